What follows belongs to an exercise in optimizing a design on an open flow for small area; a production flow would make more cautious choices. Where RTL was checked, it was by simulation tests only, not by an equivalence proof against the original. Runs are listed by start time; runs that overlapped did not see each other's results, and the first one shown may already differ from the original design. Some runs may be left out. An edit can pass the tests and still lose a function that they never use. Only the layout flow was run in run 10; the RTL was not checked for function there. Power figures rest on the tool's default switching activity, not on a simulated workload.

==> design.v <==
package fft_pkg;
    localparam int unsigned N_POINTS = 16;
    localparam int unsigned DATA_W   = 16;
    localparam int unsigned LOG2N    = 4;
    localparam int unsigned CNT_W    = LOG2N + 1;
    typedef struct packed {
        logic [DATA_W-1:0] re;
        logic [DATA_W-1:0] im;
    } sample_t;
    typedef enum logic {
        ST_FILL = 1'b0,
        ST_FULL = 1'b1
    } load_state_t;
    function automatic logic [LOG2N-1:0] bitrev(input logic [LOG2N-1:0] idx);
        logic [LOG2N-1:0] r;
        r = '0;
        for (int i = 0; i < LOG2N; i++) begin
            r[i] = idx[LOG2N-1-i];
        end
        bitrev = r;
    endfunction
endpackage
module toggle_detect (
    input  logic clk,
    input  logic rst,
    input  logic level,
    output logic level_q,
    output logic change_c
);
    always_ff @(posedge clk) begin
        if (rst) begin
            level_q <= 1'b0;
        end else begin
            level_q <= level;
        end
    end
    assign change_c = level != level_q;
endmodule
import fft_pkg::*;
module fft_input_loader (
    input  logic                       clk,
    input  logic                       rst,
    input  logic                       s_valid,
    output logic                       s_ready,
    input  logic [DATA_W-1:0]          s_real,
    input  logic [DATA_W-1:0]          s_imag,
    output logic [N_POINTS*DATA_W-1:0] frame_real,
    output logic [N_POINTS*DATA_W-1:0] frame_imag,
    output logic                       new_input_flag,
    input  logic                       fft_ready_flag,
    output logic                       fft_busy,
    output logic [15:0]                frames_launched
);
    fft_pkg::load_state_t                       state;
    fft_pkg::load_state_t                       state_nxt;
    logic [CNT_W-1:0]                  fill_cnt;
    logic [N_POINTS-1:0][DATA_W-1:0]   fill_real;
    logic [N_POINTS-1:0][DATA_W-1:0]   fill_imag;
    logic [LOG2N-1:0]                  lane_c;
    logic                              accept_c;
    logic                              launch_c;
    logic                              ready_q;
    logic                              ready_tgl_c;
    assign s_ready  = !rst && (fill_cnt != CNT_W'(N_POINTS));
    assign lane_c = fft_pkg::bitrev(fill_cnt[LOG2N-1:0]);
    toggle_detect u_ready_det (
        .clk      (clk),
        .rst      (rst),
        .level    (fft_ready_flag),
        .level_q  (ready_q),
        .change_c (ready_tgl_c)
    );
    always_ff @(posedge clk) begin
        if (rst) begin
            state <= ST_FILL;
        end else begin
            state <= state_nxt;
        end
    end
    always_comb begin
        state_nxt = state;
        accept_c  = 1'b0;
        launch_c  = 1'b0;
        case (state)
            ST_FILL: begin
                accept_c = s_valid && s_ready;
                if (accept_c && (fill_cnt == CNT_W'(N_POINTS - 1))) begin
                    state_nxt = ST_FULL;
                end
            end
            ST_FULL: begin
                if (!fft_busy) begin
                    launch_c  = 1'b1;
                    state_nxt = ST_FILL;
                end
            end
            default: state_nxt = ST_FILL;
        endcase
    end
    always_ff @(posedge clk) begin
        if (rst) begin
            fill_cnt        <= '0;
            fill_real       <= '0;
            fill_imag       <= '0;
            frame_real      <= '0;
            frame_imag      <= '0;
            new_input_flag  <= 1'b0;
            fft_busy        <= 1'b0;
            frames_launched <= '0;
        end else begin
            if (accept_c) begin
                fill_real[lane_c] <= s_real;
                fill_imag[lane_c] <= s_imag;
                fill_cnt          <= fill_cnt + CNT_W'(1);
            end
            if (launch_c) begin
                frame_real      <= fill_real;
                frame_imag      <= fill_imag;
                new_input_flag  <= ~new_input_flag;
                fill_cnt        <= '0;
                frames_launched <= frames_launched + 16'd1;
            end
            if (launch_c) begin
                fft_busy <= 1'b1;
            end else if (ready_tgl_c) begin
                fft_busy <= 1'b0;
            end
        end
    end
endmodule
==> run.sh <==
#!/bin/bash
# synth_recipe.tcl (not shown) runs the flow's synth.tcl, then flattens the netlist and writes it again
# the make line also repeats each setting of config.mk as NAME=value (left out here)
make -C /OpenROAD-flow-scripts/flow DESIGN_CONFIG=/design/flow/config.mk WORK_HOME=/design/flow/orfs CLKGATE_MAP_FILE= SYNTH_SCRIPT=/design/flow/synth_recipe.tcl finish
==> config.mk <==
export PLATFORM = sky130hd
export DESIGN_NAME = fft_input_loader
export DESIGN_NICKNAME = fft_input_loader
export VERILOG_FILES = /design/flow/design.v
export SDC_FILE = /design/flow/constraint.sdc
export NUM_CORES = 4
export LEC_CHECK = 0
export CAP_MARGIN = 20
export CORE_MARGIN = 2
export CORE_UTILIZATION = 40
export PLACE_DENSITY = 0.6
export SLEW_MARGIN = 20
==> constraint.sdc <==
create_clock -name core_clock -period 6.0 [get_ports {clk}]
set_input_delay 1.2000 -clock core_clock [delete_from_list [all_inputs] [get_ports {clk}]]
set_output_delay 1.2000 -clock core_clock [all_outputs]
set_load 0.01 [all_outputs]
==> results of run 1 <==
==> metal layers <==
layer  track usage  vias up  routed length [um]
li1              -    15540                   -
met4       0.08354        0                3599
met2        0.4103     1109               59310
met1        0.3521    15690               55880
met3       0.04228      171                8817
met5             0        -                   0
==> power breakdown <==
part           internal (uW)  switching (uW)  total, uW
Clock                   4240            2830       7070
Sequential              6980            7.96       6990
Combinational           92.8             403        496
==> registers in the layout (all words and copies together), names as in the netlist <==
register	flops
new_input_flag	1
u_ready_det.level_q	1
fft_busy	1
frame_real	256
fill_imag	256
fill_cnt	5
frame_imag	256
frames_launched	16
state	1
fill_real	256
==> worst paths after layout <==
path                  start              end  slack (ns)
max             fill_cnt[3]          s_ready        1.31
min          fill_imag[171]  frame_imag[171]        0.43
max reg2reg     fill_cnt[3]    fill_real[56]        1.79
min reg2reg  fill_imag[171]  frame_imag[171]        0.43
==> cells by family after synthesis <==
group	after synthesis	share of synthesized area
compound gates	1234	0.1833
simple gates	1633	0.1857
xor+xnor	19	0.004461
flops	1049	0.5630
buf+inv	414	0.04548
fa+ha+maj	7	0.002348
mux	56	0.01570
==> worst min-delay path: cells and delay by family, from the launching register on <==
| family | cells | cell delay, ns |
|---|---|---|
| compound gates | 1 | 0.05 |
| flops | 1 | 0.30 |
| simple gates | 1 | 0.05 |
==> area by class of cell <==
class                   count  share of cell area
diodes                      1          0.00005270
clock buffers             169             0.06943
clock inverters            32            0.009880
inverters                  10           0.0007904
multi-input cells        2949              0.3099
flip-flops and latches   1049              0.4422
well taps                1254             0.03304
repair buffers            647              0.1347
==> layout by cell type (no fill, tap or decap), types with 9 or more instances in the layout <==
cell / count
sky130_fd_sc_hd__dfxtp_1: 1049
sky130_fd_sc_hd__nand3_1: 215
sky130_fd_sc_hd__nand2b_1: 69
sky130_fd_sc_hd__buf_4: 71
sky130_fd_sc_hd__bufinv_16: 11
sky130_fd_sc_hd__inv_1: 9
sky130_fd_sc_hd__o21ai_0: 225
sky130_fd_sc_hd__clkbuf_8: 28
sky130_fd_sc_hd__a22o_1: 128
sky130_fd_sc_hd__clkinv_2: 17
sky130_fd_sc_hd__clkdlybuf4s50_1: 563
sky130_fd_sc_hd__nand4_1: 29
sky130_fd_sc_hd__nor2b_1: 11
sky130_fd_sc_hd__nand2_1: 1228
sky130_fd_sc_hd__clkbuf_1: 29
sky130_fd_sc_hd__a21oi_1: 847
sky130_fd_sc_hd__clkbuf_16: 112
sky130_fd_sc_hd__nor3_1: 9
sky130_fd_sc_hd__xnor2_1: 15
sky130_fd_sc_hd__nor2_1: 27
sky130_fd_sc_hd__mux2i_1: 48
==> per-stage QoR <==
step | cell area [um^2] | hold WS [ns] | cells | total power (uW)
floorplan | 37300 | 0.4273 | 4412 | 7407
CTS | 47430 | 0.4338 | 6108 | 14650
detailed placement | 43660 | 0.4381 | 5907 | 7629
finish | 47490 | 0.4336 | 6111 | 14550
global route | 47490 | 0.4511 | 6110 | 14960
global placement | 43660 | 0.4329 | 5907 | 7629
==> flow_summary.rst, run 1 <==
.. list-table::
   :header-rows: 1

   * - Metric
     - Value
   * - Die Outline Area
     - around 96,000 um^2
   * - Cell types with the largest area share after synthesis
     - sky130_fd_sc_hd__dfxtp_1, sky130_fd_sc_hd__nand2_1, sky130_fd_sc_hd__a21oi_1, sky130_fd_sc_hd__clkbuf_1, sky130_fd_sc_hd__o21ai_0
   * - Number of cells traversed by the worst register-to-register path
     - 6
   * - Proportion of layout cells with a drive suffix above 1
     - 0.06260
   * - Post-CTS Setup Bufs
     - 0
   * - Slowest Stage Delay on Critical Path
     - approximately 0.64 ns
   * - Pwr dens
     - 306.3 nW/um^2
   * - Commonest cells in the netlist
     - sky130_fd_sc_hd__nand2_1, sky130_fd_sc_hd__dfxtp_1, sky130_fd_sc_hd__a21oi_1, sky130_fd_sc_hd__clkbuf_1, sky130_fd_sc_hd__o21ai_0
   * - Peak fanout along the critical path
     - 19
   * - Result of the run
     - timing/DRC/antenna clean
   * - Maximum clock path buffer count
     - 3
   * - Library cells used by synthesis
     - about 60
   * - Gate family responsible for the most delay along the worst path
     - buffers and inverters
   * - Count of final hold-check violations
     - 0
   * - Number of global-route vias before repair
     - between 20,000 and 30,000
   * - Clock edge transition at the registers on the reported setup and hold paths
     - 0.06 ns
   * - Critical path depth in cells
     - 5
   * - Number of fill cells
     - 8,795
   * - Number of enable-type register cells in the synthesized netlist
     - 0
   * - Multi-input gate area
     - between 10,000 and 15,000 um^2
   * - IR Drop Worst-Case VDD
     - 218.0 uV
   * - Total number of nets in the final design
     - 4,809
   * - Post-route fraction of the period consumed by the critical path
     - 0.7815
   * - DRT Pass-1 Iters
     - 5
   * - Fin crit period
     - 4.689 ns
   * - Clock root buffer
     - sky130_fd_sc_hd__clkbuf_16
   * - Setup slack of the critical path after layout
     - ~1.3 ns
   * - Netlist area before placement
     - 37,300 um^2
   * - Synthesized area divided by synthesized cell count
     - between 8 and 9 um^2
   * - Routed wire length
     - 127,600 um
   * - Crit start category
     - flip-flop
   * - Leakage power
     - 0.01554 uW
   * - Area of the core
     - 92,910 um^2
   * - Overflow after GRT
     - 0
   * - Most repeated cell in the gate-level netlist after synthesis
     - sky130_fd_sc_hd__nand2_1
   * - Post-Place Worst Slack
     - 1.635 ns
   * - CTS buffer count
     - 109
   * - YS warnings
     - 2
   * - Setup repair after global routing missed its margin
     - no
   * - Ys async rst share
     - 0
   * - Boundary Pins
     - 567
   * - First-pass GRT wire length
     - 189,300 um
   * - DR vias
     - 32,500
   * - Maximum number of pins on one net before global-route repair
     - about 230
   * - Path category of the worst min-delay check
     - flip-flop to flip-flop
   * - Die Span X
     - 309.4 um
   * - Count of buffer and inverter cells on the critical path
     - 2
   * - Layout-stage area growth over the synthesis result
     - 27.31%
   * - Wire per inst
     - 20.88 um
   * - Worst-case headroom to the max-slew limit
     - 0.2065
   * - Critical Path Slowest Stage Cell
     - sky130_fd_sc_hd__clkdlybuf4s50_1
   * - CTS tree
     - built
   * - Post-cts hold buffer count
     - 0
   * - Starting utilization of the core area
     - 0.4015
   * - Placed wire-length estimate
     - 75,090 um
   * - Site row count
     - 112
   * - Quantity of I/O buffers inserted on ports
     - 566
   * - Final estimated routing congestion in global placement
     - about 0.8
   * - Area used by sequential logic in the layout
     - around 21,000 um^2
   * - Share of the core filled with cells
     - 0.5111
   * - CTS H-Tree Depth
     - 3
   * - Y dimension of the die
     - 309.4 um
   * - Synthesized instance count
     - 4,412
   * - Dominant cell type by area after synthesis
     - sky130_fd_sc_hd__dfxtp_1
   * - Number of antenna violations at the first check in global routing
     - 1
   * - Fmax achieved
     - 213.3 MHz
   * - Signal arrival time at the worst endpoint
     - approximately 3.5 ns
   * - Violation count after the first detailed-routing iteration
     - approximately 3,000
   * - Sequential-to-total area share from yosys stat
     - 0.5630
   * - Max-cap violation count
     - 0
   * - Share of the synthesized area in the top cell type
     - 0.5630
   * - Vias per std cell
     - 5.319
   * - Critical path type
     - flip-flop to output pin
   * - Setup crit end kind
     - output pin
   * - Slew at the pin with the worst max-slew slack
     - 1.190 ns
   * - Setup TNS
     - 0 ns
   * - Number of resized instances in the post-cts repair step
     - 0
   * - Crit-path cells
     - clkinv_1 > ha_1 > and3_1 > nor2_1 > clkdlybuf4s50_1
   * - Most used flip-flop cell after synthesis
     - sky130_fd_sc_hd__dfxtp_1
   * - GRT Total Usage
     - 0.2563
   * - Detail Route Antenna Nets
     - 0
   * - Final setup vio count
     - 0
   * - Remaining routing DRC violations
     - 0
   * - Required time at the worst-slack endpoint
     - 4.80 ns
   * - Number of stages on the worst hold path
     - 2
   * - Count of pins over their slew limit
     - 0
   * - Worst-Skew Late Latency
     - 0.69 ns
   * - Number of storage elements in the synthesis netlist
     - 1,049
   * - Final worst clock skew
     - around 0.025 ns
   * - Count of clock tree sinks
     - 1,049
==> inputs of run 2 (changes only) <==
--- a/design.v
+++ b/design.v
@@ -53,4 +53,2 @@
 );
-    fft_pkg::load_state_t                       state;
-    fft_pkg::load_state_t                       state_nxt;
     logic [CNT_W-1:0]                  fill_cnt;
@@ -59,2 +57,3 @@
     logic [LOG2N-1:0]                  lane_c;
+    logic                              full_c;
     logic                              accept_c;
@@ -63,3 +62,10 @@
     logic                              ready_tgl_c;
-    assign s_ready  = !rst && (fill_cnt != CNT_W'(N_POINTS));
+    logic                              ld_c;
+    logic                              hold_c;
+    logic [N_POINTS-1:0]               wr_c;
+    logic [N_POINTS-1:0]               keep_c;
+    assign full_c   = fill_cnt[LOG2N];
+    assign s_ready  = !rst && !full_c;
+    assign accept_c = s_valid && s_ready;
+    assign launch_c = full_c && !fft_busy;
     assign lane_c = fft_pkg::bitrev(fill_cnt[LOG2N-1:0]);
@@ -72,28 +78,43 @@
     );
-    always_ff @(posedge clk) begin
-        if (rst) begin
-            state <= ST_FILL;
-        end else begin
-            state <= state_nxt;
+    always_comb begin
+        for (int k = 0; k < N_POINTS; k++) begin
+            wr_c[k]   = accept_c && (lane_c == LOG2N'(k));
+            keep_c[k] = !rst && !wr_c[k];
         end
     end
-    always_comb begin
-        state_nxt = state;
-        accept_c  = 1'b0;
-        launch_c  = 1'b0;
-        case (state)
-            ST_FILL: begin
-                accept_c = s_valid && s_ready;
-                if (accept_c && (fill_cnt == CNT_W'(N_POINTS - 1))) begin
-                    state_nxt = ST_FULL;
-                end
-            end
-            ST_FULL: begin
-                if (!fft_busy) begin
-                    launch_c  = 1'b1;
-                    state_nxt = ST_FILL;
-                end
-            end
-            default: state_nxt = ST_FILL;
-        endcase
+    assign ld_c   = !rst && launch_c;
+    assign hold_c = !rst && !launch_c;
+    logic [N_POINTS-1:0][DATA_W-1:0]   fill_real_d;
+    logic [N_POINTS-1:0][DATA_W-1:0]   fill_imag_d;
+    logic [N_POINTS*DATA_W-1:0]        frame_real_d;
+    logic [N_POINTS*DATA_W-1:0]        frame_imag_d;
+    for (genvar k = 0; k < N_POINTS; k++) begin : g_lane
+        for (genvar b = 0; b < DATA_W; b++) begin : g_bit
+            ao22_bit u_fill_re (
+                .a1 (wr_c[k]),   .a2 (s_real[b]),
+                .b1 (keep_c[k]), .b2 (fill_real[k][b]),
+                .y  (fill_real_d[k][b])
+            );
+            ao22_bit u_fill_im (
+                .a1 (wr_c[k]),   .a2 (s_imag[b]),
+                .b1 (keep_c[k]), .b2 (fill_imag[k][b]),
+                .y  (fill_imag_d[k][b])
+            );
+            ao22_bit u_frame_re (
+                .a1 (ld_c),   .a2 (fill_real[k][b]),
+                .b1 (hold_c), .b2 (frame_real[k*DATA_W+b]),
+                .y  (frame_real_d[k*DATA_W+b])
+            );
+            ao22_bit u_frame_im (
+                .a1 (ld_c),   .a2 (fill_imag[k][b]),
+                .b1 (hold_c), .b2 (frame_imag[k*DATA_W+b]),
+                .y  (frame_imag_d[k*DATA_W+b])
+            );
+        end
+    end
+    always_ff @(posedge clk) begin
+        fill_real  <= fill_real_d;
+        fill_imag  <= fill_imag_d;
+        frame_real <= frame_real_d;
+        frame_imag <= frame_imag_d;
     end
@@ -102,6 +123,2 @@
             fill_cnt        <= '0;
-            fill_real       <= '0;
-            fill_imag       <= '0;
-            frame_real      <= '0;
-            frame_imag      <= '0;
             new_input_flag  <= 1'b0;
@@ -111,9 +128,5 @@
             if (accept_c) begin
-                fill_real[lane_c] <= s_real;
-                fill_imag[lane_c] <= s_imag;
-                fill_cnt          <= fill_cnt + CNT_W'(1);
+                fill_cnt <= fill_cnt + CNT_W'(1);
             end
             if (launch_c) begin
-                frame_real      <= fill_real;
-                frame_imag      <= fill_imag;
                 new_input_flag  <= ~new_input_flag;
@@ -130 +143,10 @@
 endmodule
+module ao22_bit (
+    input  logic a1,
+    input  logic a2,
+    input  logic b1,
+    input  logic b2,
+    output logic y
+);
+    assign y = (a1 & a2) | (b1 & b2);
+endmodule
==> flow/run.sh (new file) <==
#!/bin/bash
# Standard ORFS layout (standard.sh) with area-oriented settings:
# smallest port buffers, small clock buffers without dummy loads, no
# pre-placement upsizing, and power (area) recovery after routing.
set -e
cat >> config.mk <<'EOT'
export BUFFER_PORTS_ARGS = -buffer_cell sky130_fd_sc_hd__buf_1
export CTS_ARGS = -sink_clustering_enable -repair_clock_nets -buf_list sky130_fd_sc_hd__clkbuf_4 -dont_use_dummy_load
export REMOVE_ABC_BUFFERS = 1
export RECOVER_POWER = 100
EOT
bash standard.sh > standard.log 2>&1
==> standard.sh (new file) <==
#!/bin/bash
# synth_recipe.tcl (not shown) runs the flow's synth.tcl, then flattens the netlist and writes it again
# the make line also repeats each setting of config.mk as NAME=value (left out here)
make -C /OpenROAD-flow-scripts/flow DESIGN_CONFIG=/design/flow/config.mk WORK_HOME=/design/flow/orfs CLKGATE_MAP_FILE= SYNTH_SCRIPT=/design/flow/synth_recipe.tcl "${@:-finish}"
--- a/config.mk
+++ b/config.mk
@@ -9,4 +9,10 @@
 export CORE_MARGIN = 2
-export CORE_UTILIZATION = 40
-export PLACE_DENSITY = 0.6
+export CORE_UTILIZATION = 60
+export PLACE_DENSITY = 0.7
 export SLEW_MARGIN = 20
+export SYNTH_HIERARCHICAL = 1
+export SYNTH_MINIMUM_KEEP_SIZE = 0
+export BUFFER_PORTS_ARGS = -buffer_cell sky130_fd_sc_hd__buf_1
+export CTS_ARGS = -sink_clustering_enable -repair_clock_nets -buf_list sky130_fd_sc_hd__clkbuf_4 -dont_use_dummy_load
+export REMOVE_ABC_BUFFERS = 1
+export RECOVER_POWER = 100
removed: run.sh
==> run 2 against run 1 <==
Effect of this change:
- register-to-register slack worse by 0.36 ns
- via count shrank 26%
- critical endpoint is now fill_imag[115]
- clock power is 41% lower
- first-iteration DRC count shrank 27%
- now fails the layout checks on max-capacitance violations, max-slew violations
- highest routed layer unchanged
- final cell count shrank 39%
- die area is 44% lower
==> flow_summary.rst, run 2 <==
.. list-table::
   :header-rows: 1

   * - Metric
     - Value
   * - Worst-case headroom to the max-slew limit
     - -1.025 (-1.232)
   * - Share of the synthesized area in the top cell type
     - 0.6814 (+0.1184)
   * - Placed wire-length estimate
     - 59,500 um (-21%)
   * - Die Outline Area
     - 53,150 um^2 (-44%)
   * - Sequential-to-total area share from yosys stat
     - 0.6814 (+0.1184)
   * - Most used flip-flop cell after synthesis
     - sky130_fd_sc_hd__dfxtp_1
   * - Clock root buffer
     - sky130_fd_sc_hd__clkbuf_4
   * - Quantity of I/O buffers inserted on ports
     - 566 (unchanged)
   * - Starting utilization of the core area
     - 0.6039 (+0.2024)
   * - Final setup vio count
     - 0 (unchanged)
   * - Count of clock tree sinks
     - 1,048 (-0.095%)
   * - Number of resized instances in the post-cts repair step
     - 0 (unchanged)
   * - Setup slack of the critical path after layout
     - 1.426 ns (+0.1147 ns)
   * - Library cells used by synthesis
     - 35 (-41%)
   * - YS warnings
     - 8 (+6)
   * - Number of enable-type register cells in the synthesized netlist
     - 0 (unchanged)
   * - Result of the run
     - failed layout checks
   * - Clock edge transition at the registers on the reported setup and hold paths
     - 0.07 ns (about the same)
   * - Vias per std cell
     - 6.408 (+20%)
   * - Most common cell after layout, fill and taps aside
     - sky130_fd_sc_hd__dfxtp_1
   * - Pwr dens
     - 319.3 nW/um^2 (+4.2%)
   * - Gate family responsible for the most delay along the worst path
     - buffers and inverters
   * - Proportion of layout cells with a drive suffix above 1
     - 0.09524 (+0.03264)
   * - Number of storage elements in the synthesis netlist
     - 1,048 (-0.095%)
   * - Dominant cell type by area after synthesis
     - sky130_fd_sc_hd__dfxtp_1
   * - Wire per inst
     - 26.52 um (+27%)
   * - Boundary Pins
     - 567 (unchanged)
   * - Required time at the worst-slack endpoint
     - 6.94 ns (+2.14 ns)
   * - Netlist area before placement
     - 30,790 um^2 (-17%)
   * - First-pass GRT wire length
     - 145,900 um (-23%)
   * - Ys async rst share
     - 0 (unchanged)
   * - Remaining routing DRC violations
     - 0 (unchanged)
   * - Path category of the worst min-delay check
     - flip-flop to flip-flop
   * - Total number of nets in the final design
     - 3,089 (-36%)
   * - Area of the core
     - 50,990 um^2 (-45%)
   * - Number of global-route vias before repair
     - 23,030 (-23%)
   * - Crit-path cells
     - nor3b_1 > and3_1 > and2_0 > clkbuf_1 > a22o_1
   * - Critical path type
     - flip-flop to flip-flop
   * - Violation count after the first detailed-routing iteration
     - 2,225 (-27%)
   * - Site row count
     - 83 (-26%)
   * - Count of final hold-check violations
     - 0 (unchanged)
   * - Post-Place Worst Slack
     - 2.073 ns (+0.4372 ns)
   * - Overflow after GRT
     - 0 (unchanged)
   * - Most repeated cell in the gate-level netlist after synthesis
     - sky130_fd_sc_hd__dfxtp_1
   * - Commonest cells in the netlist
     - sky130_fd_sc_hd__dfxtp_1, sky130_fd_sc_hd__a22o_1, sky130_fd_sc_hd__nor2_1, sky130_fd_sc_hd__and2_1, sky130_fd_sc_hd__xor2_1
   * - Layout-stage area growth over the synthesis result
     - 16.95%
   * - GRT Total Usage
     - 0.3613 (+0.1050)
   * - Peak fanout along the critical path
     - 32 (+13)
   * - IR Drop Worst-Case VDD
     - 176.8 uV (-19%)
   * - Critical Path Slowest Stage Cell
     - sky130_fd_sc_hd__clkbuf_1
   * - Violated layout checks
     - max-capacitance violations, max-slew violations
   * - Routed wire length
     - 98,860 um (-23%)
   * - Total power of the final layout
     - 11,500 uW (-21%)
   * - Post-cts hold buffer count
     - 0 (unchanged)
   * - Maximum clock path buffer count
     - 3 (unchanged)
   * - Leakage power
     - 0.01395 uW (-10%)
   * - Final worst clock skew
     - 0.05769 ns (+0.03254 ns)
   * - Synthesized area divided by synthesized cell count
     - 13.93 um^2 (+65%)
   * - Synthesized instance count
     - 2,210 (-50%)
   * - Maximum number of pins on one net before global-route repair
     - 262 (+15%)
   * - Worst-Skew Late Latency
     - 1.06 ns (+0.37 ns)
   * - Max-cap violation count
     - 15 (+15)
   * - Post-route fraction of the period consumed by the critical path
     - 0.7624 (-0.01912)
   * - CTS buffer count
     - 241 (+120%)
   * - CTS tree
     - built
   * - Die Span X
     - 230.5 um (-25%)
   * - Number of antenna violations at the first check in global routing
     - 2 (+1)
   * - Crit start category
     - flip-flop
   * - Post-CTS Setup Bufs
     - 0 (unchanged)
   * - Slew at the pin with the worst max-slew slack
     - 3.026 ns (+1.836 ns)
   * - Setup crit end kind
     - flip-flop
   * - Fin crit period
     - 4.574 ns (-0.1147 ns)
   * - Signal arrival time at the worst endpoint
     - 5.51 ns (+2.02 ns)
   * - Detail Route Antenna Nets
     - 0 (unchanged)
   * - Leading cell types in the layout, fill and taps excluded
     - sky130_fd_sc_hd__dfxtp_1, sky130_fd_sc_hd__a22o_1, sky130_fd_sc_hd__buf_1
   * - Cell types with the largest area share after synthesis
     - sky130_fd_sc_hd__dfxtp_1, sky130_fd_sc_hd__a22o_1, sky130_fd_sc_hd__nor2_1, sky130_fd_sc_hd__and2_1, sky130_fd_sc_hd__xor2_1
   * - Final estimated routing congestion in global placement
     - 0.8551 (+7.5%)
   * - Setup repair after global routing missed its margin
     - no
   * - Count of buffer and inverter cells on the critical path
     - 1 (-1)
   * - Slowest Stage Delay on Critical Path
     - 2.09 ns (+1.45 ns)
   * - DRT Pass-1 Iters
     - 5 (unchanged)
   * - Y dimension of the die
     - 230.5 um (-25%)
   * - Count of pins over their slew limit
     - 639 (+639)
   * - DR vias
     - 23,890 (-26%)
   * - CTS H-Tree Depth
     - 4 (+1)
   * - Fmax achieved
     - 218.6 MHz (+2.5%)
run 2: kinds of logic after synthesis:
logic type / count (synthesis) / synth area share
xor gates and xnor gates: 15 / 0.004267
muxes: 3 / 0.001056
AOI/OAI and AO/OA: 1037 / 0.2938
DFF: 1048 / 0.6814
and+or+nand+nor: 89 / 0.01552
adders and majority gates: 6 / 0.002438
buffers and inverters: 12 / 0.001544
run 2: final cells by class:
cell class / instances / area [um^2]
clock buffer: 241 / 1809
sequential: 1048 / 20980
tap: 680 / 850.8
inverter: 5 / 26.28
antenna: 3 / 7.507
multi-input combinational: 1150 / 9873
timing repair buffer: 601 / 2464
fill: 3897 / 14980
run 2: metal layers:
metal | part of all wire | up-vias | track usage
met5 | 0 | - | 0
met4 | 0.040 | 0 | 0.1740
met3 | 0.097 | 192 | 0.1059
met2 | 0.45 | 1243 | 0.5480
met1 | 0.41 | 11880 | 0.4755
li1 | - | 10580 | -
run 2: worst reg2reg max path, stage by stage, from the launching register on:
cell	delay (ns)
sky130_fd_sc_hd__dfxtp_1	0.38
sky130_fd_sc_hd__nor3b_1	1.05
sky130_fd_sc_hd__and3_1	0.36
sky130_fd_sc_hd__and2_0	0.24
sky130_fd_sc_hd__clkbuf_1	2.09
sky130_fd_sc_hd__a22o_1	0.38
run 2: worst paths after layout:
check	start	end	slack [ns]	cells past startpoint
max	fill_cnt[4]	fill_imag[115]	1.43	5
min	fill_imag[7]	frame_imag[7]	0.43	1
max reg2reg	fill_cnt[4]	fill_imag[115]	1.43	5
min reg2reg	fill_imag[7]	frame_imag[7]	0.43	1
run 2: stage by stage:
step	TNS [ns]	cells	hold WS (ns)	area, um^2	utilization
after floorplan	-6972.79	2203	0.4399	30760	-
after global placement	0	3479	0.4496	34180	0.6704
after detailed placement	0	3482	0.4507	34270	0.6720
after CTS	0	3723	0.3563	36080	0.7075
after global routing	0	3728	0.4158	36010	0.7062
final	0	3728	0.4319	36010	0.7062
run 2: modules after synthesis, one instance, submodules excluded:
module	flip-flops and latches	times used	cells
fft_input_loader	1047	1	1183
ao22_bit	0	1024	1
toggle_detect	1	1	3
run 2: where the power goes:
group          switching, uW  internal, uW  leakage (uW)
Clock                   2360          1810       0.00111
Sequential              18.3          6990       0.00844
Combinational            268          55.8       0.00440
Total                   2640          8860        0.0140
==> inputs of run 3 (changes only) <==
==> flow/run.sh (replaced) <==
#!/bin/bash
# Standard ORFS layout (standard.sh) with area-oriented settings:
# smallest port buffers, small clock buffers without dummy loads and no
# pre-placement upsizing.
set -e
cat >> config.mk <<'EOT'
export BUFFER_PORTS_ARGS = -buffer_cell sky130_fd_sc_hd__buf_1
export CTS_ARGS = -sink_clustering_enable -repair_clock_nets -buf_list sky130_fd_sc_hd__clkbuf_8 -dont_use_dummy_load -sink_clustering_size 20 -sink_clustering_max_diameter 50
export REMOVE_ABC_BUFFERS = 1
EOT
bash standard.sh > standard.log 2>&1
--- a/config.mk
+++ b/config.mk
@@ -15,4 +15,3 @@
 export BUFFER_PORTS_ARGS = -buffer_cell sky130_fd_sc_hd__buf_1
-export CTS_ARGS = -sink_clustering_enable -repair_clock_nets -buf_list sky130_fd_sc_hd__clkbuf_4 -dont_use_dummy_load
+export CTS_ARGS = -sink_clustering_enable -repair_clock_nets -buf_list sky130_fd_sc_hd__clkbuf_8 -dont_use_dummy_load -sink_clustering_size 20 -sink_clustering_max_diameter 50
 export REMOVE_ABC_BUFFERS = 1
-export RECOVER_POWER = 100
==> run 3 against run 2 <==
Effect of this change:
- the run now finishes clean
- largest power group unchanged
- clock power fell by 26%
- area after synthesis did not move
- first-iteration DRC count rose by 7.8%
- die area did not move
==> flow_summary.rst, run 3 <==
.. list-table::
   :header-rows: 1

   * - Metric
     - Value
   * - Routed wire length
     - 96,710 um (-2.2%)
   * - Proportion of layout cells with a drive suffix above 1
     - 0.05115 (-0.04409)
   * - Commonest cells in the netlist
     - sky130_fd_sc_hd__dfxtp_1, sky130_fd_sc_hd__a22o_1, sky130_fd_sc_hd__nor2_1, sky130_fd_sc_hd__and2_1, sky130_fd_sc_hd__xor2_1
   * - Post-cts hold buffer count
     - 0 (unchanged)
   * - Pwr dens
     - 295.5 nW/um^2 (-7.4%)
   * - Result of the run
     - timing/DRC/antenna clean
   * - DRT Pass-1 Iters
     - 5 (unchanged)
   * - Library cells used by synthesis
     - 35 (unchanged)
   * - Post-CTS Setup Bufs
     - 0 (unchanged)
   * - Diodes inserted
     - 0 (-3)
   * - Layout-stage area growth over the synthesis result
     - 14.60%
   * - Final Instance Area
     - 35,290 um^2 (-2.0%)
   * - Most common cell after layout, fill and taps aside
     - sky130_fd_sc_hd__dfxtp_1
   * - Die Outline Area
     - 53,150 um^2 (unchanged)
   * - Required time at the worst-slack endpoint
     - 4.80 ns (-2.14 ns)
   * - Boundary Pins
     - 567 (unchanged)
   * - Signal arrival time at the worst endpoint
     - 2.14 ns (-3.37 ns)
   * - Sequential-to-total area share from yosys stat
     - 0.6814 (unchanged)
   * - Dominant cell type by area after synthesis
     - sky130_fd_sc_hd__dfxtp_1
   * - Count of pins over their slew limit
     - 0 (-100%)
   * - Quantity of I/O buffers inserted on ports
     - 566 (unchanged)
   * - Fmax achieved
     - 299.4 MHz (+37%)
   * - Leading cell types in the layout, fill and taps excluded
     - sky130_fd_sc_hd__dfxtp_1, sky130_fd_sc_hd__a22o_1, sky130_fd_sc_hd__buf_1
   * - Number of antenna violations at the first check in global routing
     - 0 (-2)
   * - Area of the core
     - 50,990 um^2 (unchanged)
   * - Final worst clock skew
     - 0.05305 ns (-0.004643 ns)
   * - Total power of the final layout
     - 10,430 uW (-9.3%)
   * - Max-cap violation count
     - 0 (-15)
   * - Final setup vio count
     - 0 (unchanged)
   * - Starting utilization of the core area
     - 0.6039 (unchanged)
   * - DR vias
     - 22,910 (-4.1%)
   * - Die Span X
     - 230.5 um (unchanged)
   * - Detail Route Antenna Nets
     - 0 (unchanged)
   * - Y dimension of the die
     - 230.5 um (unchanged)
   * - Leakage power
     - 0.01344 uW (-3.7%)
   * - Post-route fraction of the period consumed by the critical path
     - 0.5566 (-0.2057)
   * - Count of final hold-check violations
     - 0 (unchanged)
   * - First-pass GRT wire length
     - 141,900 um (-2.8%)
   * - Fin crit period
     - 3.340 ns (-1.234 ns)
   * - Maximum number of pins on one net before global-route repair
     - 262 (unchanged)
   * - Synthesized area divided by synthesized cell count
     - 13.93 um^2 (unchanged)
   * - Peak fanout along the critical path
     - 40 (+25%)
   * - Crit start category
     - primary input
   * - Maximum clock path buffer count
     - 3 (unchanged)
   * - Worst-case headroom to the max-slew limit
     - 0.2318 (+1.257)
   * - Share of the synthesized area in the top cell type
     - 0.6814 (unchanged)
   * - Vias per std cell
     - 6.447 (+0.61%)
   * - Wire per inst
     - 27.21 um (+2.6%)
   * - Critical path type
     - primary input to output pin
   * - Number of global-route vias before repair
     - 21,340 (-7.3%)
   * - YS warnings
     - 8 (unchanged)
   * - Most used flip-flop cell after synthesis
     - sky130_fd_sc_hd__dfxtp_1
   * - Post-Place Worst Slack
     - 2.073 ns (unchanged)
   * - Standard cell area after detailed placement
     - 34,270 um^2 (unchanged)
   * - Number of enable-type register cells in the synthesized netlist
     - 0 (unchanged)
   * - Netlist area before placement
     - 30,790 um^2 (unchanged)
   * - IR Drop Worst-Case VDD
     - 222.8 uV (+26%)
   * - Overflow after GRT
     - 0 (unchanged)
   * - GRT Total Usage
     - 0.3508 (-0.01056)
   * - Setup crit end kind
     - output pin
   * - CTS buffer count
     - 70 (-71%)
   * - Setup TNS
     - 0 ns (unchanged)
   * - Remaining routing DRC violations
     - 0 (unchanged)
   * - Cell types with the largest area share after synthesis
     - sky130_fd_sc_hd__dfxtp_1, sky130_fd_sc_hd__a22o_1, sky130_fd_sc_hd__nor2_1, sky130_fd_sc_hd__and2_1, sky130_fd_sc_hd__xor2_1
   * - Setup slack of the critical path after layout
     - 2.660 ns (+1.234 ns)
   * - Most repeated cell in the gate-level netlist after synthesis
     - sky130_fd_sc_hd__dfxtp_1
   * - Count of clock tree sinks
     - 1,048 (unchanged)
   * - Setup repair after global routing missed its margin
     - no
   * - Violation count after the first detailed-routing iteration
     - 2,399 (+7.8%)
   * - Synthesized instance count
     - 2,210 (unchanged)
   * - Total number of nets in the final design
     - 2,918 (-5.5%)
   * - Clock edge transition at the registers on the reported setup and hold paths
     - 0.11 ns (+0.04 ns)
   * - Path category of the worst min-delay check
     - flip-flop to flip-flop
   * - Number of storage elements in the synthesis netlist
     - 1,048 (unchanged)
   * - CTS tree
     - built
   * - Worst-Skew Late Latency
     - 0.68 ns (-0.38 ns)
   * - Ys async rst share
     - 0 (unchanged)
   * - Number of resized instances in the post-cts repair step
     - 0 (unchanged)
   * - Placed wire-length estimate
     - 59,500 um (unchanged)
   * - Clock root buffer
     - sky130_fd_sc_hd__clkbuf_8
   * - Site row count
     - 83 (unchanged)
   * - Slew at the pin with the worst max-slew slack
     - 1.150 ns (-1.877 ns)
   * - Share of the core filled with cells
     - 0.6920 (-0.01421)
   * - Final estimated routing congestion in global placement
     - 0.8551 (unchanged)
   * - CTS H-Tree Depth
     - 3 (-1)
[run 3: cell count changes in the layout (fill, tap and decap cells not counted), moves of 9 or more]
| cell | previous run | this run |
|---|---|---|
| sky130_fd_sc_hd__clkbuf_1 | 29 | 0 |
| sky130_fd_sc_hd__and2_2 | 7 | 16 |
| sky130_fd_sc_hd__and2_0 | 9 | 0 |
| sky130_fd_sc_hd__buf_4 | 14 | 26 |
| sky130_fd_sc_hd__clkbuf_4 | 241 | 0 |
| sky130_fd_sc_hd__clkbuf_8 | 0 | 70 |
| sky130_fd_sc_hd__buf_1 | 548 | 564 |
[run 3: Yosys stat by module, one instance, submodules excluded]
module | copies in the design | cell area (um^2) | cells inside | flip-flops and latches
ao22_bit | 1024 | 8.758 | 1 | 0
fft_input_loader | 1 | 21790 | 1183 | 1047
toggle_detect | 1 | 35.03 | 3 | 1
[run 3: cell families after synthesis]
family,count (synthesis),synth area share
adders and majority gates,6,0.002438
xor gates and xnor gates,15,0.004267
DFF,1048,0.6814
and+or+nand+nor,89,0.01552
muxes,3,0.001056
AOI/OAI and AO/OA,1037,0.2938
buffers and inverters,12,0.001544
[run 3: final timing paths]
| path | cells after the start | startpoint | slack [ns] | to |
|---|---|---|---|---|
| setup / recovery | 4 | rst | 2.66 | s_ready |
| hold / removal | 1 | fill_real[48] | 0.43 | frame_real[48] |
| setup reg to reg | 5 | fill_cnt[4] | 2.89 | fill_real[172] |
| hold reg to reg | 1 | fill_real[48] | 0.43 | frame_real[48] |
[run 3: worst max-delay path, stage by stage]
cell                       delay (ns)
sky130_fd_sc_hd__clkbuf_2        0.10
sky130_fd_sc_hd__buf_4           0.58
sky130_fd_sc_hd__nor2_1          0.09
sky130_fd_sc_hd__buf_1           0.16
[run 3: final cells by class]
cell class | instances | area (um^2)
Tap cell | 680 | 850.8
Sequential cell | 1048 | 20980
Multi-Input combinational cell | 1150 | 9926
Inverter | 5 | 26.28
Fill cell | 3877 | 15700
Clock buffer | 70 | 963.4
Timing Repair Buffer | 601 | 2540
[run 3: per-stage QoR]
step / hold WS, ns / std cells
finish: 0.4291 / 3554
global route: 0.4495 / 3554
CTS: 0.4281 / 3552
detailed placement: 0.4507 / 3482
global placement: 0.4496 / 3479
floorplan: 0.4399 / 2203
[run 3: report_power, final]
part | leakage, uW | internal (uW) | switching (uW) | total, uW
combinational | 0.00449 | 57.4 | 268 | 326
sequential | 0.00844 | 6980 | 18.4 | 7000
clock | 0.000503 | 1060 | 2040 | 3100
[run 3: layer usage]
metal | vias up | share of wire | GRT usage
met5 | - | 0 | 0
li1 | 10170 | - | -
met1 | 11530 | 0.42 | 0.4796
met3 | 194 | 0.086 | 0.08115
met2 | 1015 | 0.45 | 0.5323
met4 | 0 | 0.046 | 0.1587
==> inputs of run 4 (changes only) <==
--- a/flow/run.sh
+++ b/flow/run.sh
@@ -7,3 +7,3 @@
 export BUFFER_PORTS_ARGS = -buffer_cell sky130_fd_sc_hd__buf_1
-export CTS_ARGS = -sink_clustering_enable -repair_clock_nets -buf_list sky130_fd_sc_hd__clkbuf_8 -dont_use_dummy_load -sink_clustering_size 20 -sink_clustering_max_diameter 50
+export CTS_ARGS = -sink_clustering_enable -repair_clock_nets -buf_list sky130_fd_sc_hd__clkbuf_8 -dont_use_dummy_load -sink_clustering_size 16 -sink_clustering_max_diameter 40
 export REMOVE_ABC_BUFFERS = 1
--- a/config.mk
+++ b/config.mk
@@ -15,3 +15,3 @@
 export BUFFER_PORTS_ARGS = -buffer_cell sky130_fd_sc_hd__buf_1
-export CTS_ARGS = -sink_clustering_enable -repair_clock_nets -buf_list sky130_fd_sc_hd__clkbuf_8 -dont_use_dummy_load -sink_clustering_size 20 -sink_clustering_max_diameter 50
+export CTS_ARGS = -sink_clustering_enable -repair_clock_nets -buf_list sky130_fd_sc_hd__clkbuf_8 -dont_use_dummy_load -sink_clustering_size 16 -sink_clustering_max_diameter 40
 export REMOVE_ABC_BUFFERS = 1
==> run 4 against run 3 <==
Effect of this change:
- worst hold slack improved by 0.014 ns
- clock skew shrank 0.0028 ns
- sequential share of layout area decreased by 0.89 points
- utilization rose by 1.1 points
- count of clock-buffer cells in the layout grew 39
- first-iteration DRC count fell by 3.9%
- critical path depth stayed put
- fmax rose by 0.11%
- combinational power about the same
- register-to-register slack improved by 0.02 ns
- wire length is 0.88% higher
- critical endpoint unchanged
- largest power group unchanged
==> flow_summary.rst, run 4 <==
.. list-table::
   :header-rows: 1

   * - Metric
     - Value
   * - Result of the run
     - timing/DRC/antenna clean
   * - Maximum number of pins on one net before global-route repair
     - 262 (unchanged)
   * - Seq pwr share
     - 0.629 (-0.042)
   * - CTS buffer count
     - 109 (+56%)
   * - Signal arrival time at the worst endpoint
     - 2.14 ns (about the same)
   * - Sequential-to-total area share from yosys stat
     - 0.6814 (unchanged)
   * - Die Outline Area
     - 53,150 um^2 (unchanged)
   * - Detail Route Antenna Nets
     - 0 (unchanged)
   * - Required time at the worst-slack endpoint
     - 4.80 ns (about the same)
   * - Cell types with the largest area share after synthesis
     - sky130_fd_sc_hd__dfxtp_1, sky130_fd_sc_hd__a22o_1, sky130_fd_sc_hd__nor2_1, sky130_fd_sc_hd__and2_1, sky130_fd_sc_hd__xor2_1
   * - Area of the core
     - 50,990 um^2 (unchanged)
   * - Count of clock tree sinks
     - 1,048 (unchanged)
   * - Y dimension of the die
     - 230.5 um (unchanged)
   * - Number of fill cells
     - 3,824 (-1.4%)
   * - Number of resized instances in the post-cts repair step
     - 0 (unchanged)
   * - Synthesized instance count
     - 2,210 (unchanged)
   * - Fin crit period
     - 3.336 ns (-0.003760 ns)
   * - Slew at the pin with the worst max-slew slack
     - 1.162 ns (+0.01204 ns)
   * - Start point of the critical path
     - rst
   * - Routed wire length
     - 97,560 um (+0.88%)
   * - Standard cell area after detailed placement
     - 34,270 um^2 (unchanged)
   * - CTS H-Tree Depth
     - 3 (unchanged)
   * - Post-Place Worst Slack
     - 2.073 ns (unchanged)
   * - Most used flip-flop cell after synthesis
     - sky130_fd_sc_hd__dfxtp_1
   * - Proportion of layout cells with a drive suffix above 1
     - 0.06385 (+0.01270)
   * - DRT Pass-1 Iters
     - 7 (+2)
   * - Number of storage elements in the synthesis netlist
     - 1,048 (unchanged)
   * - Switching share of total power
     - 0.2235 (about the same)
   * - Clock root buffer
     - sky130_fd_sc_hd__clkbuf_8
   * - Most common cell after layout, fill and taps aside
     - sky130_fd_sc_hd__dfxtp_1
   * - Cell-internal power
     - 8649 uW (+6.8%)
   * - Most repeated cell in the gate-level netlist after synthesis
     - sky130_fd_sc_hd__dfxtp_1
   * - Final setup vio count
     - 0 (unchanged)
   * - Remaining routing DRC violations
     - 0 (unchanged)
   * - Crit Reg-Reg Startpoint
     - fill_cnt[4]
   * - Critical hold path startpoint
     - fill_real[185]
   * - Ys async rst share
     - 0 (unchanged)
   * - Crit start category
     - primary input
   * - Share of the core filled with cells
     - 0.7026 (+0.01053)
   * - Count of final hold-check violations
     - 0 (unchanged)
   * - Clock share of power
     - 0.342 (+0.045)
   * - Leading cell types in the layout, fill and taps excluded
     - sky130_fd_sc_hd__dfxtp_1, sky130_fd_sc_hd__a22o_1, sky130_fd_sc_hd__buf_1
   * - Number of antenna violations at the first check in global routing
     - 0 (unchanged)
   * - Netlist area before placement
     - 30,790 um^2 (unchanged)
   * - Leakage power
     - 0.01372 uW (+2.1%)
   * - Critical path type
     - primary input to output pin
   * - Post-route fraction of the period consumed by the critical path
     - 0.5560 (-0.0006267)
   * - Max-cap violation count
     - 0 (unchanged)
   * - Clock edge transition at the registers on the reported setup and hold paths
     - 0.09 ns (-0.02 ns)
   * - Quantity of I/O buffers inserted on ports
     - 566 (unchanged)
   * - Die Span X
     - 230.5 um (unchanged)
   * - GRT Total Usage
     - 0.3541 (+0.003360)
   * - YS warnings
     - 8 (unchanged)
   * - Peak fanout along the critical path
     - 40 (unchanged)
   * - Maximum clock path buffer count
     - 3 (unchanged)
   * - Placed wire-length estimate
     - 59,500 um (unchanged)
   * - Count of pins over their slew limit
     - 0 (unchanged)
   * - Synthesized area divided by synthesized cell count
     - 13.93 um^2 (unchanged)
   * - Site row count
     - 83 (unchanged)
   * - Vias per std cell
     - 6.481 (+0.52%)
   * - CTS tree
     - built
   * - Worst-case headroom to the max-slew limit
     - 0.2254 (-0.006318)
   * - Final Instance Area
     - 35,820 um^2 (+1.5%)
   * - IR Drop Worst-Case VDD
     - 202.2 uV (-9.2%)
   * - Final worst clock skew
     - 0.05025 ns (-0.002802 ns)
   * - Post-CTS Setup Bufs
     - 0 (unchanged)
   * - Overflow after GRT
     - 0 (unchanged)
   * - Library cells used by synthesis
     - 35 (unchanged)
   * - Commonest cells in the netlist
     - sky130_fd_sc_hd__dfxtp_1, sky130_fd_sc_hd__a22o_1, sky130_fd_sc_hd__nor2_1, sky130_fd_sc_hd__and2_1, sky130_fd_sc_hd__xor2_1
   * - Boundary Pins
     - 567 (unchanged)
   * - DR vias
     - 23,290 (+1.6%)
   * - Total number of nets in the final design
     - 2,957 (+1.3%)
   * - Starting utilization of the core area
     - 0.6039 (unchanged)
   * - Final estimated routing congestion in global placement
     - 0.8551 (unchanged)
   * - Share of the synthesized area in the top cell type
     - 0.6814 (unchanged)
   * - Setup crit end kind
     - output pin
   * - Fraction of power consumed by combinational cells
     - 0.029 (-0.002)
   * - Minimum hold slack
     - 0.4428 ns (+0.01368 ns)
   * - Dominant cell type by area after synthesis
     - sky130_fd_sc_hd__dfxtp_1
   * - Post-cts hold buffer count
     - 0 (unchanged)
   * - Number of enable-type register cells in the synthesized netlist
     - 0 (unchanged)
   * - Number of standard cells in the final layout excluding fillers
     - 3,593 (+1.1%)
   * - Fmax achieved
     - 299.8 MHz (+0.11%)
   * - Worst-Skew Late Latency
     - 0.73 ns (+0.05 ns)
   * - Pwr dens
     - 310.9 nW/um^2 (+5.2%)
   * - Placed Cells
     - 3,482 (unchanged)
   * - Path category of the worst min-delay check
     - flip-flop to flip-flop
   * - Diodes inserted
     - 0 (unchanged)
   * - Setup slack of the critical path after layout
     - 2.664 ns (+0.003760 ns)
   * - Wire per inst
     - 27.15 um (-0.22%)
   * - Layout-stage area growth over the synthesis result
     - 16.34%
   * - Net switching power
     - 2490 uW (+6.8%)
   * - Violation count after the first detailed-routing iteration
     - 2,306 (-3.9%)
   * - First-pass GRT wire length
     - 143,400 um (+1.0%)
   * - Setup repair after global routing missed its margin
     - no
   * - Number of global-route vias before repair
     - 21,850 (+2.4%)
run 4: cell counts after synthesis:
No cell type changed its count.
run 4: worst max-delay path: stages:
cell	delay [ns]
sky130_fd_sc_hd__clkbuf_2	0.10
sky130_fd_sc_hd__buf_4	0.58
sky130_fd_sc_hd__nor2_1	0.09
sky130_fd_sc_hd__buf_1	0.16
run 4: cell families (layout without fill, tap and decap cells):
logic type      after synthesis  count (layout)  share of synthesized area
buf+inv                      12             715                   0.001544
xor+xnor                     15              15                   0.004267
compound gates             1037            1037                     0.2938
mux                           3               3                   0.001056
flops                      1048            1048                     0.6814
simple gates                 89              89                    0.01552
fa+ha+maj                     6               6                   0.002438
run 4: Yosys stat by module, one instance, submodules excluded:
module,cells inside,area [um^2],flops+latches,times used
fft_input_loader,1183,21790,1047,1
toggle_detect,3,35.03,1,1
ao22_bit,1,8.758,0,1024
run 4: per-layer routing:
metal / routed length, um / global-route usage / vias up / share of wire
li1: - / - / 10250 / -
met2: 43750 / 0.5368 / 1150 / 0.45
met4: 4582 / 0.1587 / 0 / 0.047
met1: 40520 / 0.4826 / 11690 / 0.42
met5: 0 / 0 / - / 0
met3: 8703 / 0.08609 / 198 / 0.089
run 4: layout make-up:
cell class / count / area [um^2] / area share
flip-flops and latches: 1048 / 20980 / 0.5857
multi-input cells: 1150 / 9926 / 0.2771
repair buffers: 601 / 2540 / 0.07090
clock buffers: 109 / 1500 / 0.04188
well taps: 680 / 850.8 / 0.02375
inverters: 5 / 26.28 / 0.0007335
run 4: worst paths after layout:
kind	slack, ns	endpoint	depth (start not counted)
worst max register to register	2.91	fill_real[174]	5
worst min register to register	0.44	frame_real[185]	1
worst min-delay path	0.44	frame_real[185]	1
worst max-delay path	2.66	s_ready	4
run 4: metrics by stage:
stage	setup TNS (ns)	power, uW
finish	0	11140
global placement	0	7466
floorplan	-6972.79	7270
detailed placement	0	7479
global route	0	11460
CTS	0	11170
run 4: power by group through the flow:
stage                     clock, uW  sequential (uW)  combinational [uW]
after CTS                      3850             7000                 318
final                          3810             7000                 326
after global routing           4120             7000                 336
after detailed placement          0             7160                 318
after floorplan                   0             7160                 114
after global placement            0             7160                 307
==> inputs of run 5 (changes only) <==
--- a/flow/run.sh
+++ b/flow/run.sh
@@ -7,3 +7,3 @@
 export BUFFER_PORTS_ARGS = -buffer_cell sky130_fd_sc_hd__buf_1
-export CTS_ARGS = -sink_clustering_enable -repair_clock_nets -buf_list sky130_fd_sc_hd__clkbuf_8 -dont_use_dummy_load -sink_clustering_size 16 -sink_clustering_max_diameter 40
+export CTS_ARGS = -sink_clustering_enable -repair_clock_nets -buf_list sky130_fd_sc_hd__clkbuf_8 -dont_use_dummy_load -sink_clustering_size 20 -sink_clustering_max_diameter 50
 export REMOVE_ABC_BUFFERS = 1
--- a/config.mk
+++ b/config.mk
@@ -9,4 +9,4 @@
 export CORE_MARGIN = 2
-export CORE_UTILIZATION = 60
-export PLACE_DENSITY = 0.7
+export CORE_UTILIZATION = 72
+export PLACE_DENSITY = 0.8
 export SLEW_MARGIN = 20
@@ -15,3 +15,3 @@
 export BUFFER_PORTS_ARGS = -buffer_cell sky130_fd_sc_hd__buf_1
-export CTS_ARGS = -sink_clustering_enable -repair_clock_nets -buf_list sky130_fd_sc_hd__clkbuf_8 -dont_use_dummy_load -sink_clustering_size 16 -sink_clustering_max_diameter 40
+export CTS_ARGS = -sink_clustering_enable -repair_clock_nets -buf_list sky130_fd_sc_hd__clkbuf_8 -dont_use_dummy_load -sink_clustering_size 20 -sink_clustering_max_diameter 50
 export REMOVE_ABC_BUFFERS = 1
==> run 5 against run 4 <==
Effect of this change:
- still clean on timing, DRC and antenna
- clock skew grew 0.0076 ns
- count of clock-buffer cells in the layout shrank 48
- final cell count shrank 5.4%
- synthesized cell count did not move
==> flow_summary.rst, run 5 <==
.. list-table::
   :header-rows: 1

   * - Metric
     - Value
   * - Result of the run
     - timing/DRC/antenna clean
   * - Max-cap violation count
     - 0 (unchanged)
   * - Quantity of I/O buffers inserted on ports
     - 566 (unchanged)
   * - Leakage power
     - 0.01337 uW (-2.5%)
   * - Sequential-to-total area share from yosys stat
     - 0.6814 (unchanged)
   * - Remaining routing DRC violations
     - 0 (unchanged)
   * - Leading cell types in the layout, fill and taps excluded
     - sky130_fd_sc_hd__dfxtp_1, sky130_fd_sc_hd__a22o_1, sky130_fd_sc_hd__buf_1
   * - Site row count
     - 75 (-9.6%)
   * - Worst R2R End
     - fill_imag[33]
   * - Fin crit period
     - 3.498 ns (+0.1621 ns)
   * - Final Instance Area
     - 35,020 um^2 (-2.2%)
   * - Maximum clock path buffer count
     - 3 (unchanged)
   * - Wire per inst
     - 28.29 um (+4.2%)
   * - Fmax achieved
     - 285.9 MHz (-4.6%)
   * - CTS buffer count
     - 61 (-44%)
   * - Library cells used by synthesis
     - 35 (unchanged)
   * - First-pass GRT wire length
     - 142,600 um (-0.56%)
   * - Start point of the critical path
     - rst
   * - GRT Total Usage
     - 0.4184 (+0.06421)
   * - Number of cells traversed by the worst register-to-register path
     - 5 (unchanged)
   * - Slowest Stage Delay on Critical Path
     - 1.07 ns (+0.49 ns)
   * - Proportion of layout cells with a drive suffix above 1
     - 0.04582 (-0.01803)
   * - Critical path type
     - primary input to flip-flop
   * - Clock edge transition at the registers on the reported setup and hold paths
     - 0.11 ns (+0.02 ns)
   * - Number of storage elements in the synthesis netlist
     - 1,048 (unchanged)
   * - YS warnings
     - 8 (unchanged)
   * - Most used flip-flop cell after synthesis
     - sky130_fd_sc_hd__dfxtp_1
   * - Crit Reg-Reg Startpoint
     - fill_cnt[4]
   * - Count of pins over their slew limit
     - 0 (unchanged)
   * - Ys async rst share
     - 0 (unchanged)
   * - Most repeated cell in the gate-level netlist after synthesis
     - sky130_fd_sc_hd__dfxtp_1
   * - Number of antenna violations at the first check in global routing
     - 0 (unchanged)
   * - Number of resized instances in the post-cts repair step
     - 0 (unchanged)
   * - Final setup vio count
     - 0 (unchanged)
   * - Final estimated routing congestion in global placement
     - 0.8519 (-0.37%)
   * - Detail Route Antenna Nets
     - 0 (unchanged)
   * - Layout-stage area growth over the synthesis result
     - 13.73%
   * - DR vias
     - 23,720 (+1.9%)
   * - Boundary Pins
     - 567 (unchanged)
   * - Share of the synthesized area in the top cell type
     - 0.6814 (unchanged)
   * - Overflow after GRT
     - 0 (unchanged)
   * - Setup slack of the critical path after layout
     - 2.502 ns (-0.1621 ns)
   * - Clock root buffer
     - sky130_fd_sc_hd__clkbuf_8
   * - Netlist area before placement
     - 30,790 um^2 (unchanged)
   * - Crit-path cells
     - clkbuf_2 > nor3b_2 > nand2_1 > nor2_1 > and2_2 > a22o_1
   * - Number of standard cells in the final layout excluding fillers
     - 3,398 (-5.4%)
   * - Number of global-route vias before repair
     - 22,770 (+4.2%)
   * - CTS H-Tree Depth
     - 2 (-1)
   * - Most common cell after layout, fill and taps aside
     - sky130_fd_sc_hd__dfxtp_1
   * - Dominant cell type by area after synthesis
     - sky130_fd_sc_hd__dfxtp_1
   * - Signal arrival time at the worst endpoint
     - 4.13 ns (+1.99 ns)
   * - Path category of the worst min-delay check
     - flip-flop to flip-flop
   * - Final worst clock skew
     - 0.05787 ns (+0.007622 ns)
   * - Y dimension of the die
     - 210.8 um (-8.6%)
   * - Setup crit end kind
     - flip-flop
   * - CTS tree
     - built
   * - Number of enable-type register cells in the synthesized netlist
     - 0 (unchanged)
   * - Vias per std cell
     - 6.982 (+7.7%)
   * - Placed Cells
     - 3,336 (-4.2%)
   * - Violation count after the first detailed-routing iteration
     - 2,817 (+22%)
   * - Placed wire-length estimate
     - 59,910 um (+0.68%)
   * - Routed wire length
     - 96,140 um (-1.5%)
   * - Number of stages on the worst hold path
     - 1 (unchanged)
   * - Crit start category
     - primary input
   * - Total number of nets in the final design
     - 2,903 (-1.8%)
   * - Cell types with the largest area share after synthesis
     - sky130_fd_sc_hd__dfxtp_1, sky130_fd_sc_hd__a22o_1, sky130_fd_sc_hd__nor2_1, sky130_fd_sc_hd__and2_1, sky130_fd_sc_hd__xor2_1
   * - Internal reg-to-reg setup slack
     - 2.64 ns (-0.27 ns)
   * - Count of final hold-check violations
     - 0 (unchanged)
   * - Required time at the worst-slack endpoint
     - 6.63 ns (+1.83 ns)
   * - Post-cts hold buffer count
     - 0 (unchanged)
   * - Die Outline Area
     - 44,430 um^2 (-16%)
   * - DRT Pass-1 Iters
     - 5 (-2)
   * - Count of clock tree sinks
     - 1,048 (unchanged)
   * - Synthesized area divided by synthesized cell count
     - 13.93 um^2 (unchanged)
   * - Worst-Skew Late Latency
     - 0.73 ns (about the same)
   * - Peak fanout along the critical path
     - 32 (-20%)
   * - Slew at the pin with the worst max-slew slack
     - 1.215 ns (+0.05266 ns)
   * - Area of the core
     - 42,040 um^2 (-18%)
   * - Die Span X
     - 210.8 um (-8.6%)
   * - Maximum number of pins on one net before global-route repair
     - 269 (+2.7%)
   * - Minimum hold slack
     - 0.4510 ns (+0.008191 ns)
   * - Pwr dens
     - 292.4 nW/um^2 (-6.0%)
   * - Critical Path End
     - fill_imag[33]
   * - Critical Path Slowest Stage Cell
     - sky130_fd_sc_hd__and2_2
   * - Post-CTS Setup Bufs
     - 0 (unchanged)
   * - Commonest cells in the netlist
     - sky130_fd_sc_hd__dfxtp_1, sky130_fd_sc_hd__a22o_1, sky130_fd_sc_hd__nor2_1, sky130_fd_sc_hd__and2_1, sky130_fd_sc_hd__xor2_1
   * - Standard cell area after detailed placement
     - 34,150 um^2 (-0.34%)
   * - Post-Place Worst Slack
     - 1.842 ns (-0.2304 ns)
   * - Starting utilization of the core area
     - 0.7324 (+0.1286)
   * - Post-route fraction of the period consumed by the critical path
     - 0.5830 (+0.02702)
   * - Synthesized instance count
     - 2,210 (unchanged)
   * - Setup repair after global routing missed its margin
     - no
   * - Worst-case headroom to the max-slew limit
     - 0.1903 (-0.03511)
   * - Diodes inserted
     - 0 (unchanged)
   * - IR Drop Worst-Case VDD
     - 264.8 uV (+31%)
[run 5: through the flow]
step | power, uW | setup TNS (ns) | util
finish | 10240 | 0 | 0.8330
global route | 10500 | 0 | 0.8330
CTS | 10220 | 0 | 0.8324
detailed placement | 7479 | 0 | 0.8124
global placement | 7453 | 0 | 0.8070
floorplan | 7270 | -6972.79 | -
[run 5: how the worst min path moves through the flow]
stage / from / endpoint
4_1_cts: fill_real[182] / frame_real[182]
3_5_place_dp: frame_imag[186] / frame_imag[186]
3_3_place_gp: frame_real[23] / frame_real[23]
2_1_floorplan: fill_imag[0] / fill_imag[0]
6_report: fill_real[182] / frame_real[182]
5_1_grt: fill_real[178] / frame_real[178]
[run 5: layout make-up]
type                    count  area (um^2)
flip-flops and latches   1048        20980
multi-input cells        1150         9926
fillers                  2449         7020
repair buffers            595         2574
clock buffers              61        839.6
well taps                 539        674.4
inverters                   5        26.28
[run 5: routing by layer]
metal | up-vias | part of all wire | track usage
met1 | 11770 | 0.38 | 0.5539
met5 | - | 0 | 0
li1 | 10150 | - | -
met3 | 274 | 0.11 | 0.1128
met2 | 1532 | 0.44 | 0.6328
met4 | 0 | 0.058 | 0.2207
[run 5: critical path: cells and delay by family]
kind | cells | cell delay, ns
simple gates | 4 | 2.53
compound gates | 1 | 0.27
buf+inv | 1 | 0.10
[run 5: logic make-up after synthesis]
kind of cell / Yosys count / share of synthesized area
AO/OA/AOI/OAI: 1037 / 0.2938
buffers and inverters: 12 / 0.001544
flip-flops: 1048 / 0.6814
adder cells (fa/ha/maj): 6 / 0.002438
XOR/XNOR: 15 / 0.004267
multiplexers: 3 / 0.001056
AND/OR/NAND/NOR: 89 / 0.01552
[run 5: Yosys stat by module, one instance, submodules excluded]
module            flops+latches  cell area (um^2)
ao22_bit                      0             8.758
fft_input_loader           1047             21790
toggle_detect                 1             35.03
[run 5: report_power, final]
group,switching (uW),internal [uW],leakage (uW),total [uW]
Clock,1990,913,0.000439,2910
Combinational,264,63.9,0.00449,328
Sequential,21.3,6980,0.00844,7010
==> inputs of run 6 (changes only) <==
--- a/config.mk
+++ b/config.mk
@@ -7,3 +7,3 @@
 export LEC_CHECK = 0
-export CAP_MARGIN = 20
+export CAP_MARGIN = 10
 export CORE_MARGIN = 2
@@ -11,3 +11,3 @@
 export PLACE_DENSITY = 0.8
-export SLEW_MARGIN = 20
+export SLEW_MARGIN = 10
 export SYNTH_HIERARCHICAL = 1
==> run 6 against run 5 <==
Effect of this change:
- design area fell by 0.14%
- clock power rose by 4%
- worst hold slack got worse by 0.0074 ns
- fmax fell by 2.5%
- clock skew fell by 0.00078 ns
- final cell count did not move
- critical path type unchanged
- highest routed layer unchanged
==> flow_summary.rst, run 6 <==
.. list-table::
   :header-rows: 1

   * - Metric
     - Value
   * - Number of cells traversed by the worst register-to-register path
     - 5 (unchanged)
   * - Post-cts hold buffer count
     - 0 (unchanged)
   * - Vias per std cell
     - 7.001 (+0.27%)
   * - Worst-case headroom to the max-slew limit
     - 0.1422 (-0.04813)
   * - Proportion of layout cells with a drive suffix above 1
     - 0.04582 (unchanged)
   * - Quantity of I/O buffers inserted on ports
     - 566 (unchanged)
   * - YS warnings
     - 8 (unchanged)
   * - Netlist area before placement
     - 30,790 um^2 (unchanged)
   * - Count of final hold-check violations
     - 0 (unchanged)
   * - Fmax achieved
     - 278.7 MHz (-2.5%)
   * - Met1 demand-to-capacity share in global routing
     - 0.5511 (-0.002752)
   * - Ys async rst share
     - 0 (unchanged)
   * - IR Drop Worst-Case VDD
     - 242.2 uV (-8.5%)
   * - Violation count after the first detailed-routing iteration
     - 3,026 (+7.4%)
   * - Peak fanout along the critical path
     - 32 (unchanged)
   * - Gate family responsible for the most delay along the worst path
     - simple AND/OR/NAND/NOR gates
   * - Slowest Stage Delay on Critical Path
     - 1.10 ns (+0.03 ns)
   * - Slew at the pin with the worst max-slew slack
     - 1.287 ns (+0.07219 ns)
   * - Overflow after GRT
     - 0 (unchanged)
   * - Total number of nets in the final design
     - 2,903 (unchanged)
   * - Library cells used by synthesis
     - 35 (unchanged)
   * - Clock root buffer
     - sky130_fd_sc_hd__clkbuf_8
   * - Synthesized instance count
     - 2,210 (unchanged)
   * - Number of stages on the worst hold path
     - 1 (unchanged)
   * - Setup repair after global routing missed its margin
     - no
   * - Leading cell types in the layout, fill and taps excluded
     - sky130_fd_sc_hd__dfxtp_1, sky130_fd_sc_hd__a22o_1, sky130_fd_sc_hd__buf_1
   * - Signal arrival time at the worst endpoint
     - 4.16 ns (+0.03 ns)
   * - Number of enable-type register cells in the synthesized netlist
     - 0 (unchanged)
   * - Critical Path Slowest Stage Cell
     - sky130_fd_sc_hd__and2_2
   * - Final setup vio count
     - 0 (unchanged)
   * - Most heavily used metal layer in global routing
     - met2
   * - Maximum clock path buffer count
     - 3 (unchanged)
   * - Worst-Skew Late Latency
     - 0.68 ns (-0.05 ns)
   * - Most repeated cell in the gate-level netlist after synthesis
     - sky130_fd_sc_hd__dfxtp_1
   * - Dominant cell type by area after synthesis
     - sky130_fd_sc_hd__dfxtp_1
   * - CTS H-Tree Depth
     - 3 (+1)
   * - Site row count
     - 75 (unchanged)
   * - Fin crit period
     - 3.588 ns (+0.08943 ns)
   * - Y dimension of the die
     - 210.8 um (unchanged)
   * - GRT Total Usage
     - 0.4203 (+0.001902)
   * - Crit Reg-Reg Startpoint
     - fill_cnt[4]
   * - Crit-path cells
     - clkbuf_2 > nor3b_2 > nand2_1 > nor2_1 > and2_2 > a22o_1
   * - Most used flip-flop cell after synthesis
     - sky130_fd_sc_hd__dfxtp_1
   * - First-pass GRT wire length
     - 142,400 um (-0.13%)
   * - Worst R2R End
     - fill_real[41]
   * - Number of storage elements in the synthesis netlist
     - 1,048 (unchanged)
   * - Most common cell after layout, fill and taps aside
     - sky130_fd_sc_hd__dfxtp_1
   * - Cell types with the largest area share after synthesis
     - sky130_fd_sc_hd__dfxtp_1, sky130_fd_sc_hd__a22o_1, sky130_fd_sc_hd__nor2_1, sky130_fd_sc_hd__and2_1, sky130_fd_sc_hd__xor2_1
   * - Share of the synthesized area in the top cell type
     - 0.6814 (unchanged)
   * - Standard cell area after detailed placement
     - 34,010 um^2 (-0.43%)
   * - Count of pins over their slew limit
     - 0 (unchanged)
   * - Final worst clock skew
     - 0.05710 ns (-0.0007750 ns)
   * - Number of resized instances in the post-cts repair step
     - 0 (unchanged)
   * - Critical path depth in cells
     - 6 (unchanged)
   * - CTS tree
     - built
   * - Number of global-route vias before repair
     - 22,670 (-0.46%)
   * - Met2 GRT Util
     - 0.6390 (+0.006259)
   * - Setup slack of the critical path after layout
     - 2.412 ns (-0.08943 ns)
   * - Setup crit end kind
     - flip-flop
   * - Detail Route Antenna Nets
     - 0 (unchanged)
   * - Final estimated routing congestion in global placement
     - 0.8519 (unchanged)
   * - Wire per inst
     - 28.31 um (about the same)
   * - Synthesized area divided by synthesized cell count
     - 13.93 um^2 (unchanged)
   * - Leakage power
     - 0.01335 uW (-0.13%)
   * - Minimum hold slack
     - 0.4436 ns (-0.007370 ns)
   * - Area of the core
     - 42,040 um^2 (unchanged)
   * - Die Outline Area
     - 44,430 um^2 (unchanged)
   * - Final Instance Area
     - 34,970 um^2 (-0.14%)
   * - Die Span X
     - 210.8 um (unchanged)
   * - Placed wire-length estimate
     - 58,780 um (-1.9%)
   * - Internal reg-to-reg setup slack
     - 2.58 ns (-0.06 ns)
   * - Count of buffer and inverter cells on the critical path
     - 1 (unchanged)
   * - Result of the run
     - timing/DRC/antenna clean
   * - Required time at the worst-slack endpoint
     - 6.57 ns (-0.06 ns)
   * - Post-Place Worst Slack
     - 1.885 ns (+0.04284 ns)
   * - Routed wire length
     - 96,210 um (about the same)
   * - Sequential-to-total area share from yosys stat
     - 0.6814 (unchanged)
   * - Met3 Resource Use GR
     - 0.1140 (+0.001189)
   * - Count of clock tree sinks
     - 1,048 (unchanged)
   * - Critical path type
     - primary input to flip-flop
   * - Starting utilization of the core area
     - 0.7324 (unchanged)
   * - DRT Pass-1 Iters
     - 6 (+1)
   * - Max-cap violation count
     - 0 (unchanged)
   * - Remaining routing DRC violations
     - 0 (unchanged)
   * - Post-route fraction of the period consumed by the critical path
     - 0.5979 (+0.01491)
   * - Pwr dens
     - 296.0 nW/um^2 (+1.2%)
   * - Start point of the critical path
     - rst
   * - Layout-stage area growth over the synthesis result
     - 13.58%
   * - Diodes inserted
     - 0 (unchanged)
   * - Number of antenna violations at the first check in global routing
     - 0 (unchanged)
   * - Boundary Pins
     - 567 (unchanged)
   * - Commonest cells in the netlist
     - sky130_fd_sc_hd__dfxtp_1, sky130_fd_sc_hd__a22o_1, sky130_fd_sc_hd__nor2_1, sky130_fd_sc_hd__and2_1, sky130_fd_sc_hd__xor2_1
   * - CTS buffer count
     - 66 (+8.2%)
   * - Clock edge transition at the registers on the reported setup and hold paths
     - 0.12 ns (about the same)
   * - Crit start category
     - primary input
   * - Post-CTS Setup Bufs
     - 0 (unchanged)
   * - Path category of the worst min-delay check
     - flip-flop to flip-flop
   * - Maximum number of pins on one net before global-route repair
     - 269 (unchanged)
   * - Critical Path End
     - fill_real[41]
   * - DR vias
     - 23,790 (+0.27%)
run 6: cell counts after synthesis:
No cell type changed its count.
run 6: cells by family (layout without fill, tap and decap cells):
family                   after synthesis  count (layout)  share of synthesized area
AO/OA/AOI/OAI                       1037            1037                     0.2938
XOR/XNOR                              15              15                   0.004267
adder cells (fa/ha/maj)                6               6                   0.002438
buffers and inverters                 12             661                   0.001544
flip-flops                          1048            1048                     0.6814
multiplexers                           3               3                   0.001056
AND/OR/NAND/NOR                       89              89                    0.01552
run 6: cell type report:
class                   instances  area, um^2
clock buffers                  66       908.4
repair buffers                590        2456
multi-input cells            1150        9926
fillers                      2458        7069
flip-flops and latches       1048       20980
well taps                     539       674.4
inverters                       5       26.28
run 6: per-layer routing:
layer / routed length [um] / share of wire
met1: 36440 / 0.38
met2: 43240 / 0.45
met3: 11020 / 0.11
met4: 5509 / 0.057
met5: 0 / 0
run 6: how the worst min path moves through the flow:
stage | start | end | slack, ns
after detailed placement | frame_imag[163] | frame_imag[163] | 0.45
after global routing | fill_imag[243] | frame_imag[243] | 0.49
after global placement | frame_real[23] | frame_real[23] | 0.45
after floorplan | fill_imag[0] | fill_imag[0] | 0.44
after CTS | fill_real[178] | frame_real[178] | 0.45
final | fill_real[178] | frame_real[178] | 0.44
run 6: Yosys stat by module, one instance, submodules excluded:
module            flops+latches  cells inside  times used  cell area, um^2
ao22_bit                      0             1        1024            8.758
toggle_detect                 1             3           1            35.03
fft_input_loader           1047          1183           1            21790
run 6: stage by stage:
step,instances,total power (uW),util,TNS (ns)
2_1_floorplan,2203,7270,-,-6972.79
3_3_place_gp,3327,7453,0.8070,0
3_5_place_dp,3330,7468,0.8089,0
4_1_cts,3396,10330,0.8305,0
5_1_grt,3398,10600,0.8318,0
6_report,3398,10350,0.8318,0
run 6: worst register-to-register path, cell delays in order (launching register included):
cell                      delay (ns)
sky130_fd_sc_hd__dfxtp_1        0.42
sky130_fd_sc_hd__nor3b_2        0.66
sky130_fd_sc_hd__nand2_1        0.11
sky130_fd_sc_hd__nor2_1         0.74
sky130_fd_sc_hd__and2_2         1.10
sky130_fd_sc_hd__a22o_1         0.30
run 6: power by group:
part | internal (uW) | switching (uW) | total (uW)
logic | 58.2 | 262 | 320
clock network | 1000 | 2030 | 3030
registers | 6980 | 21.3 | 7010
total | 8040 | 2310 | 10400
==> inputs of run 7 (changes only) <==
--- a/config.mk
+++ b/config.mk
@@ -7,7 +7,8 @@
 export LEC_CHECK = 0
-export CAP_MARGIN = 10
+export CAP_MARGIN = 20
 export CORE_MARGIN = 2
 export CORE_UTILIZATION = 72
+export GPL_TIMING_DRIVEN = 0
 export PLACE_DENSITY = 0.8
-export SLEW_MARGIN = 10
+export SLEW_MARGIN = 20
 export SYNTH_HIERARCHICAL = 1
==> run 7 against run 6 <==
Effect of this change:
- still clean
- worst setup slack worse by 0.18 ns
- synthesized cell count unchanged
- area after synthesis unchanged
- sequential cell count unchanged
- highest routed layer is now met5
==> flow_summary.rst, run 7 <==
.. list-table::
   :header-rows: 1

   * - Metric
     - Value
   * - Dominant combinational cell family by area after synthesis
     - compound AO/OA/AOI/OAI gates
   * - Synthesized area divided by synthesized cell count
     - 13.93 um^2 (unchanged)
   * - Crit Reg-Reg Startpoint
     - fill_cnt[4]
   * - Leakage power
     - 0.01377 uW (+3.1%)
   * - Diodes inserted
     - 0 (unchanged)
   * - Result of the run
     - timing/DRC/antenna clean
   * - Parity-gate share of the synthesized area counting xor and xnor cells
     - 0.004267 (unchanged)
   * - Setup repair after global routing missed its margin
     - no
   * - Violation count after the first detailed-routing iteration
     - 2,977 (-1.6%)
   * - Detail Route Antenna Nets
     - 0 (unchanged)
   * - Critical Path Slowest Stage Cell
     - sky130_fd_sc_hd__nor2_1
   * - Crit-path cells
     - buf_2 > nor3b_2 > nand2_1 > nor2_1 > and2_2 > buf_16 > a22o_1
   * - Critical Path End
     - fill_imag[236]
   * - Adder and majority gate portion of the synthesized area
     - 0.002438 (unchanged)
   * - Post-cts hold buffer count
     - 0 (unchanged)
   * - Fmax achieved
     - 265.2 MHz (-4.9%)
   * - Number of cells traversed by the worst register-to-register path
     - 6 (+1)
   * - Gate family responsible for the most delay along the worst path
     - simple AND/OR/NAND/NOR gates
   * - Count of final hold-check violations
     - 0 (unchanged)
   * - Post-CTS Setup Bufs
     - 0 (unchanged)
   * - Area used by sequential logic in the layout
     - 20,980 um^2 (unchanged)
   * - Fin crit period
     - 3.771 ns (+0.1831 ns)
   * - Setup slack of the critical path after layout
     - 2.229 ns (-0.1831 ns)
   * - Count of pins over their slew limit
     - 0 (unchanged)
   * - Ys async rst share
     - 0 (unchanged)
   * - Die Span X
     - 210.8 um (unchanged)
   * - Compound-cell area share of the yosys netlist
     - 0.2938 (unchanged)
   * - Path category of the worst min-delay check
     - flip-flop to flip-flop
   * - Start point of the critical path
     - rst
   * - Total number of nets in the final design
     - 2,931 (+0.96%)
   * - Worst-Skew Late Latency
     - 0.73 ns (+0.05 ns)
   * - Most repeated cell in the gate-level netlist after synthesis
     - sky130_fd_sc_hd__dfxtp_1
   * - Die Outline Area
     - 44,430 um^2 (unchanged)
   * - Setup crit end kind
     - flip-flop
   * - Area of the core
     - 42,040 um^2 (unchanged)
   * - Post-route fraction of the period consumed by the critical path
     - 0.6284 (+0.03053)
   * - Y dimension of the die
     - 210.8 um (unchanged)
   * - Number of antenna violations at the first check in global routing
     - 1 (+1)
   * - Minimum hold slack
     - 0.4759 ns (+0.03232 ns)
   * - Most used flip-flop cell after synthesis
     - sky130_fd_sc_hd__dfxtp_1
   * - Critical path type
     - primary input to flip-flop
   * - Slew at the pin with the worst max-slew slack
     - 1.124 ns (-0.1627 ns)
   * - Cell types with the largest area share after synthesis
     - sky130_fd_sc_hd__dfxtp_1, sky130_fd_sc_hd__a22o_1, sky130_fd_sc_hd__nor2_1, sky130_fd_sc_hd__and2_1, sky130_fd_sc_hd__xor2_1
   * - Final setup vio count
     - 0 (unchanged)
   * - Remaining routing DRC violations
     - 0 (unchanged)
   * - Commonest cells in the netlist
     - sky130_fd_sc_hd__dfxtp_1, sky130_fd_sc_hd__a22o_1, sky130_fd_sc_hd__nor2_1, sky130_fd_sc_hd__and2_1, sky130_fd_sc_hd__xor2_1
   * - Quantity of I/O buffers inserted on ports
     - 566 (unchanged)
   * - YS warnings
     - 8 (unchanged)
   * - Synthesized instance count
     - 2,210 (unchanged)
   * - Library cells used by synthesis
     - 35 (unchanged)
   * - Clock edge transition at the registers on the reported setup and hold paths
     - 0.12 ns (about the same)
   * - Wire per inst
     - 28.82 um (+1.8%)
   * - Number of storage elements in the synthesis netlist
     - 1,048 (unchanged)
   * - CTS H-Tree Depth
     - 2 (-1)
   * - CTS tree
     - built
   * - Slowest Stage Delay on Critical Path
     - 0.83 ns (-0.27 ns)
   * - Placed wire-length estimate
     - 65,430 um (+11%)
   * - Critical path depth in cells
     - 7 (+1)
   * - Dominant cell type by area after synthesis
     - sky130_fd_sc_hd__dfxtp_1
   * - Worst R2R End
     - fill_imag[236]
   * - Crit start category
     - primary input
   * - Starting utilization of the core area
     - 0.7324 (unchanged)
   * - Overflow after GRT
     - 0 (unchanged)
   * - Boundary Pins
     - 567 (unchanged)
   * - Peak fanout along the critical path
     - 26 (-19%)
   * - Final estimated routing congestion in global placement
     - 0.8244 (-3.2%)
   * - Layout-stage area growth over the synthesis result
     - 16.95%
   * - Proportion of layout cells with a drive suffix above 1
     - 0.05507 (+0.009254)
   * - Number of global-route vias before repair
     - 23,430 (+3.3%)
   * - Number of resized instances in the post-cts repair step
     - 0 (unchanged)
   * - Leading cell types in the layout, fill and taps excluded
     - sky130_fd_sc_hd__dfxtp_1, sky130_fd_sc_hd__a22o_1, sky130_fd_sc_hd__buf_1
   * - CTS buffer count
     - 61 (-7.6%)
   * - Simple-gate area share of the yosys netlist
     - 0.01552 (unchanged)
   * - GRT Total Usage
     - 0.4316 (+0.01131)
   * - Required time at the worst-slack endpoint
     - 6.63 ns (+0.06 ns)
   * - DRT Pass-1 Iters
     - 5 (-1)
   * - DR vias
     - 24,110 (+1.3%)
   * - Number of enable-type register cells in the synthesized netlist
     - 0 (unchanged)
   * - IR Drop Worst-Case VDD
     - 221.3 uV (-8.6%)
   * - Worst-case headroom to the max-slew limit
     - 0.2506 (+0.1084)
   * - Maximum number of pins on one net before global-route repair
     - 129 (-52%)
   * - Final worst clock skew
     - 0.05364 ns (-0.003460 ns)
   * - Vias per std cell
     - 7.036 (+0.51%)
   * - Sequential-to-total area share from yosys stat
     - 0.6814 (unchanged)
   * - Post-Place Worst Slack
     - 1.671 ns (-0.2141 ns)
   * - Signal arrival time at the worst endpoint
     - 4.40 ns (+0.24 ns)
   * - Maximum clock path buffer count
     - 3 (unchanged)
   * - Internal reg-to-reg setup slack
     - 2.65 ns (+0.07 ns)
   * - Max-cap violation count
     - 0 (unchanged)
   * - Pwr dens
     - 285.5 nW/um^2 (-3.5%)
   * - Mux cell area share after synthesis
     - 0.001057 (unchanged)
   * - Site row count
     - 75 (unchanged)
   * - Number of fill cells
     - 2,220 (-9.7%)
   * - First-pass GRT wire length
     - 146,400 um (+2.8%)
   * - Multi-input gate area
     - 9926 um^2 (unchanged)
   * - Netlist area before placement
     - 30,790 um^2 (unchanged)
   * - Share of the synthesized area in the top cell type
     - 0.6814 (unchanged)
   * - Count of buffer and inverter cells on the critical path
     - 2 (+1)
   * - Routed wire length
     - 98,750 um (+2.6%)
   * - Count of clock tree sinks
     - 1,048 (unchanged)
   * - Clock root buffer
     - sky130_fd_sc_hd__clkbuf_8
   * - Most common cell after layout, fill and taps aside
     - sky130_fd_sc_hd__dfxtp_1
==> run 7: cell count changes in the layout (fill, tap and decap cells not counted), sizes merged <==
cell,previous run,this run
clkbuf,67,61
buf,589,623
==> run 7: cells by family after synthesis <==
group                      count (synthesis)
DFF                                     1048
buffers and inverters                     12
muxes                                      3
adders and majority gates                  6
xor gates and xnor gates                  15
AOI/OAI and AO/OA                       1037
and+or+nand+nor                           89
==> run 7: worst min-delay path by stage <==
stage,from,to,slack [ns],cells past startpoint
floorplan,fill_imag[0],fill_imag[0],0.44,1
global placement,frame_real[81],frame_real[81],0.45,1
detailed placement,frame_real[76],frame_real[76],0.45,1
CTS,frame_imag[238],frame_imag[238],0.48,1
global route,frame_real[39],frame_real[39],0.49,1
finish,fill_real[231],frame_real[231],0.48,1
==> run 7: per-module statistics from Yosys (local to each module, per instance) <==
module	cell area, um^2	flops+latches	times used	cells
toggle_detect	35.03	1	1	3
fft_input_loader	21790	1047	1	1183
ao22_bit	8.758	0	1024	1
==> run 7: layer usage <==
metal / global-route usage / share of wire / vias up / wire length [um]
li1: - / - / 10210 / -
met1: 0.5505 / 0.37 / 11880 / 36450
met2: 0.6455 / 0.44 / 1662 / 43740
met3: 0.1172 / 0.11 / 356 / 11300
met4: 0.2931 / 0.073 / 2 / 7242
met5: 0 / 0.00013 / - / 13
==> run 7: metrics by stage <==
stage | TNS [ns] | total power [uW] | utilization | std cells | instance area, um^2
finish | 0 | 10280 | 0.8566 | 3426 | 36010
global route | 0 | 10500 | 0.8566 | 3426 | 36010
CTS | 0 | 10240 | 0.8566 | 3426 | 36010
detailed placement | 0 | 7505 | 0.8366 | 3365 | 35170
global placement | - | 7426 | 0.7983 | 3308 | 33560
floorplan | -6972.79 | 7270 | - | 2203 | 30760
==> run 7: layout make-up <==
type | count | area share
repair buffers | 623 | 0.09899
multi-input cells | 1150 | 0.2756
flip-flops and latches | 1048 | 0.5826
inverters | 5 | 0.0007296
well taps | 539 | 0.01873
clock buffers | 61 | 0.02331
==> run 7: where the power goes <==
group	internal, uW	total [uW]	switching (uW)
Sequential	6980	7000	19.2
Clock	914	2920	2010
Combinational	86.0	358	272
==> inputs of run 8 (changes only) <==
--- a/flow/run.sh
+++ b/flow/run.sh
@@ -7,3 +7,3 @@
 export BUFFER_PORTS_ARGS = -buffer_cell sky130_fd_sc_hd__buf_1
-export CTS_ARGS = -sink_clustering_enable -repair_clock_nets -buf_list sky130_fd_sc_hd__clkbuf_8 -dont_use_dummy_load -sink_clustering_size 20 -sink_clustering_max_diameter 50
+export CTS_ARGS = -sink_clustering_enable -repair_clock_nets -buf_list sky130_fd_sc_hd__clkbuf_8 -dont_use_dummy_load -sink_clustering_size 18 -sink_clustering_max_diameter 45
 export REMOVE_ABC_BUFFERS = 1
==> config.mk (replaced) <==
export PLATFORM = sky130hd
export DESIGN_NAME = fft_input_loader
export DESIGN_NICKNAME = fft_input_loader
export VERILOG_FILES = /design/flow/design.v
export SDC_FILE = /design/flow/constraint.sdc
export NUM_CORES = 4
export LEC_CHECK = 0
export CAP_MARGIN = 10
export CORE_MARGIN = 2
export CORE_UTILIZATION = 77
export PLACE_DENSITY = 0.84
export SLEW_MARGIN = 10
export SYNTH_HIERARCHICAL = 1
export SYNTH_MINIMUM_KEEP_SIZE = 0
export BUFFER_PORTS_ARGS = -buffer_cell sky130_fd_sc_hd__buf_1
export CTS_ARGS = -sink_clustering_enable -repair_clock_nets -buf_list sky130_fd_sc_hd__clkbuf_8 -dont_use_dummy_load -sink_clustering_size 18 -sink_clustering_max_diameter 45
export REMOVE_ABC_BUFFERS = 1
==> run 8 against run 7 <==
Effect of this change:
- worst setup slack better by 0.11 ns
- first-iteration DRC count down 1.5%
- register-to-register slack lost 0.12 ns
- via count up 0.23%
- sequential share of layout area is 1.8 points higher
- combinational power down 13%
- critical path depth shrank 1
- total power rose by 2.1%
- area after synthesis stayed put
- count of clock-buffer cells in the layout up 13
- design area down 3.0%
- clock skew is 0.0070 ns lower
- critical path type unchanged
- largest power group unchanged
==> flow_summary.rst, run 8 <==
.. list-table::
   :header-rows: 1

   * - Metric
     - Value
   * - Die Outline Area
     - 41,600 um^2 (-6.4%)
   * - Maximum clock path buffer count
     - 3 (unchanged)
   * - Count of pins over their slew limit
     - 0 (unchanged)
   * - Internal reg-to-reg setup slack
     - 2.53 ns (-0.12 ns)
   * - Worst-case headroom to the max-slew limit
     - 0.07143 (-0.1792)
   * - Die Span X
     - 204.0 um (-3.2%)
   * - Final estimated routing congestion in global placement
     - 0.8552 (+3.7%)
   * - Total number of nets in the final design
     - 2,903 (-0.96%)
   * - Proportion of layout cells with a drive suffix above 1
     - 0.04582 (-0.009254)
   * - Ys async rst share
     - 0 (unchanged)
   * - Maximum number of pins on one net before global-route repair
     - 143 (+11%)
   * - YS warnings
     - 8 (unchanged)
   * - Worst-Skew Late Latency
     - 0.68 ns (-0.05 ns)
   * - Slew at the pin with the worst max-slew slack
     - 1.390 ns (+0.2657 ns)
   * - Leakage power
     - 0.01334 uW (-3.1%)
   * - Detail Route Antenna Nets
     - 0 (unchanged)
   * - Post-CTS Setup Bufs
     - 0 (unchanged)
   * - Most used flip-flop cell after synthesis
     - sky130_fd_sc_hd__dfxtp_1
   * - Critical Path End
     - fill_real[7]
   * - Most common cell after layout, fill and taps aside
     - sky130_fd_sc_hd__dfxtp_1
   * - Number of storage elements in the synthesis netlist
     - 1,048 (unchanged)
   * - Minimum hold slack
     - 0.4587 ns (-0.01720 ns)
   * - Post-cts hold buffer count
     - 0 (unchanged)
   * - DRT Pass-1 Iters
     - 9 (+4)
   * - Critical path type
     - primary input to flip-flop
   * - Number of global-route vias before repair
     - 23,070 (-1.5%)
   * - Fmax achieved
     - 272.9 MHz (+2.9%)
   * - Remaining routing DRC violations
     - 0 (unchanged)
   * - CTS H-Tree Depth
     - 3 (+1)
   * - Clock root buffer
     - sky130_fd_sc_hd__clkbuf_8
   * - Dominant cell type by area after synthesis
     - sky130_fd_sc_hd__dfxtp_1
   * - CTS tree
     - built
   * - DR vias
     - 24,160 (+0.23%)
   * - Netlist area before placement
     - 30,790 um^2 (unchanged)
   * - Number of resized instances in the post-cts repair step
     - 0 (unchanged)
   * - Worst R2R End
     - fill_real[7]
   * - Setup crit end kind
     - flip-flop
   * - Clock edge transition at the registers on the reported setup and hold paths
     - 0.11 ns (about the same)
   * - Pwr dens
     - 300.5 nW/um^2 (+5.3%)
   * - Area of the core
     - 39,640 um^2 (-5.7%)
   * - Routed wire length
     - 97,580 um (-1.2%)
   * - GRT Total Usage
     - 0.4514 (+0.01986)
   * - CTS buffer count
     - 74 (+21%)
   * - Crit start category
     - primary input
   * - Count of clock tree sinks
     - 1,048 (unchanged)
   * - Required time at the worst-slack endpoint
     - 6.52 ns (-0.11 ns)
   * - Start point of the critical path
     - rst
   * - Post-route fraction of the period consumed by the critical path
     - 0.6108 (-0.01765)
   * - Placed Cells
     - 3,310 (-1.6%)
   * - Boundary Pins
     - 567 (unchanged)
   * - Layout-stage area growth over the synthesis result
     - 13.40%
   * - Signal arrival time at the worst endpoint
     - 4.19 ns (-0.21 ns)
   * - IR Drop Worst-Case VDD
     - 252.7 uV (+14%)
   * - Most repeated cell in the gate-level netlist after synthesis
     - sky130_fd_sc_hd__dfxtp_1
   * - Final worst clock skew
     - 0.04668 ns (-0.006961 ns)
   * - Fin crit period
     - 3.665 ns (-0.1059 ns)
   * - Wire per inst
     - 28.83 um (about the same)
   * - Synthesized area divided by synthesized cell count
     - 13.93 um^2 (unchanged)
   * - Site row count
     - 73 (-2.7%)
   * - Crit Reg-Reg Startpoint
     - fill_cnt[4]
   * - Violation count after the first detailed-routing iteration
     - 2,933 (-1.5%)
   * - First-pass GRT wire length
     - 143,200 um (-2.2%)
   * - Number of antenna violations at the first check in global routing
     - 0 (-1)
   * - Diodes inserted
     - 0 (unchanged)
   * - Synthesized instance count
     - 2,210 (unchanged)
   * - Number of standard cells in the final layout excluding fillers
     - 3,384 (-1.2%)
   * - Peak fanout along the critical path
     - 33 (+27%)
   * - Placed wire-length estimate
     - 59,000 um (-9.8%)
   * - Result of the run
     - timing/DRC/antenna clean
   * - Leading cell types in the layout, fill and taps excluded
     - sky130_fd_sc_hd__dfxtp_1, sky130_fd_sc_hd__a22o_1, sky130_fd_sc_hd__buf_1
   * - Path category of the worst min-delay check
     - flip-flop to flip-flop
   * - Y dimension of the die
     - 204.0 um (-3.2%)
   * - Final setup vio count
     - 0 (unchanged)
   * - Count of final hold-check violations
     - 0 (unchanged)
   * - Library cells used by synthesis
     - 35 (unchanged)
   * - Overflow after GRT
     - 0 (unchanged)
   * - Number of enable-type register cells in the synthesized netlist
     - 0 (unchanged)
   * - Sequential-to-total area share from yosys stat
     - 0.6814 (unchanged)
   * - Max-cap violation count
     - 0 (unchanged)
   * - Share of the synthesized area in the top cell type
     - 0.6814 (unchanged)
   * - Starting utilization of the core area
     - 0.7768 (+0.04434)
   * - Number of cells traversed by the worst register-to-register path
     - 5 (-1)
   * - Commonest cells in the netlist
     - sky130_fd_sc_hd__dfxtp_1, sky130_fd_sc_hd__a22o_1, sky130_fd_sc_hd__nor2_1, sky130_fd_sc_hd__and2_1, sky130_fd_sc_hd__xor2_1
   * - Vias per std cell
     - 7.140 (+1.5%)
   * - Cell types with the largest area share after synthesis
     - sky130_fd_sc_hd__dfxtp_1, sky130_fd_sc_hd__a22o_1, sky130_fd_sc_hd__nor2_1, sky130_fd_sc_hd__and2_1, sky130_fd_sc_hd__xor2_1
   * - Setup repair after global routing missed its margin
     - no
   * - Quantity of I/O buffers inserted on ports
     - 566 (unchanged)
==> run 8: cell count changes in the layout (fill, tap and decap cells not counted), moves of 2 or more <==
cell / delta
sky130_fd_sc_hd__buf_4: +11
sky130_fd_sc_hd__clkbuf_8: +13
sky130_fd_sc_hd__clkbuf_2: +2
sky130_fd_sc_hd__buf_16: -41
sky130_fd_sc_hd__buf_12: -9
sky130_fd_sc_hd__buf_8: -2
==> run 8: final cells by class <==
class / count / area (um^2)
timing repair buffer: 582 / 2310
inverter: 5 / 26.28
tap: 525 / 656.9
multi-input combinational: 1150 / 9925
fill: 1897 / 4725
sequential: 1048 / 20980
clock buffer: 74 / 1018
==> run 8: logic make-up (layout without fill, tap and decap cells) <==
family / Yosys count / count (layout) / synth area share
adders and majority gates: 6 / 6 / 0.002438
and+or+nand+nor: 89 / 89 / 0.01552
muxes: 3 / 3 / 0.001056
DFF: 1048 / 1048 / 0.6814
AOI/OAI and AO/OA: 1037 / 1037 / 0.2938
buffers and inverters: 12 / 661 / 0.001544
xor gates and xnor gates: 15 / 15 / 0.004267
==> run 8: metrics by stage <==
| stage | setup WS (ns) | area [um^2] | TNS, ns | util | total power (uW) |
|---|---|---|---|---|---|
| final | 2.335 | 34920 | 0 | 0.8808 | 10490 |
| after global routing | 2.406 | 34920 | 0 | 0.8808 | 10720 |
| after CTS | 2.496 | 34910 | 0 | 0.8808 | 10440 |
| after detailed placement | 1.915 | 33900 | 0 | 0.8551 | 7456 |
| after global placement | 2.058 | 33900 | 0 | 0.8551 | 7445 |
| after floorplan | -13.61 | 30760 | -6972.79 | - | 7270 |
==> run 8: worst min path at each step <==
stage	to	cells past startpoint	slack, ns	startpoint
floorplan	fill_imag[0]	1	0.44	fill_imag[0]
global placement	frame_imag[27]	1	0.45	frame_imag[27]
detailed placement	frame_imag[160]	1	0.45	frame_imag[160]
CTS	frame_real[98]	1	0.46	fill_real[98]
global route	frame_real[62]	1	0.47	fill_real[62]
finish	frame_real[62]	1	0.46	fill_real[62]
==> run 8: where the power goes <==
part           internal (uW)  switching, uW
Sequential              6980           21.6
Combinational           47.0            265
Clock                   1110           2060
Total                   8140           2350
==> run 8: layer usage <==
metal | GRT usage | routed length [um]
met5 | 0 | 0
met1 | 0.5749 | 35010
met2 | 0.6828 | 43410
met3 | 0.1228 | 12430
met4 | 0.2919 | 6730
==> run 8: Yosys stat by module (local to each module, per instance) <==
module	cells inside	flops+latches
toggle_detect	3	1
fft_input_loader	1183	1047
ao22_bit	1	0
==> run 8: critical path, cell delays in order <==
cell                       delay, ns
sky130_fd_sc_hd__clkbuf_2       0.12
sky130_fd_sc_hd__nor3b_2        0.59
sky130_fd_sc_hd__nor3b_1        0.46
sky130_fd_sc_hd__and2_2         0.95
sky130_fd_sc_hd__nor2_4         0.47
sky130_fd_sc_hd__a22o_1         0.37
==> inputs of run 9 (changes only) <==
--- a/flow/run.sh
+++ b/flow/run.sh
@@ -7,3 +7,3 @@
 export BUFFER_PORTS_ARGS = -buffer_cell sky130_fd_sc_hd__buf_1
-export CTS_ARGS = -sink_clustering_enable -repair_clock_nets -buf_list sky130_fd_sc_hd__clkbuf_8 -dont_use_dummy_load -sink_clustering_size 18 -sink_clustering_max_diameter 45
+export CTS_ARGS = -sink_clustering_enable -repair_clock_nets -buf_list sky130_fd_sc_hd__clkbuf_8 -dont_use_dummy_load -sink_clustering_size 20 -sink_clustering_max_diameter 50
 export REMOVE_ABC_BUFFERS = 1
--- a/config.mk
+++ b/config.mk
@@ -9,4 +9,4 @@
 export CORE_MARGIN = 2
-export CORE_UTILIZATION = 77
-export PLACE_DENSITY = 0.84
+export CORE_UTILIZATION = 75
+export PLACE_DENSITY = 0.82
 export SLEW_MARGIN = 10
@@ -15,3 +15,3 @@
 export BUFFER_PORTS_ARGS = -buffer_cell sky130_fd_sc_hd__buf_1
-export CTS_ARGS = -sink_clustering_enable -repair_clock_nets -buf_list sky130_fd_sc_hd__clkbuf_8 -dont_use_dummy_load -sink_clustering_size 18 -sink_clustering_max_diameter 45
+export CTS_ARGS = -sink_clustering_enable -repair_clock_nets -buf_list sky130_fd_sc_hd__clkbuf_8 -dont_use_dummy_load -sink_clustering_size 20 -sink_clustering_max_diameter 50
 export REMOVE_ABC_BUFFERS = 1
==> run 9 against run 8 <==
Effect of this change:
- non-clock buffer count is 16 higher
- fmax grew 10%
- count of clock-buffer cells in the layout is 14 lower
- global-route usage shrank 2.8 points
- first-iteration DRC count decreased by 6.5%
- largest cell class unchanged
- clock skew decreased by 0.011 ns
- sequential share of layout area up 0.21 points
- synthesized cell count did not move
- area after synthesis stayed put
- critical path type unchanged
- critical path depth increased by 1
- combinational power barely moved
- wire length fell by 3.8%
==> flow_summary.rst, run 9 <==
.. list-table::
   :header-rows: 1

   * - Metric
     - Value
   * - Result of the run
     - timing/DRC/antenna clean
   * - YS warnings
     - 8 (unchanged)
   * - Count of final hold-check violations
     - 0 (unchanged)
   * - Detail Route Antenna Nets
     - 0 (unchanged)
   * - Final worst clock skew
     - 0.03541 ns (-0.01127 ns)
   * - Setup crit end kind
     - flip-flop
   * - CTS buffer count
     - 60 (-19%)
   * - Most repeated cell in the gate-level netlist after synthesis
     - sky130_fd_sc_hd__dfxtp_1
   * - Proportion of layout cells with a drive suffix above 1
     - 0.04334 (-0.002479)
   * - Quantity of I/O buffers inserted on ports
     - 566 (unchanged)
   * - Die Span X
     - 206.6 um (+1.3%)
   * - Y dimension of the die
     - 206.6 um (+1.3%)
   * - IR Drop Worst-Case VDD
     - 228.2 uV (-9.7%)
   * - Signal arrival time at the worst endpoint
     - 4.00 ns (-0.19 ns)
   * - Required time at the worst-slack endpoint
     - 6.67 ns (+0.15 ns)
   * - Final estimated routing congestion in global placement
     - 0.8586 (+0.40%)
   * - Final setup vio count
     - 0 (unchanged)
   * - Overflow after GRT
     - 0 (unchanged)
   * - Leading cell types in the layout, fill and taps excluded
     - sky130_fd_sc_hd__dfxtp_1, sky130_fd_sc_hd__a22o_1, sky130_fd_sc_hd__buf_1
   * - Number of enable-type register cells in the synthesized netlist
     - 0 (unchanged)
   * - Most used flip-flop cell after synthesis
     - sky130_fd_sc_hd__dfxtp_1
   * - Slowest Stage Delay on Critical Path
     - 0.71 ns (-0.24 ns)
   * - Area of the core
     - 40,650 um^2 (+2.5%)
   * - Worst R2R End
     - fill_imag[106]
   * - Post-cts hold buffer count
     - 0 (unchanged)
   * - Setup repair after global routing missed its margin
     - no
   * - Most common cell after layout, fill and taps aside
     - sky130_fd_sc_hd__dfxtp_1
   * - Post-CTS Setup Bufs
     - 0 (unchanged)
   * - Total number of nets in the final design
     - 2,905 (+0.069%)
   * - Leakage power
     - 0.01330 uW (-0.32%)
   * - Netlist area before placement
     - 30,790 um^2 (unchanged)
   * - Layout-stage area growth over the synthesis result
     - 13.01%
   * - Maximum clock path buffer count
     - 3 (unchanged)
   * - Routed wire length
     - 93,860 um (-3.8%)
   * - Number of fill cells
     - 2,161 (+14%)
   * - Cell types with the largest area share after synthesis
     - sky130_fd_sc_hd__dfxtp_1, sky130_fd_sc_hd__a22o_1, sky130_fd_sc_hd__nor2_1, sky130_fd_sc_hd__and2_1, sky130_fd_sc_hd__xor2_1
   * - Total power of the final layout
     - 10,210 uW (-2.7%)
   * - Dominant cell type by area after synthesis
     - sky130_fd_sc_hd__dfxtp_1
   * - Crit Reg-Reg Startpoint
     - fill_cnt[4]
   * - CTS tree
     - built
   * - Pwr dens
     - 293.3 nW/um^2 (-2.4%)
   * - Worst-case headroom to the max-slew limit
     - 0.1239 (+0.05249)
   * - Crit start category
     - primary input
   * - Fmax achieved
     - 300.0 MHz (+10%)
   * - Boundary Pins
     - 567 (unchanged)
   * - Vias per std cell
     - 6.960 (-2.5%)
   * - Share of the synthesized area in the top cell type
     - 0.6814 (unchanged)
   * - Critical Path Slowest Stage Cell
     - sky130_fd_sc_hd__nor2_1
   * - Gate family responsible for the most delay along the worst path
     - simple AND/OR/NAND/NOR gates
   * - Clock edge transition at the registers on the reported setup and hold paths
     - 0.11 ns (about the same)
   * - Placed wire-length estimate
     - 57,790 um (-2.1%)
   * - Remaining routing DRC violations
     - 0 (unchanged)
   * - Peak fanout along the critical path
     - 20 (-39%)
   * - Ys async rst share
     - 0 (unchanged)
   * - Number of cells traversed by the worst register-to-register path
     - 6 (+1)
   * - First-pass GRT wire length
     - 137,800 um (-3.8%)
   * - Slew at the pin with the worst max-slew slack
     - 1.314 ns (-0.07563 ns)
   * - Worst-Skew Late Latency
     - 0.74 ns (+0.06 ns)
   * - Path category of the worst min-delay check
     - flip-flop to flip-flop
   * - Number of antenna violations at the first check in global routing
     - 0 (unchanged)
   * - Die Outline Area
     - 42,690 um^2 (+2.6%)
   * - Starting utilization of the core area
     - 0.7575 (-0.01922)
   * - Count of pins over their slew limit
     - 0 (unchanged)
   * - Max-cap violation count
     - 0 (unchanged)
   * - Site row count
     - 74 (+1.4%)
   * - Violation count after the first detailed-routing iteration
     - 2,741 (-6.5%)
   * - Hold-critical path endpoint
     - frame_real[38]
   * - Count of clock tree sinks
     - 1,048 (unchanged)
   * - Wire per inst
     - 27.65 um (-4.1%)
   * - Library cells used by synthesis
     - 35 (unchanged)
   * - Maximum number of pins on one net before global-route repair
     - 240 (+68%)
   * - Synthesized area divided by synthesized cell count
     - 13.93 um^2 (unchanged)
   * - Critical path type
     - primary input to flip-flop
   * - DRT Pass-1 Iters
     - 6 (-3)
   * - Post-route fraction of the period consumed by the critical path
     - 0.5555 (-0.05532)
   * - Number of stages on the worst hold path
     - 1 (unchanged)
   * - Commonest cells in the netlist
     - sky130_fd_sc_hd__dfxtp_1, sky130_fd_sc_hd__a22o_1, sky130_fd_sc_hd__nor2_1, sky130_fd_sc_hd__and2_1, sky130_fd_sc_hd__xor2_1
   * - Clock root buffer
     - sky130_fd_sc_hd__clkbuf_8
   * - DR vias
     - 23,620 (-2.2%)
   * - Setup TNS
     - 0 ns (unchanged)
   * - Synthesized instance count
     - 2,210 (unchanged)
   * - Number of storage elements in the synthesis netlist
     - 1,048 (unchanged)
   * - CTS H-Tree Depth
     - 2 (-1)
   * - Internal reg-to-reg setup slack
     - 2.74 ns (+0.21 ns)
   * - Sequential-to-total area share from yosys stat
     - 0.6814 (unchanged)
   * - GRT Total Usage
     - 0.4238 (-0.02761)
   * - Fin crit period
     - 3.333 ns (-0.3319 ns)
   * - Critical hold path startpoint
     - fill_real[38]
   * - Number of global-route vias before repair
     - 22,440 (-2.8%)
   * - Crit-path cells
     - clkbuf_2 > nor3b_2 > nand2_1 > nor2_1 > and2_1 > buf_4 > a22o_1
   * - Count of buffer and inverter cells on the critical path
     - 2 (+1)
   * - Number of resized instances in the post-cts repair step
     - 0 (unchanged)
[run 9: cell counts after synthesis]
No cell type changed its count.
[run 9: per-layer routing]
layer	vias up	routed length [um]	global-route usage
met5	-	0	0
met4	0	6589	0.2673
met3	343	10380	0.1113
met2	1473	41020	0.6265
met1	11680	35870	0.5577
li1	10120	-	-
[run 9: cell type report]
cell class	count	area [um^2]	area share
diodes	1	2.502	0.00007192
clock buffers	60	825.8	0.02373
inverters	5	26.28	0.0007551
multi-input cells	1150	9879	0.2839
flip-flops and latches	1048	20980	0.6029
well taps	532	665.6	0.01913
repair buffers	598	2416	0.06944
[run 9: how the worst max path moves through the flow]
stage / slack [ns] / to / from / cells past startpoint
after floorplan: -13.61 / frame_imag[0] / rst / 2
after global placement: 2.15 / fill_imag[41] / rst / 6
after detailed placement: 2.01 / fill_real[97] / rst / 7
after CTS: 2.70 / s_ready / rst / 4
after global routing: 2.50 / fill_real[111] / rst / 7
final: 2.67 / fill_imag[106] / rst / 7
[run 9: per-module statistics from Yosys, one instance, submodules excluded]
| module | times used | area [um^2] | cells |
|---|---|---|---|
| toggle_detect | 1 | 35.03 | 3 |
| fft_input_loader | 1 | 21790 | 1183 |
| ao22_bit | 1024 | 8.758 | 1 |
[run 9: power breakdown]
part           internal [uW]  switching [uW]
registers               6980            19.6
clock network            899            1990
logic                   52.0             263
total                   7940            2270
[run 9: cell families after synthesis]
kind of cell	after synthesis	synth area share
DFF	1048	0.6814
adders and majority gates	6	0.002438
xor gates and xnor gates	15	0.004267
buffers and inverters	12	0.001544
muxes	3	0.001056
AOI/OAI and AO/OA	1037	0.2938
and+or+nand+nor	89	0.01552
[run 9: stage by stage]
| stage | util | instances | setup WS (ns) | hold WS [ns] | instance area (um^2) |
|---|---|---|---|---|---|
| after CTS | 0.8560 | 3393 | 2.700 | 0.4608 | 34790 |
| final | 0.8561 | 3394 | 2.667 | 0.4720 | 34800 |
| after global placement | 0.8357 | 3333 | 2.151 | 0.4496 | 33970 |
| after detailed placement | 0.8357 | 3333 | 2.008 | 0.4507 | 33970 |
| after floorplan | - | 2203 | -13.61 | 0.4399 | 30760 |
| after global routing | 0.8560 | 3393 | 2.504 | 0.4678 | 34790 |
[run 9: worst reg2reg max path, cell delays in order (launching register included)]
cell	delay [ns]
sky130_fd_sc_hd__dfxtp_1	0.44
sky130_fd_sc_hd__nor3b_2	0.69
sky130_fd_sc_hd__nand2_1	0.12
sky130_fd_sc_hd__nor2_1	0.71
sky130_fd_sc_hd__and2_1	0.67
sky130_fd_sc_hd__buf_4	0.38
sky130_fd_sc_hd__a22o_1	0.19
==> inputs of run 10 (changes only) <==
--- a/design.v
+++ b/design.v
@@ -81,3 +81,3 @@
             wr_c[k]   = accept_c && (lane_c == LOG2N'(k));
-            keep_c[k] = !rst && !wr_c[k];
+            keep_c[k] = !wr_c[k];
         end
==> run 10 against run 9 <==
Effect of this change:
- register-to-register slack worse by 0.46 ns
- utilization up 0.065 points
- still clean
- sequential cell count unchanged
- largest power group unchanged
- final cell count up 0.44%
- sequential share of layout area about the same
==> flow_summary.rst, run 10 <==
.. list-table::
   :header-rows: 1

   * - Metric
     - Value
   * - Vias per std cell
     - 6.902 (-0.83%)
   * - Multi-input gate area
     - 9732 um^2 (-1.5%)
   * - Setup repair after global routing missed its margin
     - no
   * - Number of global-route vias before repair
     - 22,500 (+0.28%)
   * - Ys async rst share
     - 0 (unchanged)
   * - Dominant cell type by area after synthesis
     - sky130_fd_sc_hd__dfxtp_1
   * - Final worst clock skew
     - 0.05489 ns (+0.01949 ns)
   * - Worst R2R End
     - fill_real[125]
   * - Routed met1 length
     - 34,370 um (-4.2%)
   * - Count of clock tree sinks
     - 1,048 (unchanged)
   * - Number of enable-type register cells in the synthesized netlist
     - 0 (unchanged)
   * - Layout-stage area growth over the synthesis result
     - 13.24%
   * - Critical path type
     - primary input to flip-flop
   * - Final estimated routing congestion in global placement
     - 0.8566 (-0.23%)
   * - Overflow after GRT
     - 0 (unchanged)
   * - Gate family responsible for the most delay along the worst path
     - simple AND/OR/NAND/NOR gates
   * - DR vias
     - 23,530 (-0.39%)
   * - Leading cell types in the layout, fill and taps excluded
     - sky130_fd_sc_hd__dfxtp_1, sky130_fd_sc_hd__a22o_1, sky130_fd_sc_hd__buf_1
   * - Number of resized instances in the post-cts repair step
     - 0 (unchanged)
   * - IR Drop Worst-Case VDD
     - 199.8 uV (-12%)
   * - Worst-case headroom to the max-slew limit
     - 0.1300 (+0.006037)
   * - Share of the synthesized area in the top cell type
     - 0.6823 (+0.0008872)
   * - Peak fanout along the critical path
     - 33 (+65%)
   * - Met3 Routed Length
     - 11,050 um (+6.4%)
   * - Clock edge transition at the registers on the reported setup and hold paths
     - 0.11 ns (about the same)
   * - Area of the core
     - 40,650 um^2 (unchanged)
   * - Detail Route Antenna Nets
     - 0 (unchanged)
   * - Max-cap violation count
     - 0 (unchanged)
   * - Most repeated cell in the gate-level netlist after synthesis
     - sky130_fd_sc_hd__dfxtp_1
   * - CTS buffer count
     - 60 (unchanged)
   * - Slowest Stage Delay on Critical Path
     - 1.12 ns (+0.41 ns)
   * - Crit start category
     - primary input
   * - Placed Cells
     - 3,346 (+0.39%)
   * - Minimum hold slack
     - 0.4497 ns (-0.02232 ns)
   * - Hold-critical path endpoint
     - frame_real[81]
   * - Number of fill cells
     - 2,145 (-0.74%)
   * - DRT Pass-1 Iters
     - 6 (unchanged)
   * - Most common cell after layout, fill and taps aside
     - sky130_fd_sc_hd__dfxtp_1
   * - Fmax achieved
     - 246.4 MHz (-18%)
   * - Critical hold path startpoint
     - fill_real[81]
   * - GRT Total Usage
     - 0.4194 (-0.004439)
   * - Routed wire length
     - 92,270 um (-1.7%)
   * - Count of pins over their slew limit
     - 0 (unchanged)
   * - Result of the run
     - timing/DRC/antenna clean
   * - Critical Path Slowest Stage Cell
     - sky130_fd_sc_hd__inv_1
   * - Wire per inst
     - 27.07 um (-2.1%)
   * - Required time at the worst-slack endpoint
     - 6.65 ns (-0.02 ns)
   * - Y dimension of the die
     - 206.5 um (about the same)
   * - First-pass GRT wire length
     - 136,800 um (-0.72%)
   * - Area used by sequential logic in the layout
     - 20,980 um^2 (unchanged)
   * - Share of the core filled with cells
     - 0.8567 (about the same)
   * - Most used flip-flop cell after synthesis
     - sky130_fd_sc_hd__dfxtp_1
   * - Cell types with the largest area share after synthesis
     - sky130_fd_sc_hd__dfxtp_1, sky130_fd_sc_hd__a22o_1, sky130_fd_sc_hd__nand2_1, sky130_fd_sc_hd__xor2_1, sky130_fd_sc_hd__and2_1
   * - Placed wire-length estimate
     - 57,540 um (-0.43%)
   * - Site row count
     - 74 (unchanged)
   * - Number of storage elements in the synthesis netlist
     - 1,048 (unchanged)
   * - Maximum number of pins on one net before global-route repair
     - 233 (-2.9%)
   * - Crit Reg-Reg Startpoint
     - fill_cnt[4]
   * - Number of standard cells in the final layout excluding fillers
     - 3,409 (+0.44%)
   * - Crit-path cells
     - buf_1 > buf_4 > nor3b_1 > and3_1 > nand2_1 > inv_1 > a22o_1
   * - Path category of the worst min-delay check
     - flip-flop to flip-flop
   * - Total number of nets in the final design
     - 2,918 (+0.45%)
   * - CTS H-Tree Depth
     - 2 (unchanged)
   * - Maximum clock path buffer count
     - 3 (unchanged)
   * - Fin crit period
     - 4.058 ns (+0.7253 ns)
   * - Synthesized area divided by synthesized cell count
     - 13.91 um^2 (-0.13%)
   * - Slew at the pin with the worst max-slew slack
     - 1.305 ns (-0.009056 ns)
   * - Number of cells traversed by the worst register-to-register path
     - 5 (-1)
   * - Boundary Pins
     - 567 (unchanged)
   * - Setup TNS
     - 0 ns (unchanged)
   * - Leakage power
     - 0.01353 uW (+1.7%)
   * - Final setup vio count
     - 0 (unchanged)
   * - Starting utilization of the core area
     - 0.7565 (-0.0009851)
   * - Post-route fraction of the period consumed by the critical path
     - 0.6764 (+0.1209)
   * - Die Outline Area
     - 42,640 um^2 (-0.13%)
   * - Clock root buffer
     - sky130_fd_sc_hd__clkbuf_8
   * - Proportion of layout cells with a drive suffix above 1
     - 0.04070 (-0.002646)
   * - Netlist area before placement
     - 30,750 um^2 (-0.13%)
   * - Library cells used by synthesis
     - 31 (-11%)
   * - CTS tree
     - built
   * - Count of buffer and inverter cells on the critical path
     - 3 (+1)
   * - Pwr dens
     - 300.3 nW/um^2 (+2.4%)
   * - Highest metal layer with signal wires
     - met5
   * - Die Span X
     - 206.5 um (about the same)
   * - Signal arrival time at the worst endpoint
     - 4.70 ns (+0.70 ns)
   * - Number of stages on the worst hold path
     - 1 (unchanged)
   * - Number of antenna violations at the first check in global routing
     - 2 (+2)
   * - Count of final hold-check violations
     - 0 (unchanged)
   * - Post-CTS Setup Bufs
     - 0 (unchanged)
   * - Remaining routing DRC violations
     - 0 (unchanged)
   * - Commonest cells in the netlist
     - sky130_fd_sc_hd__dfxtp_1, sky130_fd_sc_hd__a22o_1, sky130_fd_sc_hd__nand2_1, sky130_fd_sc_hd__nor2_1, sky130_fd_sc_hd__and2_1
   * - Quantity of I/O buffers inserted on ports
     - 566 (unchanged)
   * - Internal reg-to-reg setup slack
     - 2.28 ns (-0.46 ns)
   * - Post-cts hold buffer count
     - 0 (unchanged)
   * - Sequential-to-total area share from yosys stat
     - 0.6823 (+0.0008872)
   * - Setup crit end kind
     - flip-flop
   * - Synthesized instance count
     - 2,210 (unchanged)
   * - Routed met2 length
     - 40,690 um (-0.81%)
   * - Worst-Skew Late Latency
     - 0.72 ns (-0.02 ns)
   * - YS warnings
     - 8 (unchanged)
   * - Violation count after the first detailed-routing iteration
     - 3,114 (+14%)
[run 10: cell count changes in the layout (fill, tap and decap cells not counted), moves of 4 or more]
cell                      before  now
sky130_fd_sc_hd__a21oi_4       4    0
sky130_fd_sc_hd__nor2_2        7    0
sky130_fd_sc_hd__inv_1         4    8
sky130_fd_sc_hd__and2_2        7    3
sky130_fd_sc_hd__buf_4        28   38
sky130_fd_sc_hd__nor2_4        5    0
sky130_fd_sc_hd__a21oi_1       4    8
sky130_fd_sc_hd__nand2_1       7   24
[run 10: metrics by stage]
stage	instance area, um^2	setup WS (ns)	total power, uW
floorplan	30730	-13.61	7523
global placement	33900	1.705	7684
detailed placement	33960	1.348	7711
CTS	34790	2.092	10430
global route	34820	1.725	10730
finish	34820	1.942	10460
[run 10: logic make-up after synthesis]
| group | count (synthesis) | share of synthesized area |
|---|---|---|
| simple gates | 89 | 0.01510 |
| fa+ha+maj | 5 | 0.002034 |
| mux | 1 | 0.0003255 |
| xor+xnor | 14 | 0.003988 |
| flops | 1048 | 0.6823 |
| compound gates | 1038 | 0.2944 |
| buf+inv | 15 | 0.001871 |
[run 10: area by class of cell]
type,instances,share of cell area
diodes,2,0.0001437
multi-input cells,1147,0.2795
well taps,532,0.01912
flip-flops and latches,1048,0.6025
inverters,9,0.001186
repair buffers,611,0.07387
clock buffers,60,0.02371
[run 10: how the worst max path moves through the flow]
| stage | startpoint | to | slack (ns) | cells after the start |
|---|---|---|---|---|
| 5_1_grt | rst | fill_real[125] | 1.73 | 7 |
| 2_1_floorplan | rst | frame_imag[0] | -13.61 | 2 |
| 3_3_place_gp | rst | fill_real[125] | 1.70 | 7 |
| 6_report | rst | fill_real[125] | 1.94 | 7 |
| 3_5_place_dp | rst | fill_imag[124] | 1.35 | 7 |
| 4_1_cts | rst | fill_real[125] | 2.09 | 7 |
[run 10: routing by layer]
layer | vias to the layer above | GRT usage
met5 | - | 0
met4 | 2 | 0.2505
met3 | 305 | 0.1042
met2 | 1548 | 0.6280
met1 | 11510 | 0.5524
li1 | 10160 | -
[run 10: where the power goes]
group	switching, uW	internal [uW]
registers	102	7120
clock network	1990	898
logic	217	132
[run 10: Yosys stat by module (local to each module, per instance)]
module            flip-flops and latches  cells inside  times used  area [um^2]
ao22_bit                               0             1        1024        8.758
fft_input_loader                    1047          1183           1        21750
toggle_detect                          1             3           1        35.03

==> re-timing with driven ports <==
Ports are ideal in the flow. The routed layouts listed here were re-timed in OpenROAD. Step 1, drivers: a clkbuf_16 drives clk and a buf_2 each remaining input, both assumed. Step 2 also shifts input and output timing later by t, the mid clock arrival at the registers, as if the neighbouring blocks saw the same clock. Three values: ideal, step 1, step 2; two values: the first two.
| run | t (ns) | setup slack, ns | hold WS [ns] |
|---|---|---|---|
| run 1 | 0.744 | 1.311 / 1.243 / 1.512 | 0.434 / 0.434 / 0.434 |
| run 2 | 1.090 | 1.426 / 1.426 / 0.530 | 0.432 / 0.413 / 0.432 |
| run 3 | 0.719 | 2.660 / 2.635 / 2.013 | 0.429 / 0.429 / 0.429 |
| run 4 | 0.762 | 2.664 / 2.639 / 1.998 | 0.443 / 0.443 / 0.443 |
| run 5 | 0.759 | 2.502 / 2.529 / 1.770 | 0.451 / 0.451 / 0.451 |
| run 6 | 0.701 | 2.412 / 2.435 / 1.734 | 0.444 / 0.444 / 0.444 |
| run 7 | 0.752 | 2.229 / 2.268 / 1.515 | 0.476 / 0.476 / 0.476 |
| run 8 | 0.711 | 2.335 / 2.361 / 1.650 | 0.459 / 0.459 / 0.459 |
| run 9 | 0.788 | 2.667 / 2.678 / 1.918 | 0.472 / 0.472 / 0.472 |
| run 10 | 0.755 | 1.942 / 1.971 / 1.216 | 0.450 / 0.450 / 0.450 |
The setup slack of run 2, which loses most, moves by 0.000 ns with the drivers and by -0.896 ns with both steps.
